Background: an optimization exercise with open tools, aiming at small area. Do not read the settings as production practice.
Function was checked by simulation only, so behaviour that the tests miss may differ from the original.
The runs stand in the order in which they began. Some may have run side by side, so a run need not build on the results above it, and the first need not be the original design.
The series may have gaps, and a smaller design here may also do less where the tests do not look.
Power is estimated from default activity; no workload was simulated.

--- flow/run.sh ---
#!/bin/bash
# synth_recipe.tcl (not shown) runs the flow's synth.tcl, then flattens the netlist and writes it again
# the make line also repeats each setting of config.mk as NAME=value (left out here)
make -C /OpenROAD-flow-scripts/flow DESIGN_CONFIG=/design/flow/config.mk WORK_HOME=/design/flow/orfs CLKGATE_MAP_FILE= SYNTH_SCRIPT=/design/flow/synth_recipe.tcl finish
--- flow/config.mk ---
export PLATFORM = sky130hd
export DESIGN_NAME = vga_gfx_pal_dbuf
export DESIGN_NICKNAME = vga_gfx_pal_dbuf
export VERILOG_FILES = /design/flow/design.v
export SDC_FILE = /design/flow/constraint.sdc
export NUM_CORES = 4
export LEC_CHECK = 0
export CAP_MARGIN = 20
export CORE_MARGIN = 2
export CORE_UTILIZATION = 40
export SLEW_MARGIN = 20
--- flow/constraint.sdc ---
create_clock -name core_clock -period 15.0 [get_ports {clk}]
set_input_delay 3.0000 -clock core_clock [delete_from_list [all_inputs] [get_ports {clk}]]
set_output_delay 3.0000 -clock core_clock [all_outputs]
set_load 0.01 [all_outputs]
--- flow/design.v ---
package vga_gfx_pkg;
   localparam logic [5:0] ADDR_INTCFG  = 6'h01;
   localparam logic [5:0] ADDR_YPOS    = 6'h02;
   localparam logic [5:0] ADDR_CTRL    = 6'h03;
   localparam logic [5:0] ADDR_PALIDX  = 6'h05;
   localparam logic [5:0] ADDR_PALDATA = 6'h06;
   localparam logic [5:0] ADDR_STATUS  = 6'h07;
   localparam logic [1:0] WR_BYTE = 2'b00;
   localparam logic [1:0] WR_HALF = 2'b01;
   localparam logic [1:0] WR_WORD = 2'b10;
   localparam logic [1:0] WR_NONE = 2'b11;
   typedef logic [5:0] colour_t;
   typedef enum logic {
      SWAP_IDLE,
      SWAP_PENDING
   } swap_state_t;
   function automatic integer npix(input integer buf_words, input integer bpp);
      npix = buf_words * 32 / bpp;
   endfunction
endpackage
module vga_timing_gfx (
   input  logic        clk,
   input  logic        rst_n,
   output logic [10:0] x,
   output logic [4:0]  y_hi,
   output logic [5:0]  y_lo,
   output logic        hsync,
   output logic        vsync,
   output logic        blank
);
   localparam logic [10:0] H_ACTIVE = 11'd1024;
   localparam logic [10:0] H_SYNC_S = 11'd1048;
   localparam logic [10:0] H_SYNC_E = 11'd1184;
   localparam logic [10:0] H_TOTAL  = 11'd1344;
   localparam logic [10:0] V_ACTIVE = 11'd768;
   localparam logic [10:0] V_SYNC_S = 11'd771;
   localparam logic [10:0] V_SYNC_E = 11'd777;
   localparam logic [10:0] V_TOTAL  = 11'd806;
   logic [10:0] y;
   always_ff @(posedge clk) begin
      if (!rst_n) begin
         x <= '0;
         y <= '0;
      end else if (x == H_TOTAL - 11'd1) begin
         x <= '0;
         y <= (y == V_TOTAL - 11'd1) ? '0 : y + 11'd1;
      end else begin
         x <= x + 11'd1;
      end
   end
   always_comb begin
      y_hi  = y[10:6];
      y_lo  = y[5:0];
      blank = (x >= H_ACTIVE) || (y >= V_ACTIVE);
      hsync = !((x >= H_SYNC_S) && (x < H_SYNC_E));
      vsync = !((y >= V_SYNC_S) && (y < V_SYNC_E));
   end
endmodule
module vga_gfx_dbuf
#(
   parameter  int unsigned BPP       = 2,
   parameter  int unsigned BUF_WORDS = 16,
   localparam int unsigned WORD_W    = $clog2(BUF_WORDS),
   localparam int unsigned PIX_W     = $clog2(BUF_WORDS * 32 / BPP)
) (
   input  logic              clk,
   input  logic              rst_n,
   input  logic              wr_en,
   input  logic [1:0]        wr_size,
   input  logic [WORD_W-1:0] word,
   input  logic [31:0]       wr_data,
   output logic [31:0]       rd_data,
   input  logic              swap,
   input  logic [PIX_W-1:0]  pix,
   output logic [BPP-1:0]    pix_idx,
   output logic              front
);
   localparam int unsigned PPW_LOG2 = $clog2(32 / BPP);
   logic [31:0] mem [2][BUF_WORDS];
   logic        back;
   logic [31:0] front_word;
   logic [4:0]  bit_ofs;
   assign back = ~front;
   always_ff @(posedge clk) begin
      if (!rst_n) begin
         for (int unsigned w = 0; w < BUF_WORDS; w++) begin
            mem[0][w] <= '0;
            mem[1][w] <= '0;
         end
         front <= 1'b0;
      end else begin
         if (wr_en) begin
            case (wr_size)
               vga_gfx_pkg::WR_BYTE: mem[back][word][7:0]  <= wr_data[7:0];
               vga_gfx_pkg::WR_HALF: mem[back][word][15:0] <= wr_data[15:0];
               default: mem[back][word]       <= wr_data;
            endcase
         end
         if (swap) front <= ~front;
      end
   end
   always_comb begin
      rd_data    = mem[back][word];
      front_word = mem[front][pix[PIX_W-1 -: WORD_W]];
      bit_ofs    = 5'(32'(pix[PPW_LOG2-1:0]) * BPP);
      pix_idx    = front_word[bit_ofs +: BPP];
   end
endmodule
module vga_gfx_pal_dbuf
#(
   parameter int unsigned BPP          = 2,
   parameter int unsigned BUF_WORDS    = 16,
   parameter int unsigned PIX_LOG2_RST = 2
) (
   input  logic        clk,
   input  logic        rst_n,
   input  logic [7:0]  ui_in,
   output logic [7:0]  uo_out,
   input  logic [5:0]  address,
   input  logic [31:0] data_in,
   input  logic [1:0]  data_write_n,
   input  logic [1:0]  data_read_n,
   output logic [31:0] data_out,
   output logic        data_ready,
   output logic        user_interrupt
);
   localparam int unsigned NPIX   = BUF_WORDS * 32 / BPP;
   localparam int unsigned WORD_W = $clog2(BUF_WORDS);
   localparam int unsigned PIX_W  = $clog2(NPIX);
   logic [10:0] vga_x;
   logic [4:0]  vga_y_hi;
   logic [5:0]  vga_y_lo;
   logic        hsync, vsync, blank;
   logic [7:0]     cfg;
   logic [1:0]     pix_log2;
   logic [BPP-1:0] pal_idx;
   vga_gfx_pkg::colour_t palette [2**BPP];
   logic [BPP-1:0] idx_r;
   logic           hsync_r, vsync_r;
   logic           line_irq, swap_irq;
   vga_gfx_pkg::swap_state_t state, state_nx;
   logic           do_swap, swap_pending;
   logic           wr, rd, buf_sel, buf_wr, line_hit, status_clr;
   logic [10:0]    p;
   logic [BPP-1:0] pix_idx;
   logic [31:0]    back_word;
   logic           front;
   vga_gfx_pkg::colour_t colour;
   logic           unused_ok;
   assign unused_ok  = &{1'b0, ui_in};
   assign data_ready = 1'b1;
   vga_timing_gfx u_timing (
      .clk   (clk),
      .rst_n (rst_n),
      .x     (vga_x),
      .y_hi  (vga_y_hi),
      .y_lo  (vga_y_lo),
      .hsync (hsync),
      .vsync (vsync),
      .blank (blank)
   );
   vga_gfx_dbuf #(
      .BPP       (BPP),
      .BUF_WORDS (BUF_WORDS)
   ) u_dbuf (
      .clk     (clk),
      .rst_n   (rst_n),
      .wr_en   (buf_wr),
      .wr_size (data_write_n),
      .word    (address[2 +: WORD_W]),
      .wr_data (data_in),
      .rd_data (back_word),
      .swap    (do_swap),
      .pix     (p[PIX_W-1:0]),
      .pix_idx (pix_idx),
      .front   (front)
   );
   always_comb begin
      wr         = (data_write_n != vga_gfx_pkg::WR_NONE);
      rd         = (data_read_n != 2'b11);
      buf_sel    = (address[1:0] == 2'b00) && (32'(address[5:2]) < BUF_WORDS);
      buf_wr     = wr && buf_sel;
      status_clr = rd && (address == vga_gfx_pkg::ADDR_STATUS);
      p          = vga_x >> pix_log2;
      line_hit   = cfg[6] && ((vga_y_lo[3:0] | cfg[3:0]) == 4'hF) &&
                   (vga_x == {cfg[5:4] == 2'b00, cfg[5:4], 8'h00});
   end
   always_ff @(posedge clk) begin
      if (!rst_n) begin
         cfg      <= '0;
         pix_log2 <= 2'(PIX_LOG2_RST);
         pal_idx  <= '0;
         for (int unsigned i = 0; i < 2**BPP; i++) palette[i] <= '0;
         idx_r    <= '0;
         hsync_r  <= 1'b0;
         vsync_r  <= 1'b0;
         line_irq <= 1'b0;
         swap_irq <= 1'b0;
      end else begin
         if (wr && address == vga_gfx_pkg::ADDR_INTCFG) cfg <= data_in[7:0];
         if (wr && address == vga_gfx_pkg::ADDR_CTRL)   pix_log2 <= data_in[3:2];
         if (wr && address == vga_gfx_pkg::ADDR_PALIDX) pal_idx <= data_in[BPP-1:0];
         if (wr && address == vga_gfx_pkg::ADDR_PALDATA) begin
            palette[pal_idx] <= data_in[5:0];
            pal_idx          <= pal_idx + 1'b1;
         end
         idx_r   <= (blank || 32'(p) >= NPIX) ? '0 : pix_idx;
         hsync_r <= hsync;
         vsync_r <= vsync;
         line_irq <= line_hit | (line_irq & ~status_clr);
         swap_irq <= (do_swap & cfg[7]) | (swap_irq & ~status_clr);
      end
   end
   always_ff @(posedge clk) begin
      if (!rst_n) state <= vga_gfx_pkg::SWAP_IDLE;
      else        state <= state_nx;
   end
   always_comb begin
      state_nx = state;
      case (state)
         vga_gfx_pkg::SWAP_IDLE:    if (wr && address == vga_gfx_pkg::ADDR_CTRL && data_in[0]) state_nx = vga_gfx_pkg::SWAP_PENDING;
         vga_gfx_pkg::SWAP_PENDING: if (blank) state_nx = vga_gfx_pkg::SWAP_IDLE;
         default:      state_nx = vga_gfx_pkg::SWAP_IDLE;
      endcase
   end
   always_comb begin
      swap_pending = (state == vga_gfx_pkg::SWAP_PENDING);
      do_swap      = swap_pending && blank;
   end
   always_comb begin
      colour         = palette[idx_r];
      uo_out         = {hsync_r, colour[0], colour[2], colour[4],
                        vsync_r, colour[1], colour[3], colour[5]};
      user_interrupt = line_irq | swap_irq;
   end
   always_comb begin
      data_out = '0;
      if (buf_sel) begin
         data_out = back_word;
      end else begin
         case (address)
            vga_gfx_pkg::ADDR_INTCFG:  data_out = {24'b0, cfg};
            vga_gfx_pkg::ADDR_YPOS:    data_out = {18'b0, vga_y_hi, 3'b0, vga_y_lo};
            vga_gfx_pkg::ADDR_CTRL:    data_out = {26'b0, front, swap_pending, pix_log2, 2'b00};
            vga_gfx_pkg::ADDR_PALIDX:  data_out = 32'(pal_idx);
            vga_gfx_pkg::ADDR_PALDATA: data_out = {26'b0, palette[pal_idx]};
            vga_gfx_pkg::ADDR_STATUS:  data_out = {30'b0, swap_irq, line_irq};
            default:      data_out = '0;
         endcase
      end
   end
endmodule
==> notes.md, run 1 <==
- Status: finished clean
- CP required: 12.00 ns
- Netlist Area Pre-Place: 59300 um^2
- # diodes: 0
- Slowest CP cell: nor2b_4
- Hpwl dp: 131000 um
- Seq/Total Area, Yosys: 54.5%
- Crit-path cells: clkdlybuf4s50_1, buf_4, nor2b_1, buf_4, nor2b_4, a22oi_1, a41oi_1, clkdlybuf4s50_1
- Count of pins over their slew limit: 0
- WL per Instance: 34.3 um
- Drt via density: 6.62
- Global route total overflow: 0
- Worst VDD drop: 0.0900 mV
- Initial Util: 40.2%
- Final setup fails: 0
- Setup Skew: 0.0260 ns
- Worst hold margin: 0.479 ns
- Top cell type's share of synthesized area: 53.0%
- Highest Clock Rate: 96.0 MHz
- Hold Violations, Final: 0
- PwrDens: 105 nW/um^2
- Synth top area cells: edfxtp_1 (53%), mux4_2 (17%), and3_1 (8.2%)
- Residual DRC: 0
- PortBufs: 84
- HP Class: reg -> reg
- I/O Pins: 94
- Clock latency (worst-skew pair): 0.77 ns
- Die Span Y: 389 um
- Antenna violations before repair: 24
- Postcts setup bufs: 0
- Critical path class: in -> out
- Most common cell after layout, fill and taps aside: edfxtp_1
- Netlist cell types: 74
- Clock sink count: 1092
- Die X-Extent: 389 um
- Number of global-route vias before repair: 39800
- CP startpoint kind: primary input
- Clock Pin Slew Worst Setup and Hold Paths: 0.06 ns
- Post-Syn Nets: 4441
- Cell taking the most area after synthesis: edfxtp_1
- Setup TNS: 0 ns
- CP delay by family, top: buffers and inverters
- Synth async-reset ratio: 0%
- CTS buffer count: 117
- Post-route ant nets: 0
- Slowest stage delay, CP: 1.06 ns
- Die ar.: 151000 um^2
- DRT Pass-1 Iters: 6
- Worst Path Buf+Inv: 4
- Gpl congestion: 0.925
- Critical path fanouts, max: 24
- Leak: 24.8 nW
- Final net count: 4266
- Root buf cell: clkbuf_16
- Largest net degree at the start of global routing: 155
- Core Rows: 141
- Max cap viols: 0
- CTS Hold Bufs: 0
- Avg Inst Size Synth: 13.5 um^2
- Kind of end point of the critical path: output pin
- RSZ-0062 raised after global routing: false
- Fraction of layout cells with a size suffix above 1: 20.4%
- Routed vias: 41200
- H-Tree Depth: 3
- Period Utilization, post-route: 69.4%
- CTS resizes: 0
- CTS tree: built
- Yosys warnings: 3
- First-pass GRT wire length: 299000 um
- Most frequent cells in the layout: edfxtp_1 (1048), and3_1 (776), mux4_2 (436)
- Crit path arrival time: 7.42 ns
- Initial drt markers: 6216
- Actual slew at the worst max-slew pin: 1.30 ns
- Area growth, synth to finish: 10.4%
- Fill cells: 13100
- Core Region: 147000 um^2
- Total Wirelength: 213000 um
- Clock Path Buffers: 3
- Post-synth top flop: edfxtp_1
- Number of synthesized register bits: 1092
- Mapped Cells: 4384
- Gr usage total: 27.7%
- Number of synthesized flops with an enable pin: 1048
- Tmin final: 10.42 ns
- Worst slew margin: 12.5%
[flip-flops by register name, indices dropped and copies added, names as in the netlist, named ones only]
register / flops
u_dbuf.mem: 1024
u_timing.x: 11
vsync_r: 1
hsync_r: 1
line_irq: 1
swap_irq: 1
u_dbuf.front: 1
cfg: 8
u_timing.y: 11
state: 1
pal_idx: 2
palette: 24
pix_log2: 2
[synth_stat cells, types with 24 or more instances]
cell / instances
a211oi_1: 25
a21oi_1: 50
a22oi_1: 135
and2_1: 264
and3_1: 777
buf_1: 26
buf_2: 59
clkbuf_1: 411
dfxtp_1: 44
edfxtp_1: 1048
mux2_2: 31
mux2i_1: 199
mux4_2: 438
nand2_1: 281
nand3_1: 38
nor2_1: 132
o21ai_0: 64
o221ai_1: 24
[final cells by class]
class                           count  area, um^2  share of cell area [%]
Sequential cell                  1092       32400                    49.4
Multi-Input combinational cell   2742       25000                    38.1
Clock buffer                      148        3040                    4.64
Tap cell                         1930        2410                    3.68
Timing Repair Buffer              239        2040                    3.12
Clock inverter                     62         646                   0.985
Inverter                           17        63.8                  0.0974
[where the power goes]
| part | total, mW | internal [mW] | switching [mW] | leakage (nW) |
|---|---|---|---|---|
| Sequential | 3.49 | 3.44 | 0.0525 | 11.2 |
| Combinational | 0.541 | 0.186 | 0.354 | 11.8 |
| Clock | 2.88 | 1.62 | 1.26 | 1.80 |
[metrics by stage]
step	setup slack, ns	cell area, um^2	instances	power [mW]	utilization [%]
2_1_floorplan	6.73	59300	4384	3.84	-
3_3_place_gp	4.74	61800	6015	4.07	41.9
3_5_place_dp	4.78	61900	6017	4.08	41.9
4_1_cts	4.76	65500	6227	6.91	44.4
5_1_grt	4.48	65500	6230	7.07	44.4
6_report	4.58	65500	6230	6.91	44.4
[routing by layer]
layer	vias to the layer above	track usage, %	share of wire, %
li1	16900	-	-
met1	21100	37.3	38
met2	2782	42.2	45
met3	492	7.87	13
met4	28	11.3	4.4
met5	-	0	0.077
[cells by family (layout without fill, tap and decap cells)]
family | count (synthesis) | in the layout | share of synthesized area [%]
AOI/OAI and AO/OA | 457 | 457 | 5.57
xor gates and xnor gates | 17 | 17 | 0.251
adders and majority gates | 5 | 5 | 0.105
buffers and inverters | 550 | 466 | 3.96
DFF | 1092 | 1092 | 54.5
muxes | 670 | 670 | 20.6
other | 1 | 1 | 0.00632
and+or+nand+nor | 1592 | 1592 | 15.0
[worst paths after layout]
kind	slack [ns]	cells past startpoint	from	to
min reg2reg	0.48	1	u_timing.x[0]$_SDFF_PP0_	u_timing.x[0]$_SDFF_PP0_
max	4.58	8	address[5]	data_out[8]
min	0.48	1	u_timing.x[0]$_SDFF_PP0_	u_timing.x[0]$_SDFF_PP0_
max reg2reg	8.28	10	pix_log2[0]$_SDFFE_PN0P_	flop
==> run 2: changes to the inputs <==
==> flow/design.v (replaced) <==
package vga_gfx_pkg;
   localparam logic [5:0] ADDR_INTCFG  = 6'h01;
   localparam logic [5:0] ADDR_YPOS    = 6'h02;
   localparam logic [5:0] ADDR_CTRL    = 6'h03;
   localparam logic [5:0] ADDR_PALIDX  = 6'h05;
   localparam logic [5:0] ADDR_PALDATA = 6'h06;
   localparam logic [5:0] ADDR_STATUS  = 6'h07;
   localparam logic [1:0] WR_BYTE = 2'b00;
   localparam logic [1:0] WR_HALF = 2'b01;
   localparam logic [1:0] WR_WORD = 2'b10;
   localparam logic [1:0] WR_NONE = 2'b11;
   typedef logic [5:0] colour_t;
   typedef enum logic {
      SWAP_IDLE,
      SWAP_PENDING
   } swap_state_t;
   function automatic integer npix(input integer buf_words, input integer bpp);
      npix = buf_words * 32 / bpp;
   endfunction
endpackage
module vga_timing_gfx (
   input  logic        clk,
   input  logic        rst_n,
   output logic [10:0] x,
   output logic [4:0]  y_hi,
   output logic [5:0]  y_lo,
   output logic        hsync,
   output logic        vsync,
   output logic        blank
);
   logic [9:0] y;
   logic       x_end, y_end;
   assign x_end = x[10] & x[8] & (&x[5:0]);
   assign y_end = y[9] & y[8] & y[5] & y[2] & y[0];
   always_ff @(posedge clk) begin
      if (!rst_n) begin
         x <= '0;
         y <= '0;
      end else if (x_end) begin
         x <= '0;
         y <= y_end ? '0 : y + 10'd1;
      end else begin
         x <= x + 11'd1;
      end
   end
   always_comb begin
      y_hi  = {1'b0, y[9:6]};
      y_lo  = y[5:0];
      blank = x[10] | (y[9] & y[8]);
      hsync = !((x >= 11'd1048) && (x < 11'd1184));
      vsync = !((y >= 10'd771) && (y < 10'd777));
   end
endmodule
module vga_gfx_dbuf (
   input  logic        clk,
   input  logic        rst_n,
   input  logic        wr_en,
   input  logic [1:0]  wr_size,
   input  logic [3:0]  word,
   input  logic [31:0] wr_data,
   input  logic        rd_en,
   output logic [31:0] rd_data,
   input  logic        swap,
   input  logic [7:0]  pix,
   output logic [1:0]  pix_idx,
   output logic        front
);
   logic [31:0] mem [32];
   logic [31:0] wd;
   logic [31:0] en0, en1, en2;
   logic [31:0] bsel, fsel;
   logic [31:0] front_word;
   logic        back, lane1, lane2;
   assign back  = ~front;
   assign wd    = wr_data & {32{rst_n}};
   assign lane1 = wr_size != vga_gfx_pkg::WR_BYTE;
   assign lane2 = wr_size == vga_gfx_pkg::WR_WORD;
   always_comb begin
      for (int k = 0; k < 32; k++) begin
         en0[k]  = !rst_n | (wr_en & (k[4] == back) & (word == k[3:0]));
         en1[k]  = !rst_n | (wr_en & lane1 & (k[4] == back) & (word == k[3:0]));
         en2[k]  = !rst_n | (wr_en & lane2 & (k[4] == back) & (word == k[3:0]));
         bsel[k] = rd_en & (k[4] == back) & (word == k[3:0]);
         fsel[k] = (k[4] == front) & (pix[7:4] == k[3:0]);
      end
   end
   always_ff @(posedge clk) begin
      for (int k = 0; k < 32; k++) begin
         if (en0[k]) mem[k][7:0]   <= wd[7:0];
         if (en1[k]) mem[k][15:8]  <= wd[15:8];
         if (en2[k]) mem[k][31:16] <= wd[31:16];
      end
   end
   always_ff @(posedge clk) begin
      if (!rst_n)    front <= 1'b0;
      else if (swap) front <= ~front;
   end
   logic [31:0] col [32];    
   always_comb begin
      for (int b = 0; b < 32; b++)
         for (int k = 0; k < 32; k++)
            col[b][k] = mem[k][b];
   end
   for (genvar b = 0; b < 32; b++) begin : g_rd
      vga_gfx_sel32 u_back  (.s(bsel), .d(col[b]), .y(rd_data[b]));
      vga_gfx_sel32 u_front (.s(fsel), .d(col[b]), .y(front_word[b]));
   end
   assign pix_idx = front_word[{pix[3:0], 1'b0} +: 2];
endmodule
module vga_gfx_sel32 (
   input  logic [31:0] s,
   input  logic [31:0] d,
   output logic        y
);
   logic [10:0] n;
   for (genvar g = 0; g < 10; g++) begin : g_aoi
      vga_gfx_aoi222 u_aoi (.a(s[3*g +: 3]), .b(d[3*g +: 3]), .y_n(n[g]));
   end
   assign n[10] = ~((s[30] & d[30]) | (s[31] & d[31]));
   assign y     = ~&n;
endmodule
module vga_gfx_aoi222 (
   input  logic [2:0] a,
   input  logic [2:0] b,
   output logic       y_n
);
   assign y_n = ~|(a & b);
endmodule
module vga_gfx_pal_dbuf
#(
   parameter int unsigned BPP          = 2,
   parameter int unsigned BUF_WORDS    = 16,
   parameter int unsigned PIX_LOG2_RST = 2
) (
   input  logic        clk,
   input  logic        rst_n,
   input  logic [7:0]  ui_in,
   output logic [7:0]  uo_out,
   input  logic [5:0]  address,
   input  logic [31:0] data_in,
   input  logic [1:0]  data_write_n,
   input  logic [1:0]  data_read_n,
   output logic [31:0] data_out,
   output logic        data_ready,
   output logic        user_interrupt
);
   logic [10:0] vga_x;
   logic [4:0]  vga_y_hi;
   logic [5:0]  vga_y_lo;
   logic        hsync, vsync, blank;
   logic [7:0]  cfg;
   logic [1:0]  pix_log2;
   logic [1:0]  pal_idx;
   logic [5:0]  palette [4];
   logic [1:0]  idx_r;
   logic        hsync_r, vsync_r;
   logic        line_irq, swap_irq;
   logic        swap_pending, do_swap;
   logic        wr, rd, buf_sel, line_hit, status_clr, pix_ok;
   logic [7:0]  p;
   logic [1:0]  pix_idx;
   logic [31:0] back_word;
   logic        front;
   logic [5:0]  colour;
   logic        unused_ok;
   assign unused_ok  = &{1'b0, ui_in};
   assign data_ready = 1'b1;
   vga_timing_gfx u_timing (
      .clk   (clk),
      .rst_n (rst_n),
      .x     (vga_x),
      .y_hi  (vga_y_hi),
      .y_lo  (vga_y_lo),
      .hsync (hsync),
      .vsync (vsync),
      .blank (blank)
   );
   vga_gfx_dbuf u_dbuf (
      .clk     (clk),
      .rst_n   (rst_n),
      .wr_en   (wr && buf_sel),
      .wr_size (data_write_n),
      .word    (address[5:2]),
      .wr_data (data_in),
      .rd_en   (buf_sel),
      .rd_data (back_word),
      .swap    (do_swap),
      .pix     (p),
      .pix_idx (pix_idx),
      .front   (front)
   );
   always_comb begin
      wr         = (data_write_n != vga_gfx_pkg::WR_NONE);
      rd         = (data_read_n != 2'b11);
      buf_sel    = (address[1:0] == 2'b00);
      status_clr = rd && (address == vga_gfx_pkg::ADDR_STATUS);
      case (pix_log2)
         2'd0:    p = vga_x[7:0];
         2'd1:    p = vga_x[8:1];
         2'd2:    p = vga_x[9:2];
         default: p = vga_x[10:3];
      endcase
      case (pix_log2)
         2'd0:    pix_ok = vga_x[10:8] == 3'd0;
         2'd1:    pix_ok = vga_x[10:9] == 2'd0;
         default: pix_ok = !vga_x[10];
      endcase
      pix_ok     = pix_ok && !blank;
      line_hit   = cfg[6] && ((vga_y_lo[3:0] | cfg[3:0]) == 4'hF) &&
                   (vga_x == {cfg[5:4] == 2'b00, cfg[5:4], 8'h00});
      do_swap    = swap_pending && blank;
   end
   always_ff @(posedge clk) begin
      if (!rst_n) begin
         cfg          <= '0;
         pix_log2     <= 2'(PIX_LOG2_RST);
         pal_idx      <= '0;
         for (int i = 0; i < 4; i++) palette[i] <= '0;
         idx_r        <= '0;
         hsync_r      <= 1'b0;
         vsync_r      <= 1'b0;
         line_irq     <= 1'b0;
         swap_irq     <= 1'b0;
         swap_pending <= 1'b0;
      end else begin
         if (wr && address == vga_gfx_pkg::ADDR_INTCFG) cfg <= data_in[7:0];
         if (wr && address == vga_gfx_pkg::ADDR_CTRL)   pix_log2 <= data_in[3:2];
         if (wr && address == vga_gfx_pkg::ADDR_PALIDX) pal_idx <= data_in[1:0];
         if (wr && address == vga_gfx_pkg::ADDR_PALDATA) begin
            palette[pal_idx] <= data_in[5:0];
            pal_idx          <= pal_idx + 1'b1;
         end
         idx_r   <= pix_ok ? pix_idx : 2'b00;
         hsync_r <= hsync;
         vsync_r <= vsync;
         line_irq <= line_hit | (line_irq & ~status_clr);
         swap_irq <= (do_swap & cfg[7]) | (swap_irq & ~status_clr);
         if (swap_pending)
            swap_pending <= !blank;
         else if (wr && address == vga_gfx_pkg::ADDR_CTRL && data_in[0])
            swap_pending <= 1'b1;
      end
   end
   always_comb begin
      colour         = palette[idx_r];
      uo_out         = {hsync_r, colour[0], colour[2], colour[4],
                        vsync_r, colour[1], colour[3], colour[5]};
      user_interrupt = line_irq | swap_irq;
   end
   always_comb begin
      data_out = '0;
      case (address)
         vga_gfx_pkg::ADDR_INTCFG:  data_out[7:0] = cfg;
         vga_gfx_pkg::ADDR_YPOS:    data_out[13:0] = {vga_y_hi, 3'b0, vga_y_lo};
         vga_gfx_pkg::ADDR_CTRL:    data_out[5:0] = {front, swap_pending, pix_log2, 2'b00};
         vga_gfx_pkg::ADDR_PALIDX:  data_out[1:0] = pal_idx;
         vga_gfx_pkg::ADDR_PALDATA: data_out[5:0] = palette[pal_idx];
         vga_gfx_pkg::ADDR_STATUS:  data_out[1:0] = {swap_irq, line_irq};
         default: ;
      endcase
      data_out = data_out | back_word;
   end
endmodule
--- a/flow/config.mk
+++ b/flow/config.mk
@@ -6,6 +6,8 @@
 export NUM_CORES = 4
 export LEC_CHECK = 0
-export CAP_MARGIN = 20
+export CAP_MARGIN = 0
 export CORE_MARGIN = 2
-export CORE_UTILIZATION = 40
-export SLEW_MARGIN = 20
+export CORE_UTILIZATION = 70
+export CTS_BUF_LIST = sky130_fd_sc_hd__clkbuf_4 sky130_fd_sc_hd__clkbuf_8
+export SLEW_MARGIN = 0
+export SYNTH_HIERARCHICAL = 1
==> run 2 against run 1 <==
Against the previous run:
- non-clock buffer count down 52
- via count down 18%
- still clean
- final area down 23%
- combinational power down 44%
- maximum frequency down 3.2%
- first-iteration DRC count up 69%
- highest routed layer is now met4
==> notes.md, run 2 <==
- Top cells by count, synth: edfxtp_1 (1048), a222oi_1 (640), nand4_1 (134) (was edfxtp_1 (1048), and3_1 (777), mux4_2 (438))
- PortBufs: 84 (unchanged)
- Worst VDD drop: 0.124 mV (was 0.0900 mV)
- Core Region: 63100 um^2 (was 147000 um^2)
- Final setup margin: 4.24 ns (was 4.58 ns)
- Total Wirelength: 149000 um (was 213000 um)
- Placement Setup Slack: 4.61 ns (was 4.78 ns)
- Core Rows: 92 (was 141)
- Post-synthesis mux area share: 1.61% (was 20.6%)
- Critical path class: in -> out (unchanged)
- Most frequent cell after synthesis: edfxtp_1 (unchanged)
- CTS Hold Bufs: 0 (unchanged)
- Clock Path Buffers: 3 (unchanged)
- Highest Clock Rate: 92.9 MHz (was 96.0 MHz)
- Hold_sp: cfg[2]$_SDFFE_PN0P_ (was u_timing.x[0]$_SDFF_PP0_)
- Reg2Reg Launch Point: pix_log2[0]$_SDFFE_PN0N_ (was pix_log2[0]$_SDFFE_PN0P_)
- Slowest CP cell: clkdlybuf4s50_1 (was nor2b_4)
- Area growth, synth to finish: 13.4% (was 10.4%)
- Number of synthesized flops with an enable pin: 1048 (unchanged)
- PwrDens: 127 nW/um^2 (was 105 nW/um^2)
- First-pass GRT wire length: 210000 um (was 299000 um)
- Largest net degree at the start of global routing: 92 (was 155)
- Status: finished clean (unchanged)
- Netlist Area Pre-Place: 44700 um^2 (was 59300 um^2)
- Clock latency (worst-skew pair): 0.84 ns (was 0.77 ns)
- Gr usage total: 44.3% (was 27.7%)
- Seq/Total Area, Yosys: 72.3% (was 54.5%)
- Number of global-route vias before repair: 32400 (was 39800)
- Final instance area: 50800 um^2 (was 65500 um^2)
- Residual DRC: 0 (unchanged)
- Xor and xnor area share after synthesis: 0.313% (was 0.251%)
- Setup TNS: 0 ns (unchanged)
- Fraction of layout cells with a size suffix above 1: 18.3% (was 20.4%)
- Critical Path Source: address[2] (was address[5])
- Die ar.: 65900 um^2 (was 151000 um^2)
- Global route total overflow: 0 (unchanged)
- DRT Pass-1 Iters: 11 (was 6)
- Post-Syn Nets: 2688 (was 4441)
- Metal2 WL: 66500 um (was 96000 um)
- Hold Violations, Final: 0 (unchanged)
- Avg Inst Size Synth: 17.0 um^2 (was 13.5 um^2)
- Compound-Gate Fraction of Synth Area: 17.6% (was 5.57%)
- Initial Util: 70.9% (was 40.2%)
- Slowest stage delay, CP: 0.88 ns (was 1.06 ns)
- Worst slew margin: 5.25% (was 12.5%)
- Root buf cell: clkbuf_8 (was clkbuf_16)
- Routed vias: 33900 (was 41200)
- Synth top area cells: edfxtp_1 (70%), a222oi_1 (14%), dfxtp_1 (1.9%) (was edfxtp_1 (53%), mux4_2 (17%), and3_1 (8.2%))
- RSZ-0062 raised after global routing: false (unchanged)
- Most common cell after layout, fill and taps aside: edfxtp_1 (unchanged)
- Final net count: 2997 (was 4266)
- Post-route ant nets: 0 (unchanged)
- CP dominant cell by count: clkdlybuf4s50_1
- Netlist cell types: 60 (was 74)
- Leak: 16.6 nW (was 24.8 nW)
- Synth async-reset ratio: 0% (unchanged)
- Top cell type's share of synthesized area: 70.3% (was 53.0%)
- Cell taking the most area after synthesis: edfxtp_1 (unchanged)
- Count of pins over their slew limit: 0 (unchanged)
- Kind of end point of the critical path: output pin (unchanged)
- Post-synth top flop: edfxtp_1 (unchanged)
- Setup Skew: 0.0288 ns (was 0.0260 ns)
- CTS resizes: 0 (unchanged)
- Drt via density: 8.65 (was 6.62)
- Yosys warnings: 13 (was 3)
- Final Power: 6.46 mW (was 6.91 mW)
- Tmin final: 10.76 ns (was 10.42 ns)
- Uppermost layer routed: met4 (was met5)
- Number of synthesized register bits: 1091 (was 1092)
- I/O Pins: 94 (unchanged)
- Antenna violations before repair: 2 (was 24)
- Final setup fails: 0 (unchanged)
- Met1 WL: 44400 um (was 80500 um)
- CP startpoint kind: primary input (unchanged)
- Crit-path cells: clkdlybuf4s50_1, and2b_1, nand2_1, nor2_2, buf_4, a222oi_1, nand4_1, or4_4, a221oi_1, o21ai_0, clkdlybuf4s50_1 (was clkdlybuf4s50_1, buf_4, nor2b_1, buf_4, nor2b_4, a22oi_1, a41oi_1, clkdlybuf4s50_1)
- Top flop regs: u_dbuf.mem x1024, palette x24, u_timing.x x11 (was u_dbuf.mem x1024, palette x24)
- Postcts setup bufs: 0 (unchanged)
- Initial drt markers: 10500 (was 6216)
- Largest register FFs: 1024 (unchanged)
- CP required: 12.00 ns (about the same)
- CTS tree: built (unchanged)
- Crit path arrival time: 7.76 ns (was 7.42 ns)
- Simple-gate share of the synthesized area: 7.52% (was 15.0%)
- WL per Instance: 38.0 um (was 34.3 um)
- Max cap viols: 0 (unchanged)
- Hpwl dp: 88100 um (was 131000 um)
- Fill cells: 3421 (was 13100)
- HP Class: reg -> reg (unchanged)
- Most frequent cells in the layout: edfxtp_1 (1048), a222oi_1 (640), clkbuf_8 (175) (was edfxtp_1 (1048), and3_1 (776), mux4_2 (436))
- Actual slew at the worst max-slew pin: 1.42 ns (was 1.30 ns)
- Critical path fanouts, max: 32 (was 24)
- Period Utilization, post-route: 71.7% (was 69.4%)
- Mapped Cells: 2632 (was 4384)
- Clock Pin Slew Worst Setup and Hold Paths: 0.06 ns (about the same)
- Die Span Y: 257 um (was 389 um)
- H-Tree Depth: 4 (was 3)
- CTS buffer count: 168 (was 117)
- Die X-Extent: 257 um (was 389 um)
- Clock sink count: 1091 (was 1092)
- Post-synthesis adder-cell area fraction: 0.112% (was 0.105%)
- Largest Register: u_dbuf.mem (unchanged)
- Placed inst area: 47500 um^2 (was 61900 um^2)
- Metal3 WL: 26100 um (was 27300 um)
- Gpl congestion: 0.939 (was 0.925)
- Main combinational cell family by area after synthesis: compound AO/OA/AOI/OAI gates (was multiplexers)
[run 2: cell types whose count changed in the layout (fill, tap and decap cells not counted), moves of 115 or more]
cell       delta
a222oi_1    +640
a22oi_1     -127
and2_1      -198
and3_1      -775
clkbuf_16   -117
clkbuf_8    +175
mux2i_1     -191
mux4_2      -416
nand2_1     -171
nand4_1     +115
[run 2: metal layers]
metal,GRT usage [%],up-vias
met5,0,-
met4,31.0,0
met3,13.1,709
met2,66.2,3991
met1,56.3,16000
li1,-,13200
[run 2: final timing paths]
path	to	slack (ns)	depth (start not counted)
min	cfg[2]$_SDFFE_PN0P_	0.49	2
min reg2reg	cfg[2]$_SDFFE_PN0P_	0.49	2
max reg2reg	flop	9.92	11
max	data_out[1]	4.24	11
[run 2: cells by family (layout without fill, tap and decap cells)]
logic type	after synthesis	after routing
AO/OA/AOI/OAI	865	865
other	2	3
XOR/XNOR	16	16
buffers and inverters	59	501
multiplexers	34	34
adder cells (fa/ha/maj)	4	4
flip-flops	1091	1091
AND/OR/NAND/NOR	561	561
[run 2: per-module statistics from Yosys, one instance, submodules excluded]
module / cell area (um^2) / flops+latches / cells / times used
vga_gfx_dbuf: 32300 / 1025 / 1312 / 1
vga_gfx_aoi222: 10.0 / 0 / 1 / 640
vga_timing_gfx: 1090 / 21 / 127 / 1
vga_gfx_sel32: 36.3 / 0 / 5 / 64
vga_gfx_pal_dbuf: 2600 / 45 / 233 / 1
[run 2: where the power goes]
group	internal (mW)	total [mW]	switching [mW]
Combinational	0.0929	0.305	0.212
Clock	1.26	2.41	1.16
Sequential	3.61	3.74	0.129
[run 2: cell type report]
| cell class | count | area [um^2] | area share, % |
|---|---|---|---|
| Timing Repair Buffer | 187 | 1610 | 3.18 |
| Inverter | 11 | 41.3 | 0.0814 |
| Tap cell | 846 | 1060 | 2.09 |
| Clock buffer | 234 | 2850 | 5.62 |
| Multi-Input combinational cell | 1482 | 12400 | 24.5 |
| Clock inverter | 69 | 418 | 0.823 |
| Antenna cell | 1 | 2.50 | 0.00493 |
| Sequential cell | 1091 | 32300 | 63.7 |
[run 2: worst max-delay path: cells and delay by family]
family / cells / cell delay (ns)
simple gates: 5 / 1.96
buf+inv: 3 / 1.78
compound gates: 3 / 0.99
[run 2: stage by stage]
| stage | hold WS [ns] | utilization (%) | std cells |
|---|---|---|---|
| final | 0.485 | 80.5 | 3921 |
| after global routing | 0.511 | 80.5 | 3921 |
| after CTS | 0.491 | 80.4 | 3919 |
| after detailed placement | 0.478 | 75.2 | 3616 |
| after global placement | 0.475 | 75.2 | 3616 |
| after floorplan | 0.430 | - | 2632 |
==> run 3: changes to the inputs <==
--- a/flow/config.mk
+++ b/flow/config.mk
@@ -9,5 +9,7 @@
 export CORE_MARGIN = 2
 export CORE_UTILIZATION = 70
-export CTS_BUF_LIST = sky130_fd_sc_hd__clkbuf_4 sky130_fd_sc_hd__clkbuf_8
+export CTS_BUF_LIST = sky130_fd_sc_hd__clkbuf_16
+export CTS_CLUSTER_DIAMETER = 80
+export CTS_CLUSTER_SIZE = 24
 export SLEW_MARGIN = 0
 export SYNTH_HIERARCHICAL = 1
==> run 3 against run 2 <==
Against the previous run:
- largest power group unchanged
- still clean on timing, DRC and antenna
- clock skew down 0.0037 ns
- combinational power about the same
- synthesized cell count stayed put
- sequential cell count did not move
- die area unchanged
- highest routed layer unchanged
- final area is 3.6% lower
- synthesized area stayed put
- sequential share of layout area grew 2.4 points
==> notes.md, run 3 <==
- Gr usage total: 43.4% (was 44.3%)
- H-Tree Depth: 2 (was 4)
- Leak: 15.7 nW (was 16.6 nW)
- Comb pwr share: 5.4% (was 4.7%)
- Placement Setup Slack: 4.61 ns (unchanged)
- Hold Violations, Final: 0 (unchanged)
- Final setup fails: 0 (unchanged)
- Hpwl dp: 88100 um (unchanged)
- Reg area: 32300 um^2 (unchanged)
- Clk pwr share: 27.8% (was 37.4%)
- Sw power: 1.26 mW (was 1.50 mW)
- Seq/Total Area, Yosys: 72.3% (unchanged)
- Post-synth top flop: edfxtp_1 (unchanged)
- Crit-path cells: clkdlybuf4s50_1, and2b_1, nand2_1, nor2_2, buf_4, a222oi_1, nand4_1, or4_4, a221oi_1, o21ai_0, clkdlybuf4s50_1 (unchanged)
- CP dominant cell by count: clkdlybuf4s50_1 (unchanged)
- # diodes: 0 (was 1)
- CP delay by family, top: simple AND/OR/NAND/NOR gates (unchanged)
- Slowest CP cell: clkdlybuf4s50_1 (unchanged)
- Tmin final: 10.71 ns (was 10.76 ns)
- Worst slew margin: 6.56% (was 5.25%)
- Cell taking the most area after synthesis: edfxtp_1 (unchanged)
- Setup Skew: 0.0251 ns (was 0.0288 ns)
- Synth top area cells: edfxtp_1 (70%), a222oi_1 (14%), dfxtp_1 (1.9%) (unchanged)
- Initial Util: 70.9% (unchanged)
- Core Region: 63100 um^2 (unchanged)
- Netlist cell types: 60 (unchanged)
- WL per Instance: 39.7 um (was 38.0 um)
- HP Class: reg -> reg (unchanged)
- Area growth, synth to finish: 9.34% (was 13.4%)
- Status: finished clean (unchanged)
- CP startpoint kind: primary input (unchanged)
- Routed vias: 33000 (was 33900)
- Count of pins over their slew limit: 0 (unchanged)
- Number of synthesized register bits: 1091 (unchanged)
- Die Span Y: 257 um (unchanged)
- Final instance area: 48900 um^2 (was 50800 um^2)
- Number of global-route vias before repair: 31200 (was 32400)
- I/O Pins: 94 (unchanged)
- Max cap viols: 0 (unchanged)
- Actual slew at the worst max-slew pin: 1.40 ns (was 1.42 ns)
- Switching fraction of total power: 22.5% (was 23.2%)
- Placed inst area: 47500 um^2 (unchanged)
- Final setup margin: 4.29 ns (was 4.24 ns)
- Slowest stage delay, CP: 0.86 ns (was 0.88 ns)
- RSZ-0062 raised after global routing: false (unchanged)
- Clock latency (worst-skew pair): 0.67 ns (was 0.84 ns)
- Antenna violations before repair: 0 (was 2)
- Netlist Area Pre-Place: 44700 um^2 (unchanged)
- DRT Pass-1 Iters: 14 (was 11)
- Postcts setup bufs: 0 (unchanged)
- Multi-input gate area: 12400 um^2 (about the same)
- Most frequent cell after synthesis: edfxtp_1 (unchanged)
- Sequential Power Share: 66.8% (was 57.9%)
- Fraction of layout cells with a size suffix above 1: 12.6% (was 18.3%)
- Post-Syn Nets: 2688 (unchanged)
- Total Wirelength: 147000 um (was 149000 um)
- Drt via density: 8.94 (was 8.65)
- Final net count: 2881 (was 2997)
- Clock sink count: 1091 (unchanged)
- PwrDens: 114 nW/um^2 (was 127 nW/um^2)
- Largest register FFs: 1024 (unchanged)
- Initial drt markers: 10700 (was 10500)
- Setup TNS: 0 ns (unchanged)
- CP required: 12.00 ns (about the same)
- Highest Clock Rate: 93.4 MHz (was 92.9 MHz)
- Clock Path Buffers: 3 (unchanged)
- Global route total overflow: 0 (unchanged)
- CTS Hold Bufs: 0 (unchanged)
- Die ar.: 65900 um^2 (unchanged)
- PortBufs: 84 (unchanged)
- Worst VDD drop: 0.135 mV (was 0.124 mV)
- Fill cells: 3630 (was 3421)
- Top flop regs: u_dbuf.mem x1024, palette x24, u_timing.x x11 (unchanged)
- CTS tree: built (unchanged)
- Synth async-reset ratio: 0% (unchanged)
- Clock Pin Slew Worst Setup and Hold Paths: 0.09 ns (was 0.06 ns)
- Largest net degree at the start of global routing: 92 (unchanged)
- Period Utilization, post-route: 71.4% (was 71.7%)
- Largest Register: u_dbuf.mem (unchanged)
- Number of synthesized flops with an enable pin: 1048 (unchanged)
- CTS resizes: 0 (unchanged)
- Kind of end point of the critical path: output pin (unchanged)
- Crit path arrival time: 7.71 ns (was 7.76 ns)
- Critical path class: in -> out (unchanged)
- Most frequent cells in the layout: edfxtp_1 (1048), a222oi_1 (640), nand4_1 (134) (was edfxtp_1 (1048), a222oi_1 (640), clkbuf_8 (175))
- Post-route ant nets: 0 (unchanged)
- Gpl congestion: 0.939 (unchanged)
- Critical path fanouts, max: 32 (unchanged)
- Yosys warnings: 13 (unchanged)
- Root buf cell: clkbuf_16 (was clkbuf_8)
- Top cells by count, synth: edfxtp_1 (1048), a222oi_1 (640), nand4_1 (134) (unchanged)
- Die X-Extent: 257 um (unchanged)
- Top cell type's share of synthesized area: 70.3% (unchanged)
- Mapped Cells: 2632 (unchanged)
- Residual DRC: 0 (unchanged)
- Worst Path Buf+Inv: 3 (unchanged)
- CTS buffer count: 52 (was 168)
- Avg Inst Size Synth: 17.0 um^2 (unchanged)
- First-pass GRT wire length: 207000 um (was 210000 um)
- Most common cell after layout, fill and taps aside: edfxtp_1 (unchanged)
- Core Rows: 92 (unchanged)
- P_int: 4.33 mW (was 4.96 mW)
run 3: power groups by stage:
| stage | clock (mW) | sequential [mW] | combinational (mW) |
|---|---|---|---|
| after global placement | 0 | 3.76 | 0.282 |
| after detailed placement | 0 | 3.79 | 0.290 |
| final | 1.56 | 3.73 | 0.303 |
| after global routing | 1.64 | 3.75 | 0.308 |
| after floorplan | 0 | 3.75 | 0.152 |
| after CTS | 1.54 | 3.72 | 0.291 |
run 3: per-module statistics from Yosys, one instance, submodules excluded:
module            flip-flops and latches  area, um^2
vga_timing_gfx                        21        1090
vga_gfx_dbuf                        1025       32300
vga_gfx_aoi222                         0        10.0
vga_gfx_sel32                          0        36.3
vga_gfx_pal_dbuf                      45        2600
run 3: final timing paths:
path | startpoint | end | slack [ns] | cells past startpoint
worst max-delay path | address[2] | data_out[1] | 4.29 | 11
worst min-delay path | cfg[2]$_SDFFE_PN0P_ | cfg[2]$_SDFFE_PN0P_ | 0.49 | 2
worst max register to register | pix_log2[0]$_SDFFE_PN0N_ | flop | 9.89 | 11
worst min register to register | cfg[2]$_SDFFE_PN0P_ | cfg[2]$_SDFFE_PN0P_ | 0.49 | 2
run 3: kinds of logic (layout without fill, tap and decap cells):
group / after synthesis / in the layout / share of synthesized area [%]
AO/OA/AOI/OAI: 865 / 865 / 17.6
adder cells (fa/ha/maj): 4 / 4 / 0.112
flip-flops: 1091 / 1091 / 72.3
XOR/XNOR: 16 / 16 / 0.313
buffers and inverters: 59 / 274 / 0.565
AND/OR/NAND/NOR: 561 / 561 / 7.52
other: 2 / 2 / 0.0168
multiplexers: 34 / 34 / 1.61
run 3: area by class of cell:
class                      count  share of cell area [%]
tap                          846                    2.16
multi-input combinational   1482                    25.4
clock buffer                  52                    2.66
timing repair buffer         187                    3.29
clock inverter                24                   0.279
sequential                  1091                    66.1
inverter                      11                  0.0844
run 3: through the flow:
stage | utilization (%) | power, mW | hold slack (ns) | instances
final | 77.5 | 5.59 | 0.492 | 3693
after global routing | 77.5 | 5.71 | 0.516 | 3693
after CTS | 77.5 | 5.56 | 0.496 | 3692
after detailed placement | 75.2 | 4.08 | 0.478 | 3616
after global placement | 75.2 | 4.05 | 0.475 | 3616
after floorplan | - | 3.90 | 0.430 | 2632
run 3: worst reg2reg max path, cell delays in order, from the launching register on:
cell	delay (ns)
dfxtp_1	0.66
mux4_1	0.69
nand2b_1	0.45
nor2_2	0.08
buf_4	0.31
a222oi_1	0.68
nand4_1	0.41
or4_4	0.59
mux4_2	0.54
a22oi_1	0.20
nand3_1	0.17
and2_1	0.22
run 3: routing by layer:
| layer | global-route usage [%] | routed length [um] | part of all wire, % |
|---|---|---|---|
| met5 | 0.292 | 0 | 0 |
| met1 | 56.6 | 43900 | 30 |
| met2 | 66.5 | 65700 | 45 |
| met4 | 27.0 | 11900 | 8.1 |
| met3 | 10.6 | 25100 | 17 |
==> run 4: changes to the inputs <==
--- a/flow/design.v
+++ b/flow/design.v
@@ -113,10 +113,15 @@
    output logic        y
 );
-   logic [10:0] n;
+   logic [11:0] n;
+   logic [2:0]  o;
    for (genvar g = 0; g < 10; g++) begin : g_aoi
       vga_gfx_aoi222 u_aoi (.a(s[3*g +: 3]), .b(d[3*g +: 3]), .y_n(n[g]));
    end
-   assign n[10] = ~((s[30] & d[30]) | (s[31] & d[31]));
-   assign y     = ~&n;
+   vga_gfx_nand2 u_nand30 (.a({s[30], d[30]}), .y(n[10]));
+   vga_gfx_nand2 u_nand31 (.a({s[31], d[31]}), .y(n[11]));
+   vga_gfx_nand4 u_nand0 (.a(n[3:0]), .y(o[0]));
+   vga_gfx_nand4 u_nand1 (.a(n[7:4]), .y(o[1]));
+   vga_gfx_nand4 u_nand2 (.a(n[11:8]), .y(o[2]));
+   assign y = |o;
 endmodule
 module vga_gfx_aoi222 (
@@ -126,4 +131,16 @@
 );
    assign y_n = ~|(a & b);
+endmodule
+module vga_gfx_nand4 (
+   input  logic [3:0] a,
+   output logic       y
+);
+   assign y = ~&a;
+endmodule
+module vga_gfx_nand2 (
+   input  logic [1:0] a,
+   output logic       y
+);
+   assign y = ~&a;
 endmodule
 module vga_gfx_pal_dbuf
==> flow/config.mk (replaced) <==
export PLATFORM = sky130hd
export DESIGN_NAME = vga_gfx_pal_dbuf
export DESIGN_NICKNAME = vga_gfx_pal_dbuf
export VERILOG_FILES = /design/flow/design.v
export SDC_FILE = /design/flow/constraint.sdc
export NUM_CORES = 4
export LEC_CHECK = 0
export CAP_MARGIN = 10
export CORE_MARGIN = 2
export CORE_UTILIZATION = 70
export CTS_BUF_LIST = sky130_fd_sc_hd__clkbuf_8
export CTS_CLUSTER_DIAMETER = 60
export CTS_CLUSTER_SIZE = 16
export SLEW_MARGIN = 10
export SYNTH_HIERARCHICAL = 1
==> run 4 against run 3 <==
Against the previous run:
- clock skew up 0.0074 ns
- first-iteration DRC count down 7.8%
- non-clock buffer count down 2
- via count up 0.44%
- die area down 0.53%
- core utilization down 0.53 points
- final area down 0.87%
- power down 2.7%
- cell count up 2.6%
- worst hold slack worse by 0.0073 ns
- worst setup slack better by 0.13 ns
- count of clock-buffer cells in the layout up 28
==> notes.md, run 4 <==
- Largest Register: u_dbuf.mem (unchanged)
- GR Layer Usage met1: 56.0% (was 56.6%)
- Slowest stage delay, CP: 0.92 ns (was 0.86 ns)
- Grt peak-use layer: met2 (unchanged)
- H-Tree Depth: 3 (was 2)
- Post-Syn Nets: 2752 (was 2688)
- Setup Skew: 0.0325 ns (was 0.0251 ns)
- CP required: 12.00 ns (about the same)
- PwrDens: 112 nW/um^2 (was 114 nW/um^2)
- Residual DRC: 0 (unchanged)
- Leak: 15.3 nW (was 15.7 nW)
- Register-to-Register Path Depth: 11 (unchanged)
- CTS Hold Bufs: 0 (unchanged)
- Count of pins over their slew limit: 0 (unchanged)
- Postcts setup bufs: 0 (unchanged)
- Fraction of layout cells with a size suffix above 1: 11.1% (was 12.6%)
- Area growth, synth to finish: 8.97% (was 9.34%)
- Critical path fanouts, max: 24 (was 32)
- Mapped Cells: 2696 (was 2632)
- Die ar.: 65600 um^2 (was 65900 um^2)
- Core Region: 63000 um^2 (was 63100 um^2)
- Hold Violations, Final: 0 (unchanged)
- Largest net degree at the start of global routing: 101 (was 92)
- Routed vias: 33200 (was 33000)
- Initial Util: 70.7% (was 70.9%)
- Initial drt markers: 9885 (was 10700)
- Avg Inst Size Synth: 16.5 um^2 (was 17.0 um^2)
- Antenna violations before repair: 7 (was 0)
- Status: finished clean (unchanged)
- Reg2Reg Launch Point: pix_log2[0]$_SDFFE_PN0N_ (unchanged)
- Clock Path Buffers: 3 (unchanged)
- Total Wirelength: 145000 um (was 147000 um)
- CP dominant cell by count: clkdlybuf4s50_1 (unchanged)
- Most frequent cells in the layout: edfxtp_1 (1048), a222oi_1 (640), nand4_1 (198) (was edfxtp_1 (1048), a222oi_1 (640), nand4_1 (134))
- Max cap viols: 0 (unchanged)
- Number of synthesized flops with an enable pin: 1048 (unchanged)
- CTS resizes: 0 (unchanged)
- Synth top area cells: edfxtp_1 (71%), a222oi_1 (14%), nand4_1 (2.8%) (was edfxtp_1 (70%), a222oi_1 (14%), dfxtp_1 (1.9%))
- Synth async-reset ratio: 0% (unchanged)
- HP Class: reg -> reg (unchanged)
- Clock sink count: 1091 (unchanged)
- PortBufs: 84 (unchanged)
- Seq/Total Area, Yosys: 72.7% (was 72.3%)
- Clock latency (worst-skew pair): 0.73 ns (was 0.67 ns)
- First-pass GRT wire length: 207000 um (about the same)
- Largest register FFs: 1024 (unchanged)
- Post-route ant nets: 0 (unchanged)
- Top flop regs: u_dbuf.mem x1024, palette x24, u_timing.x x11 (unchanged)
- Clock Pin Slew Worst Setup and Hold Paths: 0.09 ns (about the same)
- GR Util met3: 11.6% (was 10.6%)
- Final Power: 5.44 mW (was 5.59 mW)
- Worst hold stages: 2 (unchanged)
- Final setup fails: 0 (unchanged)
- Gr usage total: 43.6% (was 43.4%)
- Top cell type's share of synthesized area: 70.7% (was 70.3%)
- Yosys warnings: 13 (unchanged)
- Post-synth top flop: edfxtp_1 (unchanged)
- DRT Pass-1 Iters: 13 (was 14)
- Setup TNS: 0 ns (unchanged)
- Highest Clock Rate: 94.6 MHz (was 93.4 MHz)
- Most frequent cell after synthesis: edfxtp_1 (unchanged)
- Kind of end point of the critical path: output pin (unchanged)
- Number of global-route vias before repair: 31700 (was 31200)
- Die Span Y: 256 um (was 257 um)
- Hpwl dp: 87600 um (was 88100 um)
- Number of synthesized register bits: 1091 (unchanged)
- Slowest CP cell: nand3_1 (was clkdlybuf4s50_1)
- Crit path arrival time: 7.58 ns (was 7.71 ns)
- Netlist Area Pre-Place: 44500 um^2 (was 44700 um^2)
- Worst VDD drop: 0.104 mV (was 0.135 mV)
- Cell taking the most area after synthesis: edfxtp_1 (unchanged)
- I/O Pins: 94 (unchanged)
- Placement Setup Slack: 4.78 ns (was 4.61 ns)
- Top cells by count, synth: edfxtp_1 (1048), a222oi_1 (640), nand4_1 (198) (was edfxtp_1 (1048), a222oi_1 (640), nand4_1 (134))
- WL per Instance: 38.4 um (was 39.7 um)
- Final setup margin: 4.42 ns (was 4.29 ns)
- Most common cell after layout, fill and taps aside: edfxtp_1 (unchanged)
- Die X-Extent: 256 um (was 257 um)
- CP startpoint kind: primary input (unchanged)
- R2R Setup Slk: 10.15 ns (was 9.89 ns)
- RSZ-0062 raised after global routing: false (unchanged)
- M2 GR Usage: 64.4% (was 66.5%)
- Critical path class: in -> out (unchanged)
- Crit-path cells: clkdlybuf4s50_1, nand3_1, nor2_2, buf_4, a222oi_1, nand4_1, or3_1, clkdlybuf4s50_1 (was clkdlybuf4s50_1, and2b_1, nand2_1, nor2_2, buf_4, a222oi_1, nand4_1, or4_4, a221oi_1, o21ai_0, clkdlybuf4s50_1)
- Worst slew margin: 12.3% (was 6.56%)
- Netlist cell types: 59 (was 60)
- Critical Path Source: address[2] (unchanged)
- Drt via density: 8.75 (was 8.94)
- Crit path to: data_out[31] (was data_out[1])
- CTS buffer count: 79 (was 52)
- Period Utilization, post-route: 70.5% (was 71.4%)
- Global route total overflow: 0 (unchanged)
- Gpl congestion: 0.943 (was 0.939)
- Final net count: 2970 (was 2881)
- Tmin final: 10.58 ns (was 10.71 ns)
- Actual slew at the worst max-slew pin: 1.32 ns (was 1.40 ns)
- Root buf cell: clkbuf_8 (was clkbuf_16)
- Core Rows: 92 (unchanged)
- CTS tree: built (unchanged)
run 4: cell types whose count changed after synthesis:
cell     change
or3_1       +64
a22o_1      -64
nand4_1     +64
nand2_1     +64
or4_4       -64
run 4: Yosys stat by module (local to each module, per instance):
module	flip-flops and latches	copies in the design
vga_gfx_dbuf	1025	1
vga_gfx_nand4	0	192
vga_gfx_sel32	0	64
vga_gfx_nand2	0	128
vga_gfx_pal_dbuf	45	1
vga_gfx_aoi222	0	640
vga_timing_gfx	21	1
run 4: per-layer routing:
metal | part of all wire, % | wire (um)
met1 | 31 | 44700
met2 | 44 | 63600
met3 | 16 | 23800
met4 | 9.1 | 13200
met5 | 0.061 | 88
run 4: cell type report:
type                    count  area [um^2]
inverters                  11         41.3
flip-flops and latches   1091        32300
clock buffers              80         1100
diodes                      5         12.5
multi-input cells        1546        12200
clock inverters            26          144
well taps                 846         1060
fillers                  3721        14500
repair buffers            185         1600
run 4: cell families (layout without fill, tap and decap cells):
family,Yosys count,in the layout,synth area share [%]
flip-flops,1091,1091,72.7
AND/OR/NAND/NOR,689,689,8.28
adder cells (fa/ha/maj),4,4,0.112
buffers and inverters,59,302,0.568
multiplexers,34,34,1.62
XOR/XNOR,16,16,0.315
other,2,7,0.0169
AO/OA/AOI/OAI,801,801,16.4
run 4: worst min path at each step:
stage                   startpoint                  end  slack (ns)
2_1_floorplan  line_irq$_SDFF_PN0_  line_irq$_SDFF_PN0_        0.43
3_3_place_gp   line_irq$_SDFF_PN0_  line_irq$_SDFF_PN0_        0.47
3_5_place_dp   line_irq$_SDFF_PN0_  line_irq$_SDFF_PN0_        0.47
4_1_cts        line_irq$_SDFF_PN0_  line_irq$_SDFF_PN0_        0.48
5_1_grt        cfg[2]$_SDFFE_PN0P_  cfg[2]$_SDFFE_PN0P_        0.53
6_report       line_irq$_SDFF_PN0_  line_irq$_SDFF_PN0_        0.49
run 4: worst max-delay path, delay by kind of cell:
kind	cells	cell delay [ns]
buffers and inverters	3	1.98
AOI/OAI and AO/OA	1	0.22
and+or+nand+nor	4	2.33
run 4: through the flow:
| stage | std cells | hold slack [ns] | instance area (um^2) | utilization [%] |
|---|---|---|---|---|
| finish | 3790 | 0.485 | 48500 | 77.0 |
| global route | 3786 | 0.529 | 48500 | 77.0 |
| CTS | 3783 | 0.480 | 48500 | 76.9 |
| detailed placement | 3677 | 0.467 | 47200 | 75.0 |
| global placement | 3677 | 0.472 | 47200 | 75.0 |
| floorplan | 2696 | 0.430 | 44500 | - |
run 4: power breakdown:
| part | switching [mW] | internal (mW) | total, mW |
|---|---|---|---|
| Combinational | 0.210 | 0.0807 | 0.291 |
| Sequential | 0.127 | 3.60 | 3.73 |
| Clock | 0.923 | 0.496 | 1.42 |
==> run 5: changes to the inputs <==
==> flow/flow/run.sh (new file) <==
#!/bin/bash
# Standard ORFS layout (standard.sh, standard synthesis) with two
# changes: port buffers use the smallest buffer cell, and CTS inserts no
# dummy loads (sink clusters of up to 16, clkbuf_8 only).
set -euo pipefail
bash standard.sh \
  "BUFFER_PORTS_ARGS=-buffer_cell sky130_fd_sc_hd__buf_1" \
  "CTS_ARGS=-sink_clustering_enable -repair_clock_nets -dont_use_dummy_load -buf_list sky130_fd_sc_hd__clkbuf_8 -sink_clustering_size 16 -sink_clustering_max_diameter 60" \
  finish > flow.log 2>&1
==> flow/standard.sh (new file) <==
#!/bin/bash
# synth_recipe.tcl (not shown) runs the flow's synth.tcl, then flattens the netlist and writes it again
# the make line also repeats each setting of config.mk as NAME=value (left out here)
make -C /OpenROAD-flow-scripts/flow DESIGN_CONFIG=/design/flow/config.mk WORK_HOME=/design/flow/orfs CLKGATE_MAP_FILE= SYNTH_SCRIPT=/design/flow/synth_recipe.tcl "${@:-finish}"
--- a/flow/config.mk
+++ b/flow/config.mk
@@ -6,5 +6,5 @@
 export NUM_CORES = 4
 export LEC_CHECK = 0
-export CAP_MARGIN = 10
+export CAP_MARGIN = 15
 export CORE_MARGIN = 2
 export CORE_UTILIZATION = 70
@@ -12,4 +12,4 @@
 export CTS_CLUSTER_DIAMETER = 60
 export CTS_CLUSTER_SIZE = 16
-export SLEW_MARGIN = 10
+export SLEW_MARGIN = 15
 export SYNTH_HIERARCHICAL = 1
removed: flow/run.sh
==> run 5 against run 4 <==
Against the previous run:
- still clean
- cell count is 0.61% lower
- via count is 0.79% lower
- clock skew is 0.016 ns higher
- maximum frequency is 6.4% higher
- worst hold slack better by 0.017 ns
- highest routed layer unchanged
==> notes.md, run 5 <==
- Crit path arrival time: 6.94 ns (was 7.58 ns)
- Final net count: 2974 (was 2970)
- Seq/Total Area, Yosys: 72.7% (unchanged)
- Top cells by count, synth: edfxtp_1 (1048), a222oi_1 (640), nand4_1 (198) (unchanged)
- Initial Util: 70.7% (unchanged)
- Leak: 15.0 nW (was 15.3 nW)
- PortBufs: 84 (unchanged)
- Clock Pin Slew Worst Setup and Hold Paths: 0.04 ns (was 0.09 ns)
- Synth top area cells: edfxtp_1 (71%), a222oi_1 (14%), nand4_1 (2.8%) (unchanged)
- Reg2Reg Launch Point: pix_log2[0]$_SDFFE_PN0N_ (unchanged)
- Tmin final: 9.94 ns (was 10.58 ns)
- HP Class: reg -> reg (unchanged)
- Post-route ant nets: 0 (unchanged)
- I/O Pins: 94 (unchanged)
- Netlist Area Pre-Place: 44500 um^2 (unchanged)
- Number of global-route vias before repair: 31400 (was 31700)
- Avg Inst Size Synth: 16.5 um^2 (unchanged)
- Top flop regs: u_dbuf.mem x1024, palette x24, u_timing.x x11 (unchanged)
- Total Wirelength: 145000 um (about the same)
- Most common cell after layout, fill and taps aside: edfxtp_1 (unchanged)
- R2R Setup Slk: 10.24 ns (was 10.15 ns)
- Residual DRC: 0 (unchanged)
- CTS buffer count: 80 (was 79)
- Antenna violations before repair: 2 (was 7)
- Critical Path Source: address[2] (unchanged)
- Clock latency (worst-skew pair): 0.74 ns (was 0.73 ns)
- Largest Register: u_dbuf.mem (unchanged)
- Critical path fanouts, max: 32 (was 24)
- Root buf cell: clkbuf_8 (unchanged)
- CTS Hold Bufs: 0 (unchanged)
- Period Utilization, post-route: 66.3% (was 70.5%)
- Hpwl dp: 87200 um (was 87600 um)
- First-pass GRT wire length: 207000 um (about the same)
- Worst slew margin: 9.74% (was 12.3%)
- Worst hold path endpoint: swap_irq$_SDFF_PN0_ (was line_irq$_SDFF_PN0_)
- Core Region: 63000 um^2 (unchanged)
- Most frequent cells in the layout: edfxtp_1 (1048), a222oi_1 (640), nand4_1 (198) (unchanged)
- Initial drt markers: 9730 (was 9885)
- Core Rows: 92 (unchanged)
- Setup TNS: 0 ns (unchanged)
- Final setup fails: 0 (unchanged)
- Netlist cell types: 59 (unchanged)
- WL per Instance: 38.5 um (was 38.4 um)
- CP startpoint kind: primary input (unchanged)
- DRT Pass-1 Iters: 15 (was 13)
- Top cell type's share of synthesized area: 70.7% (unchanged)
- Drt via density: 8.73 (was 8.75)
- Clock Path Buffers: 3 (unchanged)
- Post-synth top flop: edfxtp_1 (unchanged)
- Hold Violations, Final: 0 (unchanged)
- Hold_sp: swap_irq$_SDFF_PN0_ (was line_irq$_SDFF_PN0_)
- Gr usage total: 43.6% (about the same)
- Most frequent cell after synthesis: edfxtp_1 (unchanged)
- Largest register FFs: 1024 (unchanged)
- Clock sink count: 1091 (unchanged)
- Global route total overflow: 0 (unchanged)
- Actual slew at the worst max-slew pin: 1.35 ns (was 1.32 ns)
- Worst hold margin: 0.502 ns (was 0.485 ns)
- Die ar.: 65600 um^2 (unchanged)
- Largest net degree at the start of global routing: 86 (was 101)
- Cell taking the most area after synthesis: edfxtp_1 (unchanged)
- Synth async-reset ratio: 0% (unchanged)
- Number of synthesized flops with an enable pin: 1048 (unchanged)
- Count of pins over their slew limit: 0 (unchanged)
- Die Span Y: 256 um (unchanged)
- Status: finished clean (unchanged)
- Critical path class: in -> out (unchanged)
- Setup Skew: 0.0483 ns (was 0.0325 ns)
- Max cap viols: 0 (unchanged)
- CTS resizes: 0 (unchanged)
- Kind of end point of the critical path: output pin (unchanged)
- Worst VDD drop: 0.0961 mV (was 0.104 mV)
- RSZ-0062 raised after global routing: false (unchanged)
- Mapped Cells: 2696 (unchanged)
- H-Tree Depth: 3 (unchanged)
- CP required: 12.00 ns (about the same)
- Register-to-Register Path Depth: 11 (unchanged)
- CTS tree: built (unchanged)
- PwrDens: 112 nW/um^2 (about the same)
- Number of synthesized register bits: 1091 (unchanged)
- Post-Syn Nets: 2752 (unchanged)
- Area growth, synth to finish: 7.65% (was 8.97%)
- Highest Clock Rate: 101 MHz (was 94.6 MHz)
- Fraction of layout cells with a size suffix above 1: 11.2% (was 11.1%)
- Yosys warnings: 13 (unchanged)
- Routed vias: 32900 (was 33200)
- Die X-Extent: 256 um (unchanged)
- Worst hold stages: 1 (was 2)
- Gpl congestion: 0.964 (was 0.943)
- Postcts setup bufs: 0 (unchanged)
[run 5: cell counts after synthesis]
No cell type changed its count.
[run 5: worst max path at each step]
stage | endpoint | slack, ns | depth (start not counted)
floorplan | data_out[1] | 6.62 | 10
global placement | data_out[1] | 5.48 | 11
detailed placement | data_out[1] | 5.39 | 11
CTS | data_out[1] | 5.37 | 11
global route | data_out[1] | 5.07 | 11
finish | data_out[1] | 5.06 | 11
[run 5: report_power, final]
group / internal [mW] / switching [mW]
combinational: 0.0630 / 0.211
sequential: 3.60 / 0.126
clock: 0.479 / 0.889
[run 5: cell families (layout without fill, tap and decap cells)]
kind of cell / after synthesis / in the layout / synth area share [%]
other: 2 / 7 / 0.0169
muxes: 34 / 34 / 1.62
DFF: 1091 / 1091 / 72.7
and+or+nand+nor: 689 / 689 / 8.28
xor gates and xnor gates: 16 / 16 / 0.315
buffers and inverters: 59 / 279 / 0.568
adders and majority gates: 4 / 4 / 0.112
AOI/OAI and AO/OA: 801 / 801 / 16.4
[run 5: critical path, stage by stage]
cell      delay, ns
buf_1          0.54
and2b_1        0.30
nand2_1        0.70
nor2_2         0.04
buf_4          0.33
a222oi_1       0.51
nand4_1        0.40
or3_1          0.54
a221oi_1       0.28
o21ai_0        0.13
buf_1          0.15
[run 5: metrics by stage]
step                instances  power (mW)  worst slack, ns  utilization [%]  instance area (um^2)
floorplan                2696        3.89             6.62                -                 44500
global placement         3676        4.01             5.48             74.1                 46700
detailed placement       3676        4.05             5.39             74.1                 46700
CTS                      3756        5.34             5.37             75.9                 47800
global route             3764        5.50             5.07             76.1                 47900
finish                   3767        5.37             5.06             76.1                 47900
[run 5: layer usage]
layer  vias up  part of all wire, %  track usage [%]
met4         2                  8.6             28.5
li1      13000                    -                -
met3       641                   17             11.3
met5         -                0.037                0
met1     15700                   31             56.8
met2      3605                   44             66.0
[run 5: per-module statistics from Yosys (local to each module, per instance)]
module | cells inside | times used | flip-flops and latches
vga_gfx_nand4 | 1 | 192 | 0
vga_gfx_sel32 | 1 | 64 | 0
vga_gfx_nand2 | 1 | 128 | 0
vga_gfx_aoi222 | 1 | 640 | 0
vga_gfx_dbuf | 1312 | 1 | 1025
vga_gfx_pal_dbuf | 233 | 1 | 45
vga_timing_gfx | 127 | 1 | 21
[run 5: area by class of cell]
type	count	area, um^2
diodes	5	12.5
multi-input cells	1546	12200
flip-flops and latches	1091	32300
fillers	3693	15100
clock buffers	80	1100
well taps	846	1060
repair buffers	188	1110
inverters	11	41.3
==> run 6: changes to the inputs <==
--- a/flow/design.v
+++ b/flow/design.v
@@ -73,5 +73,5 @@
    logic        back, lane1, lane2;
    assign back  = ~front;
-   assign wd    = wr_data & {32{rst_n}};
+   assign wd    = wr_data;
    assign lane1 = wr_size != vga_gfx_pkg::WR_BYTE;
    assign lane2 = wr_size == vga_gfx_pkg::WR_WORD;
@@ -181,4 +181,6 @@
    logic [5:0]  colour;
    logic        unused_ok;
+   logic [31:0] wd;
+   logic        cfg_en, pl_en, pal_en [4];
    assign unused_ok  = &{1'b0, ui_in};
    assign data_ready = 1'b1;
@@ -199,5 +201,5 @@
       .wr_size (data_write_n),
       .word    (address[5:2]),
-      .wr_data (data_in),
+      .wr_data (wd),
       .rd_en   (buf_sel),
       .rd_data (back_word),
@@ -228,10 +230,20 @@
       do_swap    = swap_pending && blank;
    end
+   always_comb begin
+      wd     = data_in & {32{rst_n}};
+      cfg_en = !rst_n || (wr && address == vga_gfx_pkg::ADDR_INTCFG);
+      pl_en  = !rst_n || (wr && address == vga_gfx_pkg::ADDR_CTRL);
+      for (int i = 0; i < 4; i++)
+         pal_en[i] = !rst_n || (wr && address == vga_gfx_pkg::ADDR_PALDATA && pal_idx == 2'(i));
+   end
+   always_ff @(posedge clk) begin
+      if (cfg_en) cfg <= wd[7:0];
+      if (pl_en)  pix_log2 <= wd[3:2] | ({2{!rst_n}} & 2'(PIX_LOG2_RST));
+      for (int i = 0; i < 4; i++)
+         if (pal_en[i]) palette[i] <= wd[5:0];
+   end
    always_ff @(posedge clk) begin
       if (!rst_n) begin
-         cfg          <= '0;
-         pix_log2     <= 2'(PIX_LOG2_RST);
          pal_idx      <= '0;
-         for (int i = 0; i < 4; i++) palette[i] <= '0;
          idx_r        <= '0;
          hsync_r      <= 1'b0;
@@ -241,11 +253,6 @@
          swap_pending <= 1'b0;
       end else begin
-         if (wr && address == vga_gfx_pkg::ADDR_INTCFG) cfg <= data_in[7:0];
-         if (wr && address == vga_gfx_pkg::ADDR_CTRL)   pix_log2 <= data_in[3:2];
-         if (wr && address == vga_gfx_pkg::ADDR_PALIDX) pal_idx <= data_in[1:0];
-         if (wr && address == vga_gfx_pkg::ADDR_PALDATA) begin
-            palette[pal_idx] <= data_in[5:0];
-            pal_idx          <= pal_idx + 1'b1;
-         end
+         if (wr && address == vga_gfx_pkg::ADDR_PALIDX)  pal_idx <= data_in[1:0];
+         if (wr && address == vga_gfx_pkg::ADDR_PALDATA) pal_idx <= pal_idx + 1'b1;
          idx_r   <= pix_ok ? pix_idx : 2'b00;
          hsync_r <= hsync;
==> run 6 against run 5 <==
Against the previous run:
- synthesized area fell by 0.48%
- first-iteration DRC count fell by 5.8%
- synthesized cell count fell by 1.8%
- clock skew rose by 0.036 ns
- final area fell by 0.16%
- count of clock-buffer cells in the layout did not move
- worst setup slack improved by 0.0084 ns
- global-route usage barely moved
- register-to-register slack got worse by 0.12 ns
- sequential cell count fell by 2
==> notes.md, run 6 <==
- Most common cell after layout, fill and taps aside: edfxtp_1 (unchanged)
- Number of synthesized register bits: 1089 (was 1091)
- Mapped Cells: 2648 (was 2696)
- Kind of end point of the critical path: output pin (unchanged)
- Top cells by count, synth: edfxtp_1 (1058), a222oi_1 (646), nand4_1 (198) (was edfxtp_1 (1048), a222oi_1 (640), nand4_1 (198))
- Post-route ant nets: 0 (unchanged)
- Actual slew at the worst max-slew pin: 1.27 ns (was 1.35 ns)
- Cell taking the most area after synthesis: edfxtp_1 (unchanged)
- WL per Instance: 38.7 um (was 38.5 um)
- Die X-Extent: 256 um (about the same)
- Clock Pin Slew Worst Setup and Hold Paths: 0.08 ns (was 0.04 ns)
- Residual DRC: 0 (unchanged)
- Count of pins over their slew limit: 0 (unchanged)
- Critical path fanouts, max: 25 (was 32)
- CP startpoint kind: primary input (unchanged)
- Netlist Area Pre-Place: 44300 um^2 (was 44500 um^2)
- Routed vias: 32900 (about the same)
- Antenna violations before repair: 10 (was 2)
- Worst hold margin: 0.495 ns (was 0.502 ns)
- Largest net degree at the start of global routing: 85 (was 86)
- Final net count: 2957 (was 2974)
- Clock sink count: 1089 (was 1091)
- Number of global-route vias before repair: 31000 (was 31400)
- Gpl congestion: 1.02 (was 0.964)
- Register-to-Register Path Depth: 11 (unchanged)
- Crit path arrival time: 6.93 ns (was 6.94 ns)
- Critical path class: in -> out (unchanged)
- Multi-input gate area: 12000 um^2 (was 12200 um^2)
- First-pass GRT wire length: 205000 um (was 207000 um)
- Postcts setup bufs: 0 (unchanged)
- Leak: 15.0 nW (about the same)
- Top flop regs: u_dbuf.mem x1024, palette x24, u_timing.x x11 (unchanged)
- Tmin final: 9.93 ns (was 9.94 ns)
- Clock latency (worst-skew pair): 0.76 ns (was 0.74 ns)
- Avg Inst Size Synth: 16.7 um^2 (was 16.5 um^2)
- Core Region: 62900 um^2 (was 63000 um^2)
- Total Wirelength: 145000 um (about the same)
- Post-synth top flop: edfxtp_1 (unchanged)
- Hold Violations, Final: 0 (unchanged)
- PwrDens: 113 nW/um^2 (was 112 nW/um^2)
- Reg area: 32400 um^2 (was 32300 um^2)
- Worst hold stages: 1 (unchanged)
- Setup TNS: 0 ns (unchanged)
- CTS buffer count: 80 (unchanged)
- I/O Pins: 94 (unchanged)
- Initial Util: 70.5% (was 70.7%)
- Setup Skew: 0.0847 ns (was 0.0483 ns)
- Gr usage total: 43.6% (about the same)
- Most frequent cell after synthesis: edfxtp_1 (unchanged)
- HP Class: reg -> reg (unchanged)
- H-Tree Depth: 3 (unchanged)
- Status: finished clean (unchanged)
- Die ar.: 65300 um^2 (was 65600 um^2)
- Highest Clock Rate: 101 MHz (about the same)
- Global route total overflow: 0 (unchanged)
- Final Power: 5.39 mW (was 5.37 mW)
- Period Utilization, post-route: 66.2% (was 66.3%)
- Worst slew margin: 15.0% (was 9.74%)
- Clock Path Buffers: 3 (unchanged)
- Yosys warnings: 15 (was 13)
- Synth async-reset ratio: 0% (unchanged)
- Hpwl dp: 86100 um (was 87200 um)
- Die Span Y: 256 um (about the same)
- CTS Hold Bufs: 0 (unchanged)
- Core Util, Final: 76.1% (about the same)
- Fill cells: 3761 (was 3693)
- Most frequent cells in the layout: edfxtp_1 (1058), a222oi_1 (646), nand4_1 (198) (was edfxtp_1 (1048), a222oi_1 (640), nand4_1 (198))
- Post-Syn Nets: 2709 (was 2752)
- Netlist cell types: 63 (was 59)
- RSZ-0062 raised after global routing: false (unchanged)
- CTS tree: built (unchanged)
- Final setup fails: 0 (unchanged)
- Top cell type's share of synthesized area: 71.7% (was 70.7%)
- CP required: 12.00 ns (about the same)
- PortBufs: 84 (unchanged)
- Max cap viols: 0 (unchanged)
- Fraction of layout cells with a size suffix above 1: 11.7% (was 11.2%)
- Number of synthesized flops with an enable pin: 1058 (was 1048)
- Root buf cell: clkbuf_8 (unchanged)
- Synth top area cells: edfxtp_1 (72%), a222oi_1 (15%), nand4_1 (2.8%) (was edfxtp_1 (71%), a222oi_1 (14%), nand4_1 (2.8%))
- Drt via density: 8.77 (was 8.73)
- Largest register FFs: 1024 (unchanged)
- Seq/Total Area, Yosys: 73.1% (was 72.7%)
- Initial drt markers: 9163 (was 9730)
- Area growth, synth to finish: 8.00% (was 7.65%)
- Core Rows: 92 (unchanged)
- Worst VDD drop: 0.0981 mV (was 0.0961 mV)
- CTS resizes: 0 (unchanged)
- DRT Pass-1 Iters: 14 (was 15)
- Largest Register: u_dbuf.mem (unchanged)
-- run 6: cell count changes after synthesis, moves of 5 or more --
cell	previous run	this run
and2_1	67	43
dfxtp_1	43	31
edfxtp_1	1048	1058
o21ai_0	108	101
a222oi_1	640	646
a22oi_1	8	2
clkbuf_1	36	31
ha_1	4	9
nor4_1	3	8
-- run 6: power by group --
group	switching, mW	total, mW	leakage [nW]	internal (mW)
Clock	0.882	1.36	0.575	0.479
Combinational	0.220	0.293	3.99	0.0732
Sequential	0.130	3.74	10.5	3.61
Total	1.23	5.39	15.0	4.16
-- run 6: logic make-up after synthesis --
kind of cell	after synthesis	synth area share, %
compound gates	798	16.6
xor+xnor	17	0.336
fa+ha+maj	9	0.254
buf+inv	53	0.562
flops	1089	73.1
mux	28	1.30
other cells	2	0.0170
simple gates	652	7.83
-- run 6: path summary, 6_finish.rpt --
path / slack [ns] / start / endpoint
hold reg to reg: 0.49 / u_timing.x[0]$_SDFF_PP0_ / u_timing.x[0]$_SDFF_PP0_
setup reg to reg: 10.12 / pix_log2[0]$_DFFE_PP_ / idx_r[0]$_SDFF_PN0_
hold / removal: 0.49 / u_timing.x[0]$_SDFF_PP0_ / u_timing.x[0]$_SDFF_PP0_
setup / recovery: 5.07 / address[1] / data_out[9]
-- run 6: layout make-up --
class	instances	share of cell area, %
diodes	8	0.0419
clock buffers	80	2.30
inverters	10	0.0785
multi-input cells	1506	25.0
flip-flops and latches	1089	67.7
well taps	846	2.21
repair buffers	209	2.65
-- run 6: layer usage --
| layer | track usage (%) | routed length (um) | vias to the layer above | part of all wire [%] |
|---|---|---|---|---|
| met1 | 56.9 | 44200 | 15700 | 30 |
| met5 | 0 | 29 | - | 0.020 |
| met3 | 12.1 | 24600 | 608 | 17 |
| met4 | 29.7 | 12500 | 4 | 8.6 |
| met2 | 64.7 | 63800 | 3641 | 44 |
| li1 | - | - | 12900 | - |
-- run 6: critical path, stage by stage --
cell and delay (ns):
buf_1 0.49, nor2_1 0.28, nand2_1 0.78, nor2_2 0.28, buf_4 0.37, a222oi_1 0.38
nand4_1 0.42, or3_1 0.60, a21o_1 0.19, buf_1 0.12
-- run 6: metrics by stage --
step	worst slack, ns	instances	instance area, um^2
final	5.07	3748	47800
after CTS	5.24	3737	47700
after detailed placement	5.26	3657	46600
after floorplan	6.63	2648	44300
after global routing	4.95	3744	47800
after global placement	5.31	3656	46600
-- run 6: Yosys stat by module, one instance, submodules excluded, a selection --
module | area, um^2 | flops+latches | cells inside | times used
vga_gfx_sel32 | 6.26 | 0 | 1 | 64
vga_gfx_nand4 | 6.26 | 0 | 1 | 192
vga_gfx_pal_dbuf | 2640 | 43 | 225 | 1
vga_gfx_aoi222 | 10.0 | 0 | 1 | 640
vga_gfx_nand2 | 3.75 | 0 | 1 | 128
vga_gfx_dbuf | 32100 | 1025 | 1276 | 1
==> run 7: changes to the inputs <==
--- a/flow/config.mk
+++ b/flow/config.mk
@@ -8,5 +8,5 @@
 export CAP_MARGIN = 15
 export CORE_MARGIN = 2
-export CORE_UTILIZATION = 70
+export CORE_UTILIZATION = 78
 export CTS_BUF_LIST = sky130_fd_sc_hd__clkbuf_8
 export CTS_CLUSTER_DIAMETER = 60
==> run 7 against run 6 <==
Against the previous run:
- sequential cell count is the same
- first-iteration DRC count rose by 17%
- core utilization rose by 8.5 points
- critical endpoint is now data_out[13]
- global-route usage is 6.0 points higher
- worst hold slack improved by 0.021 ns
- via count increased by 3.8%
- clock skew down 0.015 ns
- die area is 10% lower
- still clean on timing, DRC and antenna
- sequential share of layout area rose by 0.29 points
- critical path type unchanged
- power about the same
==> notes.md, run 7 <==
- Most frequent cells in the layout: edfxtp_1 (1058), a222oi_1 (646), nand4_1 (198) (unchanged)
- Placed inst area: 46400 um^2 (was 46600 um^2)
- Hpwl dp: 88300 um (was 86100 um)
- Crit path arrival time: 7.01 ns (was 6.93 ns)
- Postcts setup bufs: 0 (unchanged)
- Initial Util: 78.7% (was 70.5%)
- CTS resizes: 0 (unchanged)
- Final net count: 2938 (was 2957)
- Clock Pin Slew Worst Setup and Hold Paths: 0.08 ns (about the same)
- PwrDens: 113 nW/um^2 (about the same)
- Number of global-route vias before repair: 32200 (was 31000)
- Uppermost layer routed: met5 (unchanged)
- Initial drt markers: 10800 (was 9163)
- Final instance area: 47600 um^2 (was 47800 um^2)
- Most common cell after layout, fill and taps aside: edfxtp_1 (unchanged)
- Post-synth top flop: edfxtp_1 (unchanged)
- Hold Violations, Final: 0 (unchanged)
- Count of pins over their slew limit: 0 (unchanged)
- Gr usage total: 49.6% (was 43.6%)
- Crit path to: data_out[13] (was data_out[9])
- H-Tree Depth: 3 (unchanged)
- Mapped Cells: 2648 (unchanged)
- Reg area: 32400 um^2 (unchanged)
- Metal3 WL: 27100 um (was 24600 um)
- Core Rows: 87 (was 92)
- Clock latency (worst-skew pair): 0.75 ns (was 0.76 ns)
- Gpl congestion: 0.978 (was 1.02)
- Die X-Extent: 242 um (was 256 um)
- Clock Path Buffers: 3 (unchanged)
- Fraction of layout cells with a size suffix above 1: 11.2% (was 11.7%)
- Clock sink count: 1089 (unchanged)
- Largest register FFs: 1024 (unchanged)
- Highest Clock Rate: 99.9 MHz (was 101 MHz)
- Register-to-Register Path Depth: 11 (unchanged)
- Total Wirelength: 147000 um (was 145000 um)
- Yosys warnings: 15 (unchanged)
- Antenna violations before repair: 8 (was 10)
- Avg Inst Size Synth: 16.7 um^2 (unchanged)
- HP Class: reg -> reg (unchanged)
- Global route total overflow: 0 (unchanged)
- Final setup margin: 4.99 ns (was 5.07 ns)
- Final Power: 5.39 mW (about the same)
- CTS Hold Bufs: 0 (unchanged)
- Cell taking the most area after synthesis: edfxtp_1 (unchanged)
- Kind of end point of the critical path: output pin (unchanged)
- DRT Pass-1 Iters: 14 (unchanged)
- Synth top area cells: edfxtp_1 (72%), a222oi_1 (15%), nand4_1 (2.8%) (unchanged)
- First-pass GRT wire length: 211000 um (was 205000 um)
- Synth async-reset ratio: 0% (unchanged)
- Critical path fanouts, max: 24 (was 25)
- Post-route ant nets: 0 (unchanged)
- Leak: 14.9 nW (was 15.0 nW)
- RR Endpoint: idx_r[0]$_SDFF_PN0_ (unchanged)
- Largest Register: u_dbuf.mem (unchanged)
- Top cell type's share of synthesized area: 71.7% (unchanged)
- Top flop regs: u_dbuf.mem x1024, palette x24, u_timing.x x11 (unchanged)
- CTS tree: built (unchanged)
- CTS buffer count: 78 (was 80)
- Critical Path Source: address[1] (unchanged)
- Placement Setup Slack: 5.30 ns (was 5.26 ns)
- Metal2 WL: 64400 um (was 63800 um)
- Top cells by count, synth: edfxtp_1 (1058), a222oi_1 (646), nand4_1 (198) (unchanged)
- R2R Setup Slk: 10.11 ns (was 10.12 ns)
- Reg2Reg Launch Point: pix_log2[0]$_DFFE_PP_ (unchanged)
- WL per Instance: 40.5 um (was 38.7 um)
- Setup Skew: 0.0697 ns (was 0.0847 ns)
- Root buf cell: clkbuf_8 (unchanged)
- Actual slew at the worst max-slew pin: 1.29 ns (was 1.27 ns)
- Period Utilization, post-route: 66.7% (was 66.2%)
- Core Util, Final: 84.6% (was 76.1%)
- Final setup fails: 0 (unchanged)
- Die ar.: 58700 um^2 (was 65300 um^2)
- Worst VDD drop: 0.0910 mV (was 0.0981 mV)
- Max cap viols: 0 (unchanged)
- Fill cells: 2658 (was 3761)
- Area growth, synth to finish: 7.54% (was 8.00%)
- Die Span Y: 242 um (was 256 um)
- CP startpoint kind: primary input (unchanged)
- Worst slew margin: 13.4% (was 15.0%)
- Drt via density: 9.38 (was 8.77)
- Number of synthesized register bits: 1089 (unchanged)
- CP required: 12.00 ns (about the same)
- Most frequent cell after synthesis: edfxtp_1 (unchanged)
- Netlist cell types: 63 (unchanged)
- Core Region: 56300 um^2 (was 62900 um^2)
- I/O Pins: 94 (unchanged)
- Seq/Total Area, Yosys: 73.1% (unchanged)
- Status: finished clean (unchanged)
- Residual DRC: 0 (unchanged)
- Number of synthesized flops with an enable pin: 1058 (unchanged)
- RSZ-0062 raised after global routing: false (unchanged)
- Multi-input gate area: 12000 um^2 (about the same)
- Post-Syn Nets: 2709 (unchanged)
- Largest net degree at the start of global routing: 64 (was 85)
- Netlist Area Pre-Place: 44300 um^2 (unchanged)
- Met1 WL: 41700 um (was 44200 um)
- Setup TNS: 0 ns (unchanged)
- Tmin final: 10.01 ns (was 9.93 ns)
- Routed vias: 34100 (was 32900)
- Critical path class: in -> out (unchanged)
- PortBufs: 84 (unchanged)
## run 7: per-module statistics from Yosys (local to each module, per instance)
module            times used  cell area (um^2)  flip-flops and latches  cells
vga_gfx_pal_dbuf           1              2640                      43    225
vga_gfx_sel32             64              6.26                       0      1
vga_gfx_nand2            128              3.75                       0      1
vga_gfx_nand4            192              6.26                       0      1
vga_gfx_dbuf               1             32100                    1025   1276
vga_timing_gfx             1              1050                      21    123
vga_gfx_aoi222           640              10.0                       0      1
## run 7: final cells by class
type | instances | area share [%]
Multi-Input combinational cell | 1506 | 25.2
Sequential cell | 1089 | 68.0
Clock buffer | 78 | 2.25
Timing Repair Buffer | 192 | 2.43
Tap cell | 756 | 1.99
Inverter | 10 | 0.0788
Antenna cell | 7 | 0.0368
## run 7: routing by layer
metal,GRT usage [%],up-vias
met5,0.899,-
met4,32.7,6
met3,15.1,870
met2,74.1,4520
met1,63.9,15900
li1,-,12800
## run 7: where the power goes
group / internal, mW / leakage, nW / total [mW] / switching [mW]
sequential: 3.61 / 10.5 / 3.75 / 0.142
clock: 0.468 / 0.561 / 1.35 / 0.879
combinational: 0.0710 / 3.92 / 0.291 / 0.220
total: 4.15 / 14.9 / 5.39 / 1.24
## run 7: critical path: stages
cell      delay (ns)
buf_1           0.51
nor2_1          0.23
nand2b_1        0.83
nor2_2          0.31
buf_4           0.38
a222oi_1        0.45
nand4_1         0.39
or3_1           0.57
a21o_1          0.19
buf_1           0.12
## run 7: how the worst min path moves through the flow
stage,cells after the start,from,to,slack [ns]
5_1_grt,1,swap_irq$_SDFF_PN0_,swap_irq$_SDFF_PN0_,0.54
6_report,1,swap_irq$_SDFF_PN0_,swap_irq$_SDFF_PN0_,0.52
4_1_cts,1,swap_irq$_SDFF_PN0_,swap_irq$_SDFF_PN0_,0.51
2_1_floorplan,1,u_timing.x[0]$_SDFF_PP0_,u_timing.x[0]$_SDFF_PP0_,0.45
3_3_place_gp,1,u_timing.x[0]$_SDFF_PP0_,u_timing.x[0]$_SDFF_PP0_,0.48
3_5_place_dp,1,swap_irq$_SDFF_PN0_,swap_irq$_SDFF_PN0_,0.50
## run 7: logic make-up after synthesis
family	share of synthesized area, %
compound gates	16.6
xor+xnor	0.336
fa+ha+maj	0.254
buf+inv	0.562
flops	73.1
mux	1.30
other cells	0.0170
simple gates	7.83
## run 7: through the flow
| step | hold WS [ns] | instances |
|---|---|---|
| finish | 0.516 | 3638 |
| global route | 0.541 | 3634 |
| CTS | 0.514 | 3626 |
| detailed placement | 0.495 | 3548 |
| global placement | 0.478 | 3548 |
| floorplan | 0.449 | 2648 |

## separate check: timing with driven ports
Ports are ideal in the flow. The routed layouts listed here were re-timed in OpenROAD. Step 1: set_driving_cell puts a clkbuf_16 on clk and a buf_2 on each other input, an assumption about the parent block. Step 2 times the ports against the registers' clock, not the clock port: input delays grow and output delays shrink by t, the midpoint of the rising clock arrivals with the driver on. Slacks: no drivers / after step 1 / after step 2; pairs: no drivers / after step 1.
run	t (ns)	setup slack, ns	worst setup path after step 2	worst register clock-pin slew, ns	worst slew at a driven data input, ns
run 1	0.829	4.583 / 4.513 / 4.513	input to output	0.07 / 0.07	0.13
run 2	0.887	4.238 / 4.212 / 4.212	input to output	0.07 / 0.07	0.06
run 3	0.724	4.293 / 4.266 / 4.266	input to output	0.10 / 0.10	0.06
run 4	0.770	4.425 / 4.393 / 4.393	input to output	0.11 / 0.11	0.04
run 5	0.762	5.057 / 5.030 / 5.030	input to output	0.11 / 0.11	0.04
run 6	0.780	5.066 / 5.034 / 5.034	input to output	0.11 / 0.11	0.11
run 7	0.782	4.990 / 4.964 / 4.964	input to output	0.11 / 0.11	0.13
After both steps every run listed still meets setup and hold. The setup slack of run 1, which loses most, moves by -0.070 ns with the drivers and by -0.070 ns with both steps.
